Source: an optimization exercise on an open RTL-to-GDS flow (aim: small area). Production flows keep margins and buffers that such runs may drop. Only simulation tests tie the RTL to the original design; equivalence was not proved. The runs stand in the order in which they began. Some may have run side by side, so a run need not build on the results above it, and the first need not be the original design. Some runs may be left out. An edit can pass the tests and still lose a function that they never use. Power and IR drop assume default switching activity.

**design/flow/standard.sh**
```bash
#!/bin/bash
# synth_recipe.tcl (not shown) runs the flow's synth.tcl, then flattens the netlist and writes it again
# the make line also repeats each setting of config.mk as NAME=value (left out here)
make -C /OpenROAD-flow-scripts/flow DESIGN_CONFIG=/design/flow/config.mk WORK_HOME=/design/flow/orfs CLKGATE_MAP_FILE= SYNTH_SCRIPT=/design/flow/synth_recipe.tcl "${@:-finish}"
```
**design/flow/flow/shrink.tcl**
```tcl
# Swap every standard cell of the synthesised netlist to the smallest-area
# drive strength of the same function.
read_db $::env(RESULTS)/1_synth.odb
set db [ord::get_db]
set block [ord::get_db_block]
set area {}
set by_base {}
foreach lib [$db getLibs] {
  foreach m [$lib getMasters] {
    set n [$m getName]
    if {[string match "*lpflow*" $n] || [string match "*probe*" $n]} { continue }
    if {[regexp {^(sky130_fd_sc_hd__[a-z0-9]+)_([0-9]+)$} $n -> base drive]} {
      dict lappend by_base $base $m
    }
  }
}
set swapped 0
set before 0.0
set after 0.0
foreach inst [$block getInsts] {
  set m [$inst getMaster]
  set n [$m getName]
  set a [expr {[$m getWidth] * [$m getHeight]}]
  set before [expr {$before + $a}]
  if {[regexp {^(sky130_fd_sc_hd__[a-z0-9]+)_([0-9]+)$} $n -> base drive] && [dict exists $by_base $base]} {
    set best $m
    set best_a $a
    foreach c [dict get $by_base $base] {
      set ca [expr {[$c getWidth] * [$c getHeight]}]
      # on equal area keep the stronger cell
      if {$ca < $best_a || ($ca == $best_a && [$c getName] ne [$best getName] && \
          [regexp {_([0-9]+)$} [$c getName] -> cd] && [regexp {_([0-9]+)$} [$best getName] -> bd] && $cd > $bd && $cd <= $drive)} {
        set best $c
        set best_a $ca
      }
    }
    if {$best ne $m} {
      if {[$inst swapMaster $best]} { incr swapped }
    }
  }
  set after [expr {$after + [[$inst getMaster] getWidth] * [[$inst getMaster] getHeight]}]
}
set dbu [$block getDbUnitsPerMicron]
puts "shrink: swapped $swapped cells, area [expr {$before / $dbu / $dbu}] -> [expr {$after / $dbu / $dbu}] um2"
write_db $::env(RESULTS)/1_synth.odb
```
**design/flow/flow/run.sh**
```bash
#!/bin/bash
# Own layout flow: the standard synthesis, then every cell set to its
# smallest drive before floorplanning (the resizer sizes up what timing or
# slew needs), a clock tree without dummy loads, and power recovery
# (downsizing of gates with slack) after global routing.
set -euo pipefail
W=$(pwd)
R=$W/orfs/results/$FLOW_PLATFORM/pacman_core/base
export CTS_ARGS="${CTS_ARGS_OVERRIDE:--sink_clustering_enable -repair_clock_nets -dont_use_dummy_load -buf_list sky130_fd_sc_hd__clkbuf_16 -sink_clustering_size 20 -sink_clustering_max_diameter 80}"
export BUFFER_PORTS_ARGS="-buffer_cell sky130_fd_sc_hd__buf_1"
export RECOVER_POWER=100

bash standard.sh synth > "$W/synth.log" 2>&1
RESULTS=$R openroad -no_init -exit flow/shrink.tcl > "$W/shrink.log" 2>&1
bash standard.sh > "$W/layout.log" 2>&1
```
**design/flow/config.mk**
```make
export PLATFORM = sky130hd
export DESIGN_NAME = pacman_core
export DESIGN_NICKNAME = pacman_core
export VERILOG_FILES = /design/flow/design.v
export SDC_FILE = /design/flow/constraint.sdc
export NUM_CORES = 4
export LEC_CHECK = 0
export CAP_MARGIN = 20
export CELL_PAD_IN_SITES_DETAIL_PLACEMENT = 1
export CELL_PAD_IN_SITES_GLOBAL_PLACEMENT = 2
export CORE_MARGIN = 2
export CORE_UTILIZATION = 40
export SLEW_MARGIN = 20
export SYNTH_HIERARCHICAL = 1
export SYNTH_MEMORY_MAX_BITS = 8192
export SYNTH_MINIMUM_KEEP_SIZE = 0
```
**design/flow/constraint.sdc**
```tcl
create_clock -name core_clock -period 10.0 [get_ports {CLOCK_50}]
set_input_delay 2.0000 -clock core_clock [delete_from_list [all_inputs] [get_ports {CLOCK_50}]]
set_output_delay 2.0000 -clock core_clock [all_outputs]
set_load 0.01 [all_outputs]
```
**design/flow/design.v**
```verilog
`default_nettype none
package pacman_pkg;
	localparam int MAP_COLS = 40;
	localparam int MAP_ROWS = 30;
	localparam int TILE_PX = 16;
	localparam int COL_W = 6;
	localparam int ROW_W = 5;
	localparam logic [COL_W-1:0] START_X = 6'd20;
	localparam logic [ROW_W-1:0] START_Y = 5'd15;
	localparam int WALL_COL = 10;
	localparam int WALL_ROW_LO = 5;
	localparam int WALL_ROW_HI = 24;
	localparam int PILL_LO = 6;
	localparam int PILL_HI = 9;
	localparam int PAC_LO = 2;
	localparam int PAC_HI = 13;
	localparam logic [23:0] COLOR_WALL = 24'h2121de;
	localparam logic [23:0] COLOR_PILL = 24'hffb8ae;
	localparam logic [23:0] COLOR_PACMAN = 24'hffff00;
	localparam logic [7:0] KEY_UP = 8'h75;
	localparam logic [7:0] KEY_DOWN = 8'h72;
	localparam logic [7:0] KEY_LEFT = 8'h6b;
	localparam logic [7:0] KEY_RIGHT = 8'h74;
	localparam int STATE_W = 4;
	localparam logic [STATE_W-1:0] ST_IDLE = 4'd0;
	localparam logic [STATE_W-1:0] ST_INIT = 4'd1;
	localparam logic [STATE_W-1:0] ST_INIT_END = 4'd2;
	localparam logic [STATE_W-1:0] ST_CHECK = 4'd3;
	localparam logic [STATE_W-1:0] ST_CLEAR = 4'd4;
	localparam logic [STATE_W-1:0] ST_WR_CLEAR = 4'd5;
	localparam logic [STATE_W-1:0] ST_REREAD = 4'd6;
	localparam logic [STATE_W-1:0] ST_PUT = 4'd7;
	localparam logic [STATE_W-1:0] ST_FINISH = 4'd8;
endpackage
`default_nettype wire
`default_nettype none
import pacman_pkg::*;
module keyboard_process (
	input logic CLOCK_50,
	input logic rst_n,
	input logic [7:0] scan_code,
	input logic code_valid,
	input logic make_break,
	output logic up,
	output logic down,
	output logic left,
	output logic right
);
	logic up_held;
	logic down_held;
	logic left_held;
	logic right_held;
	always_ff @(posedge CLOCK_50 or negedge rst_n) begin
		if (!rst_n) begin
			up_held <= 1'b0;
			down_held <= 1'b0;
			left_held <= 1'b0;
			right_held <= 1'b0;
		end else if (code_valid) begin
			case (scan_code)
				KEY_UP: begin
					up_held <= make_break;
				end
				KEY_DOWN: begin
					down_held <= make_break;
				end
				KEY_LEFT: begin
					left_held <= make_break;
				end
				KEY_RIGHT: begin
					right_held <= make_break;
				end
				default: begin
				end
			endcase
		end
	end
	assign up = up_held;
	assign down = down_held & ~up_held;
	assign left = left_held & ~up_held & ~down_held;
	assign right = right_held & ~up_held & ~down_held & ~left_held;
endmodule
`default_nettype wire
`default_nettype none
import pacman_pkg::*;
module pacman_loc_ctrl (
	input logic CLOCK_50,
	input logic rst_n,
	input logic start,
	input logic step_tick,
	input logic up,
	input logic down,
	input logic left,
	input logic right,
	output logic init_wr,
	output logic [ROW_W-1:0] init_cnt,
	output logic clr_wr,
	output logic put_wr,
	output logic [COL_W-1:0] tgt_x,
	output logic [ROW_W-1:0] tgt_y,
	input logic tgt_pill,
	output logic [COL_W-1:0] pac_x,
	output logic [ROW_W-1:0] pac_y,
	output logic [15:0] pill_count,
	output logic busy,
	output logic move_done,
	output logic move_blocked
);
	logic [STATE_W-1:0] state;
	logic [ROW_W-1:0] row_cnt;
	logic [COL_W-1:0] nxt_x;
	logic [ROW_W-1:0] nxt_y;
	logic got_pill;
	logic move_req;
	logic tgt_wall;
	logic [10:0] pills;
	always_comb begin
		nxt_x = pac_x;
		nxt_y = pac_y;
		if (up) begin
			nxt_y = pac_y - 1'b1;
		end else if (down) begin
			nxt_y = pac_y + 1'b1;
		end else if (left) begin
			nxt_x = pac_x - 1'b1;
		end else if (right) begin
			nxt_x = pac_x + 1'b1;
		end
	end
	assign move_req = step_tick & (up | down | left | right) & (state == ST_IDLE);
	assign busy = (state != ST_IDLE);
	assign tgt_wall = (tgt_y == '0) || (tgt_y == ROW_W'(MAP_ROWS - 1)) || (tgt_x == '0) ||
		(tgt_x == COL_W'(MAP_COLS - 1)) ||
		((tgt_x == COL_W'(WALL_COL)) && (tgt_y >= ROW_W'(WALL_ROW_LO)) && (tgt_y <= ROW_W'(WALL_ROW_HI)));
	assign init_wr = (state == ST_INIT) || (state == ST_INIT_END);
	assign init_cnt = row_cnt;
	assign clr_wr = (state == ST_WR_CLEAR);
	assign put_wr = (state == ST_FINISH);
	assign pill_count = {5'd0, pills};
	always_ff @(posedge CLOCK_50 or negedge rst_n) begin
		if (!rst_n) begin
			state <= ST_IDLE;
			row_cnt <= '0;
			pac_x <= START_X;
			pac_y <= START_Y;
			pills <= '0;
			move_done <= 1'b0;
			move_blocked <= 1'b0;
		end else begin
			move_done <= 1'b0;
			move_blocked <= 1'b0;
			if (start) begin
				state <= ST_INIT;
				row_cnt <= '0;
				pills <= '0;
				pac_x <= START_X;
				pac_y <= START_Y;
			end else begin
				case (state)
					ST_IDLE: begin
						if (move_req) begin
							state <= ST_CHECK;
						end
					end
					ST_INIT: begin
						row_cnt <= row_cnt + 1'b1;
						if (row_cnt == ROW_W'(MAP_ROWS - 1)) begin
							state <= ST_INIT_END;
						end
					end
					ST_INIT_END: state <= ST_IDLE;
					ST_CHECK: begin
						if (tgt_wall) begin
							move_done <= 1'b1;
							move_blocked <= 1'b1;
							state <= ST_IDLE;
						end else begin
							state <= ST_CLEAR;
						end
					end
					ST_CLEAR: state <= ST_WR_CLEAR;
					ST_WR_CLEAR: state <= ST_REREAD;
					ST_REREAD: state <= ST_PUT;
					ST_PUT: begin
						pac_x <= tgt_x;
						pac_y <= tgt_y;
						if (got_pill) begin
							pills <= pills + 1'b1;
						end
						state <= ST_FINISH;
					end
					ST_FINISH: begin
						move_done <= 1'b1;
						state <= ST_IDLE;
					end
					default: state <= ST_IDLE;
				endcase
			end
		end
	end
	always_ff @(posedge CLOCK_50) begin
		if (move_req) begin
			tgt_x <= nxt_x;
			tgt_y <= nxt_y;
		end
		if (state == ST_CHECK) begin
			got_pill <= tgt_pill;
		end
	end
endmodule
`default_nettype wire
`default_nettype none
import pacman_pkg::*;
module map_ram (
	input logic CLOCK_50,
	input logic init_wr,
	input logic [ROW_W-1:0] init_cnt,
	input logic clr_wr,
	input logic put_wr,
	input logic [COL_W-1:0] wr_x,
	input logic [ROW_W-1:0] wr_y,
	input logic [COL_W-1:0] rd_x,
	input logic [ROW_W-1:0] rd_y,
	output logic pill_a,
	output logic pac_a,
	output logic pill_b
);
	logic [MAP_ROWS-1:0][MAP_COLS-1:0] eaten;
	logic [MAP_ROWS-1:0] keep_r;
	logic [MAP_ROWS-1:0] put_r;
	logic [MAP_COLS-1:0] put_c;
	logic [COL_W-1:0] pl_x;
	logic [ROW_W-1:0] pl_y;
	logic pl_vis;
	logic st_vis;
	always_comb begin
		for (int r = 0; r < MAP_ROWS; r++) begin
			keep_r[r] = !(init_wr && (init_cnt == ROW_W'(r + 1)));
			put_r[r] = put_wr && (wr_y == ROW_W'(r));
		end
		for (int c = 0; c < MAP_COLS; c++) begin
			put_c[c] = (wr_x == COL_W'(c));
		end
	end
	for (genvar r = 0; r < MAP_ROWS; r++) begin : g_row
		for (genvar c = 0; c < MAP_COLS; c++) begin : g_col
			localparam bit NONE = (r == 0) || (r == MAP_ROWS - 1) || (c == 0) || (c == MAP_COLS - 1) ||
				((c == WALL_COL) && (r >= WALL_ROW_LO) && (r <= WALL_ROW_HI)) ||
				((c == int'(START_X)) && (r == int'(START_Y)));
			if (NONE) begin : g_none
				assign eaten[r][c] = 1'b1;
			end else begin : g_bit
				eaten_bit u_bit (
					.CLOCK_50(CLOCK_50),
					.keep(keep_r[r]),
					.put_r(put_r[r]),
					.put_c(put_c[c]),
					.eaten(eaten[r][c])
				);
			end
		end
	end
	always_ff @(posedge CLOCK_50) begin
		if (put_wr) begin
			pl_x <= wr_x;
			pl_y <= wr_y;
			pl_vis <= 1'b1;
		end else if (clr_wr) begin
			pl_vis <= 1'b0;
			st_vis <= 1'b0;
		end else if (init_wr) begin
			if (pl_y + 1'b1 == init_cnt) begin
				pl_vis <= 1'b0;
			end
			if (init_cnt == START_Y + 1'b1) begin
				st_vis <= 1'b1;
			end
		end
	end
	logic [MAP_ROWS-1:0] rs_a_n;
	logic [MAP_ROWS-1:0] rs_b_n;
	logic [MAP_COLS-1:0] cs_a;
	logic [MAP_COLS-1:0] cs_b;
	logic [MAP_COLS-1:0] col_a;
	logic [MAP_COLS-1:0] col_b;
	always_comb begin
		for (int r = 0; r < MAP_ROWS; r++) begin
			rs_a_n[r] = (rd_y != ROW_W'(r));
			rs_b_n[r] = (wr_y != ROW_W'(r));
		end
		for (int c = 0; c < MAP_COLS; c++) begin
			cs_a[c] = (rd_x == COL_W'(c));
			cs_b[c] = (wr_x == COL_W'(c));
		end
	end
	for (genvar c = 0; c < MAP_COLS; c++) begin : g_rd
		if (c == 0 || c == MAP_COLS - 1) begin : g_none
			assign col_a[c] = 1'b0;
			assign col_b[c] = 1'b0;
		end else begin : g_tree
			logic [MAP_ROWS-3:0] e;
			for (genvar r = 1; r < MAP_ROWS - 1; r++) begin : g_e
				assign e[r-1] = eaten[r][c];
			end
			pill_pick #(.N(MAP_ROWS - 2)) rd_a (
				.eaten(e),
				.sel_n(rs_a_n[MAP_ROWS-2:1]),
				.pill(col_a[c])
			);
			pill_pick #(.N(MAP_ROWS - 2)) rd_b (
				.eaten(e),
				.sel_n(rs_b_n[MAP_ROWS-2:1]),
				.pill(col_b[c])
			);
		end
	end
	sel_or #(.N(MAP_COLS - 2)) pick_a (
		.d(col_a[MAP_COLS-2:1]),
		.s(cs_a[MAP_COLS-2:1]),
		.y(pill_a)
	);
	sel_or #(.N(MAP_COLS - 2)) pick_b (
		.d(col_b[MAP_COLS-2:1]),
		.s(cs_b[MAP_COLS-2:1]),
		.y(pill_b)
	);
	assign pac_a = (pl_vis && pl_x == rd_x && pl_y == rd_y) ||
		(st_vis && rd_x == START_X && rd_y == START_Y);
endmodule
module eaten_bit (
	input logic CLOCK_50,
	input logic keep,
	input logic put_r,
	input logic put_c,
	output logic eaten
);
	always_ff @(posedge CLOCK_50) begin
		eaten <= (eaten & keep) | (put_r & put_c);
	end
endmodule
module pill_pick #(
	parameter int N = 2
) (
	input logic [N-1:0] eaten,
	input logic [N-1:0] sel_n,
	output logic pill
);
	localparam int G = (N + 1) / 2;
	logic [G-1:0] g;
	for (genvar i = 0; i < N / 2; i++) begin : g_pair
		pill_pick2 pair (
			.eaten(eaten[2*i +: 2]),
			.sel_n(sel_n[2*i +: 2]),
			.pill(g[i])
		);
	end
	if (N % 2 == 1) begin : g_rest
		assign g[G-1] = ~(eaten[N-1] | sel_n[N-1]);
	end
	assign pill = |g;
endmodule
module pill_pick2 (
	input logic [1:0] eaten,
	input logic [1:0] sel_n,
	output logic pill
);
	assign pill = ~((eaten[0] | sel_n[0]) & (eaten[1] | sel_n[1]));
endmodule
module sel_or #(
	parameter int N = 2
) (
	input logic [N-1:0] d,
	input logic [N-1:0] s,
	output logic y
);
	localparam int G3 = N / 3;
	localparam int R = N % 3;
	localparam int G = G3 + ((R != 0) ? 1 : 0);
	logic [G-1:0] g_n;
	for (genvar i = 0; i < G3; i++) begin : g_grp
		sel3_n grp (
			.d(d[3*i +: 3]),
			.s(s[3*i +: 3]),
			.y_n(g_n[i])
		);
	end
	if (R == 2) begin : g_rest2
		sel2_n grp (
			.d(d[N-1 -: 2]),
			.s(s[N-1 -: 2]),
			.y_n(g_n[G-1])
		);
	end else if (R == 1) begin : g_rest1
		assign g_n[G-1] = ~(d[N-1] & s[N-1]);
	end
	assign y = ~&g_n;
endmodule
module sel3_n (
	input logic [2:0] d,
	input logic [2:0] s,
	output logic y_n
);
	assign y_n = ~|(d & s);
endmodule
module sel2_n (
	input logic [1:0] d,
	input logic [1:0] s,
	output logic y_n
);
	assign y_n = ~|(d & s);
endmodule
`default_nettype none
import pacman_pkg::*;
module tile_pixel_gen (
	input logic CLOCK_50,
	input logic rst_n,
	input logic [9:0] pix_x,
	input logic [8:0] pix_y,
	output logic [COL_W-1:0] rd_x,
	output logic [ROW_W-1:0] rd_y,
	input logic pill_a,
	input logic pac_a,
	output logic [7:0] r,
	output logic [7:0] g,
	output logic [7:0] b
);
	logic [1:0] cls;
	logic [1:0] cls_s1;
	logic [1:0] cls_s2;
	logic [3:0] off_x;
	logic [3:0] off_y;
	logic in_grid;
	logic wall;
	logic in_pill;
	logic in_pac;
	assign rd_x = COL_W'(pix_x / TILE_PX);
	assign rd_y = ROW_W'(pix_y / TILE_PX);
	assign off_x = 4'(pix_x % TILE_PX);
	assign off_y = 4'(pix_y % TILE_PX);
	assign in_grid = (rd_y < ROW_W'(MAP_ROWS)) && (rd_x < COL_W'(MAP_COLS));
	assign wall = (rd_y == '0) || (rd_y == ROW_W'(MAP_ROWS - 1)) || (rd_x == '0) ||
		(rd_x == COL_W'(MAP_COLS - 1)) ||
		((rd_x == COL_W'(WALL_COL)) && (rd_y >= ROW_W'(WALL_ROW_LO)) && (rd_y <= ROW_W'(WALL_ROW_HI)));
	assign in_pill = (off_x >= PILL_LO) && (off_x <= PILL_HI) &&
		(off_y >= PILL_LO) && (off_y <= PILL_HI);
	assign in_pac = (off_x >= PAC_LO) && (off_x <= PAC_HI) &&
		(off_y >= PAC_LO) && (off_y <= PAC_HI);
	always_comb begin
		cls = 2'd0;
		if (in_grid) begin
			if (wall) begin
				cls = 2'd1;
			end else if (pac_a) begin
				cls = in_pac ? 2'd3 : 2'd0;
			end else if (pill_a) begin
				cls = in_pill ? 2'd2 : 2'd0;
			end
		end
	end
	always_ff @(posedge CLOCK_50) begin
		cls_s1 <= cls;
	end
	always_ff @(posedge CLOCK_50 or negedge rst_n) begin
		if (!rst_n) begin
			cls_s2 <= 2'd0;
		end else begin
			cls_s2 <= cls_s1;
		end
	end
	always_comb begin
		case (cls_s2)
			2'd1: {r, g, b} = COLOR_WALL;
			2'd2: {r, g, b} = COLOR_PILL;
			2'd3: {r, g, b} = COLOR_PACMAN;
			default: {r, g, b} = 24'h000000;
		endcase
	end
endmodule
`default_nettype wire
`default_nettype none
import pacman_pkg::*;
module pacman_core (
	input logic CLOCK_50,
	input logic rst_n,
	input logic [7:0] scan_code,
	input logic code_valid,
	input logic make_break,
	input logic start,
	input logic step_tick,
	input logic [9:0] pix_x,
	input logic [8:0] pix_y,
	output logic [7:0] r,
	output logic [7:0] g,
	output logic [7:0] b,
	output logic [COL_W-1:0] pac_x,
	output logic [ROW_W-1:0] pac_y,
	output logic [15:0] pill_count,
	output logic busy,
	output logic move_done,
	output logic move_blocked
);
	logic up;
	logic down;
	logic left;
	logic right;
	logic init_wr;
	logic [ROW_W-1:0] init_cnt;
	logic clr_wr;
	logic put_wr;
	logic [COL_W-1:0] tgt_x;
	logic [ROW_W-1:0] tgt_y;
	logic tgt_pill;
	logic [COL_W-1:0] rd_x;
	logic [ROW_W-1:0] rd_y;
	logic pill_a;
	logic pac_a;
	keyboard_process keyboard_ctrl (
		.CLOCK_50(CLOCK_50),
		.rst_n(rst_n),
		.scan_code(scan_code),
		.code_valid(code_valid),
		.make_break(make_break),
		.up(up),
		.down(down),
		.left(left),
		.right(right)
	);
	pacman_loc_ctrl pac_loc (
		.CLOCK_50(CLOCK_50),
		.rst_n(rst_n),
		.start(start),
		.step_tick(step_tick),
		.up(up),
		.down(down),
		.left(left),
		.right(right),
		.init_wr(init_wr),
		.init_cnt(init_cnt),
		.clr_wr(clr_wr),
		.put_wr(put_wr),
		.tgt_x(tgt_x),
		.tgt_y(tgt_y),
		.tgt_pill(tgt_pill),
		.pac_x(pac_x),
		.pac_y(pac_y),
		.pill_count(pill_count),
		.busy(busy),
		.move_done(move_done),
		.move_blocked(move_blocked)
	);
	map_ram map_mem (
		.CLOCK_50(CLOCK_50),
		.init_wr(init_wr),
		.init_cnt(init_cnt),
		.clr_wr(clr_wr),
		.put_wr(put_wr),
		.wr_x(tgt_x),
		.wr_y(tgt_y),
		.rd_x(rd_x),
		.rd_y(rd_y),
		.pill_a(pill_a),
		.pac_a(pac_a),
		.pill_b(tgt_pill)
	);
	tile_pixel_gen pix_gen (
		.CLOCK_50(CLOCK_50),
		.rst_n(rst_n),
		.pix_x(pix_x),
		.pix_y(pix_y),
		.rd_x(rd_x),
		.rd_y(rd_y),
		.pill_a(pill_a),
		.pac_a(pac_a),
		.r(r),
		.g(g),
		.b(b)
	);
endmodule
`default_nettype wire
```
==> impl_metrics.yaml, run 1 <==
run_status:
  status: "failed layout checks"
  failed_checks: "max-capacitance violations, max-slew violations"
floorplanning:
  pin_count: 87
  die_x_um: 337
  start_util_pct: 40.2
  core_area_mm2: 0.110
  die_y_um: 337
  die-area_mm2: 0.113
  core.rowCount: 122
detailed_routing:
  antenna_left: 0
  dr.pass1.iters: 6
  vias: 45200
  drc: 0
  drt_iter0_drc: 5191
  wirelength_um: 233000
  vias_per_cell: 7.40
  drt-wirelength-per-cell_um: 38.2
clocking:
  cts_setup_buffers: 0
  cts_root_buf: "clkbuf_16"
  clk_pin_slew_ns: 0.07
  clock_latency_ns: 0.67
  cts_made_buffers: 68
  cts_hold_buf: 0
  clk_path_buf_depth: 3
  cts_max_level: 3
  cts_tree: "built"
  post_cts_resized: 0
  clock-sinks: 1109
layout:
  area_growth_pct: 13.2
  final_cells: 6105
  fin_area_mm2: 0.0502
  final_common_cell: "o22ai_1"
  drive_gt1_share_pct: 8.89
  postLayoutCoreUtil_pct: 45.5
  layout_common_cells: "o22ai_1, dfxtp_1, a22o_1, nor4_1, nor2_1"
  nNetsFinal: 4660
placement:
  place.gp.congestion: 0.925
  dp_slack_ns: 2.58
  dp_cells: 6029
  numPortBuffers: 78
  hpwlAfterDp_um: 141000
  placed_area_mm2: 0.0486
sta:
  layout_worst_path_cycle_share_pct: 73.8
  slew_viol_final: 1202
  final_hold_viol_count: 0
  timing.final.ws_setup_ns: 2.62
  finClkSkew_ns: 0.0613
  slew_headroom_pct: -139
  setup_viol: 0
  fin_hold_ws_ns: 0.345
  timing.fmax_ghz: 0.135
  rsz0062_at_grt: "false"
  tightest_slew_ns: 3.59
  min_period_ns: 7.38
  tns_ns: 0
worst_setup_path:
  worstSetupEndpointType: "flop"
  crit_fanout: 26
  cp.required_ns: 10.54
  startpoint_type: "primary input"
  reg2regPathDepth: 10
  critPathKind: "primary input to flop"
  crit_arrival_ns: 7.92
global_route:
  track_usage_pct: 39.9
  grt_remaining_overflow: 0
  grt_pass1_wl_um: 327000
  grt_max_degree: 40
  first_global_vias: 43500
  antenna_found_initial: 13
min_path:
  hold_path.class: "flop to flop"
  hold_depth: 0
synth:
  ys_warn_count: 11
  syn_area_per_cell_um2: 10.4
  ys_ff_latch: 1109
  ys_seq_area_share_pct: 50.8
  synth_enable_flop_cells: 24
  synthArstFlopShare_pct: 3.52
  yosys_area_mm2: 0.0445
  yosysUniqueCellTypes: 75
  ys.flop_type: "dfxtp_1"
  syn_area_mm2: 0.0443
  syn-instance-count: 4276
flow_run:
  drv_cap: 36
power_and_ir_drop:
  p_per_area_mw_per_mm2: 158
  ir_worst_vdd_mv: 0.127
  leakagePower_nw: 19.4
  p_total_mw: 7.91
==> modules after synthesis, one instance, submodules excluded, a selection <==
module,cell area (um^2),flops+latches,copies in the design,cells inside
sel3_n,10.0,0,24,1
pacman_loc_ctrl,2460,45,1,251
tile_pixel_gen,594,4,1,78
map_ram,2050,13,1,361
keyboard_process,259,4,1,20
eaten_bit,28.8,1,1043,2
pill_pick2,6.26,0,1064,1
sel2_n,12.5,0,2,1
==> flip-flops by register name, indices dropped and copies added, names as in the netlist, 6 cells and up <==
signal                                 cells
pac_loc.pills                             11
map_mem.pl_x                               6
pac_loc.pac_x                              6
map_mem.g_row.g_col.g_bit.u_bit.eaten   1043
pac_loc.tgt_x                              6
==> final timing paths <==
| check | startpoint | end | slack (ns) |
|---|---|---|---|
| max in group asynchronous | rst_n | pac_loc.row_cnt[2] | 6.68 |
| worst min-delay path | pix_gen.cls_s1[0] | pix_gen.cls_s2[0] | 0.34 |
| worst max register to register | pac_loc.tgt_y[4] | pac_loc.got_pill | 2.65 |
| min in group asynchronous | rst_n | keyboard_ctrl.left_held | 1.99 |
| worst min register to register | pix_gen.cls_s1[0] | pix_gen.cls_s2[0] | 0.34 |
| worst max-delay path | pix_y[6] | pix_gen.cls_s1[1] | 2.62 |
==> synthesized netlist by cell type (all sizes together) (3+ instances only) <==
cell / count / area, um^2
edfxtp: 24 / 721
nor3b: 6 / 50.1
and2b: 4 / 30.0
a311oi: 3 / 26.3
inv: 13 / 48.8
nor2: 230 / 873
buf: 54 / 359
nor2b: 16 / 100
a22o: 1044 / 9140
nor3: 15 / 80.1
mux2: 4 / 45.0
nor4: 236 / 1490
a211oi: 6 / 55.1
clkbuf: 17 / 65.1
o22ai: 1065 / 6660
nand3b: 10 / 75.1
dfrtp: 33 / 826
or3: 8 / 50.1
o21ai: 7 / 35.0
or2: 4 / 25.0
dfxtp: 1046 / 20900
xor2: 16 / 140
nor4b: 5 / 56.3
a21oi: 16 / 80.1
a222oi: 24 / 240
dfstp: 6 / 158
nand4b: 4 / 35.0
xnor2: 26 / 228
a31oi: 3 / 18.8
nand3: 30 / 150
nand4: 100 / 626
and3: 7 / 43.8
nand2b: 13 / 88.8
conb: 3 / 11.3
ha: 12 / 150
or4: 7 / 52.6
nand2: 129 / 489
==> metal layers <==
metal / track usage, % / share of wire, %
met5: 0 / 0.044
met4: 19.4 / 5.4
met3: 10.3 / 11
met2: 59.1 / 42
met1: 53.9 / 42
==> cell families (layout without fill, tap and decap cells) <==
family | Yosys count | in the layout | share of synthesized area [%]
AO/OA/AOI/OAI | 2187 | 2187 | 36.9
other | 3 | 52 | 0.0253
AND/OR/NAND/NOR | 834 | 834 | 9.90
multiplexers | 5 | 5 | 0.124
buffers and inverters | 84 | 376 | 1.06
adder cells (fa/ha/maj) | 12 | 12 | 0.337
flip-flops | 1109 | 1109 | 50.8
XOR/XNOR | 42 | 42 | 0.826
==> where the power goes <==
| group | internal, mW | switching (mW) | leakage (nW) |
|---|---|---|---|
| logic | 0.176 | 0.459 | 9.39 |
| clock network | 1.21 | 1.57 | 0.838 |
| registers | 4.45 | 0.0492 | 9.14 |
==> cell type report <==
type                    count  area (um^2)
diodes                      4         10.0
clock buffers              68         1700
fillers                 12300        60100
inverters                  13         48.8
multi-input cells        3128        22100
flip-flops and latches   1109        22600
well taps                1488         1860
repair buffers            295         1780
==> critical path: stages <==
cell and delay (ns):
buf_1 0.60, nor2_1 0.27, nand2_1 1.21, o22ai_1 0.25, nor4_1 1.08, nand4_1 0.23
a222oi_1 0.81, nand4_1 0.17, or4_1 0.71, a311oi_1 0.29, a31oi_1 0.07, and3_1 0.16
==> inputs of run 2 (changes only) <==
--- a/design/flow/design.v
+++ b/design/flow/design.v
@@ -100,4 +100,6 @@
 	output logic [ROW_W-1:0] tgt_y,
 	input logic tgt_pill,
+	output logic [COL_W-1:0] pl_x,
+	output logic [ROW_W-1:0] pl_y,
 	output logic [COL_W-1:0] pac_x,
 	output logic [ROW_W-1:0] pac_y,
@@ -114,4 +116,5 @@
 	logic move_req;
 	logic tgt_wall;
+	logic restart;
 	logic [10:0] pills;
 	always_comb begin
@@ -133,5 +136,8 @@
 		(tgt_x == COL_W'(MAP_COLS - 1)) ||
 		((tgt_x == COL_W'(WALL_COL)) && (tgt_y >= ROW_W'(WALL_ROW_LO)) && (tgt_y <= ROW_W'(WALL_ROW_HI)));
-	assign init_wr = (state == ST_INIT) || (state == ST_INIT_END);
+	assign restart = (state == ST_INIT) || (state == ST_INIT_END);
+	assign init_wr = restart;
+	assign pl_x = restart ? tgt_x : pac_x;
+	assign pl_y = restart ? tgt_y : pac_y;
 	assign init_cnt = row_cnt;
 	assign clr_wr = (state == ST_WR_CLEAR);
@@ -200,5 +206,8 @@
 	end
 	always_ff @(posedge CLOCK_50) begin
-		if (move_req) begin
+		if (start && !restart) begin
+			tgt_x <= pac_x;
+			tgt_y <= pac_y;
+		end else if (move_req) begin
 			tgt_x <= nxt_x;
 			tgt_y <= nxt_y;
@@ -220,4 +229,6 @@
 	input logic [COL_W-1:0] wr_x,
 	input logic [ROW_W-1:0] wr_y,
+	input logic [COL_W-1:0] pl_x,
+	input logic [ROW_W-1:0] pl_y,
 	input logic [COL_W-1:0] rd_x,
 	input logic [ROW_W-1:0] rd_y,
@@ -230,6 +241,4 @@
 	logic [MAP_ROWS-1:0] put_r;
 	logic [MAP_COLS-1:0] put_c;
-	logic [COL_W-1:0] pl_x;
-	logic [ROW_W-1:0] pl_y;
 	logic pl_vis;
 	logic st_vis;
@@ -263,6 +272,4 @@
 	always_ff @(posedge CLOCK_50) begin
 		if (put_wr) begin
-			pl_x <= wr_x;
-			pl_y <= wr_y;
 			pl_vis <= 1'b1;
 		end else if (clr_wr) begin
@@ -303,14 +310,40 @@
 				assign e[r-1] = eaten[r][c];
 			end
-			pill_pick #(.N(MAP_ROWS - 2)) rd_a (
-				.eaten(e),
-				.sel_n(rs_a_n[MAP_ROWS-2:1]),
-				.pill(col_a[c])
-			);
-			pill_pick #(.N(MAP_ROWS - 2)) rd_b (
-				.eaten(e),
-				.sel_n(rs_b_n[MAP_ROWS-2:1]),
-				.pill(col_b[c])
-			);
+			if (c == WALL_COL) begin : g_wall
+				localparam int N = (WALL_ROW_LO - 1) + (MAP_ROWS - 2 - WALL_ROW_HI);
+				pill_pick #(.N(N)) rd_a (
+					.eaten({e[MAP_ROWS-3:WALL_ROW_HI], e[WALL_ROW_LO-2:0]}),
+					.sel_n({rs_a_n[MAP_ROWS-2:WALL_ROW_HI+1], rs_a_n[WALL_ROW_LO-1:1]}),
+					.pill(col_a[c])
+				);
+				pill_pick #(.N(N)) rd_b (
+					.eaten({e[MAP_ROWS-3:WALL_ROW_HI], e[WALL_ROW_LO-2:0]}),
+					.sel_n({rs_b_n[MAP_ROWS-2:WALL_ROW_HI+1], rs_b_n[WALL_ROW_LO-1:1]}),
+					.pill(col_b[c])
+				);
+			end else if (c == int'(START_X)) begin : g_start
+				localparam int SY = int'(START_Y);
+				pill_pick #(.N(MAP_ROWS - 3)) rd_a (
+					.eaten({e[MAP_ROWS-3:SY], e[SY-2:0]}),
+					.sel_n({rs_a_n[MAP_ROWS-2:SY+1], rs_a_n[SY-1:1]}),
+					.pill(col_a[c])
+				);
+				pill_pick #(.N(MAP_ROWS - 3)) rd_b (
+					.eaten({e[MAP_ROWS-3:SY], e[SY-2:0]}),
+					.sel_n({rs_b_n[MAP_ROWS-2:SY+1], rs_b_n[SY-1:1]}),
+					.pill(col_b[c])
+				);
+			end else begin : g_open
+				pill_pick #(.N(MAP_ROWS - 2)) rd_a (
+					.eaten(e),
+					.sel_n(rs_a_n[MAP_ROWS-2:1]),
+					.pill(col_a[c])
+				);
+				pill_pick #(.N(MAP_ROWS - 2)) rd_b (
+					.eaten(e),
+					.sel_n(rs_b_n[MAP_ROWS-2:1]),
+					.pill(col_b[c])
+				);
+			end
 		end
 	end
@@ -511,4 +544,6 @@
 	logic [ROW_W-1:0] tgt_y;
 	logic tgt_pill;
+	logic [COL_W-1:0] pl_x;
+	logic [ROW_W-1:0] pl_y;
 	logic [COL_W-1:0] rd_x;
 	logic [ROW_W-1:0] rd_y;
@@ -542,4 +577,6 @@
 		.tgt_y(tgt_y),
 		.tgt_pill(tgt_pill),
+		.pl_x(pl_x),
+		.pl_y(pl_y),
 		.pac_x(pac_x),
 		.pac_y(pac_y),
@@ -557,4 +594,6 @@
 		.wr_x(tgt_x),
 		.wr_y(tgt_y),
+		.pl_x(pl_x),
+		.pl_y(pl_y),
 		.rd_x(rd_x),
 		.rd_y(rd_y),
==> design/flow/flow/run.sh (replaced) <==
#!/bin/bash
# Own layout flow: the standard synthesis, then every cell set to its
# smallest drive before floorplanning (the resizer sizes up what timing or
# slew needs), small port buffers and a clock tree of fewer, larger
# clusters without dummy loads.
set -euo pipefail
W=$(pwd)
R=$W/orfs/results/$FLOW_PLATFORM/pacman_core/base
export CTS_ARGS="${CTS_ARGS_OVERRIDE:--sink_clustering_enable -repair_clock_nets -dont_use_dummy_load -buf_list sky130_fd_sc_hd__clkbuf_16 -sink_clustering_size 20 -sink_clustering_max_diameter 80}"
export BUFFER_PORTS_ARGS="-buffer_cell sky130_fd_sc_hd__buf_1"

bash standard.sh synth > "$W/synth.log" 2>&1
RESULTS=$R openroad -no_init -exit flow/shrink.tcl > "$W/shrink.log" 2>&1
bash standard.sh > "$W/layout.log" 2>&1
==> run 2 against run 1 <==
Against the previous run: now clean on timing, DRC and antenna; worst setup slack gained 0.14 ns; critical path depth grew 1; count of clock-buffer cells in the layout shrank 1; via count grew 0.27%; non-clock buffer count shrank 17; clock power is essentially flat; fmax grew 1.9%.
==> impl_metrics.yaml, run 2 <==
synth:
  yosys_area_mm2: 0.0442
  ys_ff_latch: 1098
  ys_seq_area_share_pct: 50.5
  synth_common_cells: "dfxtp_1, o22ai_1, a22o_1"
  ys.flop_type: "dfxtp_1"
  synthTopCellsByArea: "dfxtp_1, a22o_1, o22ai_1, nor4_1, dfrtp_1"
  syn-instance-count: 4262
  synth_enable_flop_cells: 13
  netlist.area_leader.share_pct: 47.3
  syn_area_mm2: 0.0440
  ys_warn_count: 11
  syn_area_per_cell_um2: 10.3
  synthArstFlopShare_pct: 3.55
  synth_top_area_cell: "dfxtp_1"
  yosysUniqueCellTypes: 76
clocking:
  cts_root_buf: "clkbuf_16"
  post_cts_resized: 0
  clk_path_buf_depth: 3
  cts_tree: "built"
  cts_hold_buf: 0
  cts_setup_buffers: 0
  clock-sinks: 1098
  cts_made_buffers: 67
  clock_latency_ns: 0.70
  cts_max_level: 3
  clk_pin_slew_ns: 0.06
global_route:
  grt_remaining_overflow: 0
  antenna_found_initial: 13
  grt_max_degree: 40
  grt_pass1_wl_um: 332000
  track_usage_pct: 40.8
  first_global_vias: 43800
worst_setup_path:
  cp-endpoint: "pix_gen.cls_s1[1]"
  crit_chain: "buf_1, nor3b_1, nand2_2, buf_4, o22ai_1, nor4_1, nand4_1, a222oi_1, nand4_1, or4_1, a311oi_1, a31oi_1, and3_1"
  r2r_setup_slack_ns: 4.04
  crit_arrival_ns: 7.77
  r2r-start: "pac_loc.tgt_y[0]"
  cp.required_ns: 10.53
  path_common_cell: "nand4_1"
  startpoint_type: "primary input"
  critPathLaunch: "pix_y[8]"
  crit_cells: 13
  r2r-end: "pac_loc.got_pill"
  crit_fanout: 21
  cpMaxStageDelayCell: "nor4_1"
  worstSetupEndpointType: "flop"
  cpLargestDelayFamily: "simple AND/OR/NAND/NOR gates"
  critical_path.max_stage_delay_ns: 1.06
  critPathBufInv: 2
  reg2regPathDepth: 10
  critPathKind: "primary input to flop"
layout:
  area_growth_pct: 13.3
  top_regs: "map_mem.g_row.g_col.g_bit.u_bit.eaten (1043), pac_loc.pills (11)"
  largest_reg_flops: 1043
  drive_gt1_share_pct: 10.1
  fin_area_mm2: 0.0498
  nNetsFinal: 4588
  top_register: "map_mem.g_row.g_col.g_bit.u_bit.eaten"
  layout_common_cells: "o22ai_1, dfxtp_1, a22o_1, nor4_1, buf_4"
  final_cells: 5958
detailed_routing:
  antenna_left: 0
  drt-wirelength-per-cell_um: 39.7
  wirelength_um: 236000
  vias_per_cell: 7.60
  drt_iter0_drc: 5222
  dr.pass1.iters: 8
  drc: 0
  vias: 45300
run_status:
  status: "finished clean"
flow_run:
  drv_cap: 0
placement:
  dp_cells: 5885
  placed_area_mm2: 0.0480
  hpwlAfterDp_um: 140000
  place.gp.congestion: 0.926
  numPortBuffers: 78
floorplanning:
  core.rowCount: 121
  die_x_um: 335
  die-area_mm2: 0.113
  start_util_pct: 40.4
  die_y_um: 335
  core_area_mm2: 0.109
  pin_count: 87
power_and_ir_drop:
  ir_worst_vdd_mv: 0.117
  p_per_area_mw_per_mm2: 174
  p_total_mw: 8.65
  leakagePower_nw: 19.4
sta:
  finClkSkew_ns: 0.0691
  rsz0062_at_grt: "false"
  tightest_slew_ns: 1.39
  layout_worst_path_cycle_share_pct: 72.4
  slew_viol_final: 0
  setup_viol: 0
  final_hold_viol_count: 0
  slew_headroom_pct: 6.67
  min_period_ns: 7.24
  timing.fmax_ghz: 0.138
  tns_ns: 0
min_path:
  hold_path.class: "flop to flop"
  hold_depth: 0
  min_from: "pix_gen.cls_s1[0]"
==> run 2: cell types whose count changed in the layout (fill, tap and decap cells not counted), sizes merged, moves of 11 or more <==
cell | previous run | this run
conb | 48 | 6
clkbuf | 104 | 69
o22ai | 1065 | 1046
buf | 259 | 276
nor2 | 230 | 218
edfxtp | 24 | 13
==> run 2: worst min path at each step <==
stage / to
after global placement: pix_gen.cls_s2[0]
after floorplan: pix_gen.cls_s2[0]
after CTS: pix_gen.cls_s2[0]
after global routing: pix_gen.cls_s2[0]
final: pix_gen.cls_s2[0]
after detailed placement: pix_gen.cls_s2[0]
==> run 2: area by class of cell <==
type,count,area (um^2)
Fill cell,12000,59100
Sequential cell,1098,22300
Multi-Input combinational cell,3082,22200
Timing Repair Buffer,278,1790
Tap cell,1414,1770
Clock buffer,67,1680
Inverter,16,60.1
Antenna cell,3,7.51
==> run 2: per-stage QoR <==
step	setup slack [ns]	hold slack (ns)	util (%)
after floorplan	4.78	0.316	-
after global routing	3.08	0.339	45.7
final	2.76	0.334	45.7
after detailed placement	2.55	0.322	44.1
after CTS	3.21	0.334	45.6
after global placement	2.54	0.321	44.0
==> run 2: power by group <==
group          internal, mW  switching (mW)  leakage, nW
logic                 0.412           0.985         9.52
registers              4.41          0.0718         9.04
clock network          1.20            1.57        0.826
==> run 2: Yosys stat by module (local to each module, per instance), a selection <==
module	cells	times used
keyboard_process	20	1
tile_pixel_gen	78	1
pacman_loc_ctrl	277	1
sel2_n	1	2
sel3_n	1	24
eaten_bit	2	1043
pill_pick2	1	1042
map_ram	349	1
==> run 2: cell families (layout without fill, tap and decap cells) <==
logic type / count (synthesis) / in the layout / synth area share, %
buf+inv: 86 / 361 / 1.09
fa+ha+maj: 12 / 12 / 0.339
xor+xnor: 36 / 36 / 0.713
mux: 12 / 12 / 0.303
compound gates: 2178 / 2178 / 37.0
other cells: 2 / 9 / 0.0170
simple gates: 838 / 838 / 10.1
flops: 1098 / 1098 / 50.5
==> run 2: layer usage <==
layer,track usage [%],up-vias,routed length (um)
li1,-,18600,-
met1,54.5,23200,97900
met2,59.7,2719,98900
met3,12.6,736,27200
met4,19.0,22,12400
met5,0,-,125
==> inputs of run 3 (changes only) <==
--- a/design/flow/config.mk
+++ b/design/flow/config.mk
@@ -6,10 +6,10 @@
 export NUM_CORES = 4
 export LEC_CHECK = 0
-export CAP_MARGIN = 20
+export CAP_MARGIN = 0
 export CELL_PAD_IN_SITES_DETAIL_PLACEMENT = 1
 export CELL_PAD_IN_SITES_GLOBAL_PLACEMENT = 2
 export CORE_MARGIN = 2
 export CORE_UTILIZATION = 40
-export SLEW_MARGIN = 20
+export SLEW_MARGIN = 0
 export SYNTH_HIERARCHICAL = 1
 export SYNTH_MEMORY_MAX_BITS = 8192
==> run 3 against run 2 <==
Against the previous run: the layout now fails its checks (max-capacitance violations, max-slew violations); synthesized area stayed put; final area shrank 0.28%; count of clock-buffer cells in the layout stayed put; sequential share of layout area is 0.13 points higher; register-to-register slack worse by 0.04 ns; hold slack better by 0.0071 ns; power shrank 0.17%; critical path depth decreased by 1; sequential cell count did not move; combinational power is essentially flat; clock skew down 0.024 ns; sequential power barely moved; highest routed layer unchanged.
==> impl_metrics.yaml, run 3 <==
run_status:
  status: "failed layout checks"
  failed_checks: "max-capacitance violations, max-slew violations"
layout:
  nNetsFinal: 4587
  largest_reg_flops: 1043
  drive_gt1_share_pct: 9.67
  multiInputGateArea_mm2: 0.0220
  top_regs: "map_mem.g_row.g_col.g_bit.u_bit.eaten (1043), pac_loc.pills (11)"
  top_register: "map_mem.g_row.g_col.g_bit.u_bit.eaten"
  layout_common_cells: "o22ai_1, dfxtp_1, a22o_1, nor4_1, buf_4"
  final_cells: 5956
  seq_area_mm2: 0.0223
  fin_area_mm2: 0.0497
  area_growth_pct: 13.0
  nFillCells: 12000
  postLayoutCoreUtil_pct: 45.6
detailed_routing:
  vias_per_cell: 7.59
  vias: 45200
  dr.pass1.iters: 8
  drc: 0
  antenna_left: 0
  drt_iter0_drc: 5358
  wirelength_um: 236000
  drt-wirelength-per-cell_um: 39.6
placement:
  place.gp.congestion: 0.926
  placed_area_mm2: 0.0479
  dp_cells: 5885
  numPortBuffers: 78
  hpwlAfterDp_um: 140000
sta:
  setup_viol: 0
  tightest_slew_ns: 1.59
  slew_viol_final: 3
  finClkSkew_ns: 0.0453
  layout_worst_path_cycle_share_pct: 70.9
  timing.fmax_ghz: 0.141
  min_period_ns: 7.09
  final_hold_viol_count: 0
  fin_hold_ws_ns: 0.341
  rsz0062_at_grt: "false"
  tns_ns: 0
  slew_headroom_pct: -6.88
synth:
  synth_top_area_cell: "dfxtp_1"
  ys.flop_type: "dfxtp_1"
  syn_area_per_cell_um2: 10.3
  ys_warn_count: 11
  synth_enable_flop_cells: 13
  yosysUniqueCellTypes: 76
  syn-instance-count: 4262
  synthTopCellsByArea: "dfxtp_1, a22o_1, o22ai_1, nor4_1, dfrtp_1"
  netlist.area_leader.share_pct: 47.3
  yosys_area_mm2: 0.0442
  ys_seq_area_share_pct: 50.5
  ys_ff_latch: 1098
  syn_area_mm2: 0.0440
  synthArstFlopShare_pct: 3.55
  synth_common_cells: "dfxtp_1, o22ai_1, a22o_1"
global_route:
  grt_max_degree: 40
  grt_remaining_overflow: 0
  antenna_found_initial: 12
  grt_pass1_wl_um: 332000
  track_usage_pct: 40.7
  gr-max-usage-layer: "met2"
  grtUsageMet3_pct: 11.1
  use_met1_pct: 55.4
  gr-usage-met2_pct: 59.8
  first_global_vias: 43600
power_and_ir_drop:
  clkPwrFrac_pct: 32.0
  switching_share_pct: 30.3
  pwr-share-seq_pct: 51.9
  switchingPower_mw: 2.62
  ir_worst_vdd_mv: 0.114
  p_per_area_mw_per_mm2: 174
  internal_power_mw: 6.02
  p_comb_share_pct: 16.1
  leakagePower_nw: 19.3
floorplanning:
  pin_count: 87
  die_x_um: 335
  start_util_pct: 40.4
  core.rowCount: 121
  core_area_mm2: 0.109
  die-area_mm2: 0.113
  die_y_um: 335
worst_setup_path:
  crit_fanout: 21
  critPathKind: "primary input to flop"
  crit_arrival_ns: 7.64
  startpoint_type: "primary input"
  cp.required_ns: 10.55
  worstSetupEndpointType: "flop"
clocking:
  cts_hold_buf: 0
  post_cts_resized: 0
  clk_pin_slew_ns: 0.08
  clock_latency_ns: 0.68
  clock-sinks: 1098
  clk_path_buf_depth: 3
  cts_tree: "built"
  cts_made_buffers: 67
  cts_root_buf: "clkbuf_16"
  cts_max_level: 3
  cts_setup_buffers: 0
min_path:
  hold_path.class: "flop to flop"
flow_run:
  drv_cap: 2
-- run 3: path summary, 6_finish.rpt --
path,to,cells past startpoint,slack (ns),startpoint
min in group asynchronous,pac_loc.pills[4],1,1.51,rst_n
worst max register to register,pac_loc.got_pill,9,4.00,pac_loc.tgt_y[0]
worst min register to register,pix_gen.cls_s2[0],0,0.34,pix_gen.cls_s1[0]
worst max-delay path,pix_gen.cls_s1[1],12,2.91,pix_y[7]
worst min-delay path,pix_gen.cls_s2[0],0,0.34,pix_gen.cls_s1[0]
max in group asynchronous,pac_loc.row_cnt[4],1,7.79,rst_n
-- run 3: layout make-up --
type	count	share of cell area (%)
antenna	2	0.0101
clock buffer	67	3.38
multi-input combinational	3082	44.4
sequential	1098	44.9
inverter	16	0.121
tap	1414	3.56
timing repair buffer	277	3.60
-- run 3: kinds of logic (layout without fill, tap and decap cells) --
| family | Yosys count | count (layout) | share of synthesized area, % |
|---|---|---|---|
| buffers and inverters | 86 | 360 | 1.09 |
| muxes | 12 | 12 | 0.303 |
| and+or+nand+nor | 838 | 838 | 10.1 |
| xor gates and xnor gates | 36 | 36 | 0.713 |
| DFF | 1098 | 1098 | 50.5 |
| other | 2 | 8 | 0.0170 |
| adders and majority gates | 12 | 12 | 0.339 |
| AOI/OAI and AO/OA | 2178 | 2178 | 37.0 |
-- run 3: worst max-delay path, stage by stage --
cell	delay, ns
buf_1	0.58
and3b_1	0.34
nand2_2	0.56
o22ai_1	0.20
nor4_1	0.89
nand4_1	0.28
a222oi_1	1.25
nand4_1	0.25
or4_1	0.72
a311oi_1	0.29
a31oi_1	0.07
and3_1	0.16
-- run 3: per-layer routing --
layer  wire, um  vias to the layer above
met2      98200                     2883
li1           -                    18600
met3      27100                      753
met4      12300                       12
met5         67                        -
met1      97900                    22900
-- run 3: modules after synthesis, one instance, submodules excluded, excerpt --
module            flops+latches  cells  area [um^2]
pill_pick2                    0      1         6.26
map_ram                       2    349         1720
pacman_loc_ctrl              45    277         2630
keyboard_process              4     20          259
tile_pixel_gen                4     78          588
sel3_n                        0      1         10.0
eaten_bit                     1      2         28.8
-- run 3: power by group through the flow --
stage | registers (mW) | clock network (mW) | logic (mW)
global placement | 4.58 | 0 | 1.31
detailed placement | 4.58 | 0 | 1.32
finish | 4.48 | 2.76 | 1.39
CTS | 4.48 | 2.79 | 1.33
global route | 4.49 | 2.94 | 1.43
floorplan | 4.54 | 0 | 0.712
-- run 3: stage by stage --
stage	power, mW	setup slack (ns)
final	8.63	2.91
after global routing	8.86	2.90
after CTS	8.59	3.18
after detailed placement	5.90	2.48
after global placement	5.90	2.54
after floorplan	5.25	4.78
==> inputs of run 4 (changes only) <==
--- a/design/flow/design.v
+++ b/design/flow/design.v
@@ -214,5 +214,5 @@
 		end
 		if (state == ST_CHECK) begin
-			got_pill <= tgt_pill;
+			got_pill <= tgt_pill && !(tgt_x == START_X && tgt_y == START_Y);
 		end
 	end
@@ -239,5 +239,5 @@
 	logic [MAP_ROWS-1:0][MAP_COLS-1:0] eaten;
 	logic [MAP_ROWS-1:0] keep_r;
-	logic [MAP_ROWS-1:0] put_r;
+	logic [MAP_ROWS-1:0] rs_b;
 	logic [MAP_COLS-1:0] put_c;
 	logic pl_vis;
@@ -246,8 +246,8 @@
 		for (int r = 0; r < MAP_ROWS; r++) begin
 			keep_r[r] = !(init_wr && (init_cnt == ROW_W'(r + 1)));
-			put_r[r] = put_wr && (wr_y == ROW_W'(r));
+			rs_b[r] = (wr_y == ROW_W'(r));
 		end
 		for (int c = 0; c < MAP_COLS; c++) begin
-			put_c[c] = (wr_x == COL_W'(c));
+			put_c[c] = put_wr && (wr_x == COL_W'(c));
 		end
 	end
@@ -263,5 +263,5 @@
 					.CLOCK_50(CLOCK_50),
 					.keep(keep_r[r]),
-					.put_r(put_r[r]),
+					.put_r(rs_b[r]),
 					.put_c(put_c[c]),
 					.eaten(eaten[r][c])
@@ -286,5 +286,4 @@
 	end
 	logic [MAP_ROWS-1:0] rs_a_n;
-	logic [MAP_ROWS-1:0] rs_b_n;
 	logic [MAP_COLS-1:0] cs_a;
 	logic [MAP_COLS-1:0] cs_b;
@@ -294,5 +293,4 @@
 		for (int r = 0; r < MAP_ROWS; r++) begin
 			rs_a_n[r] = (rd_y != ROW_W'(r));
-			rs_b_n[r] = (wr_y != ROW_W'(r));
 		end
 		for (int c = 0; c < MAP_COLS; c++) begin
@@ -317,7 +315,7 @@
 					.pill(col_a[c])
 				);
-				pill_pick #(.N(N)) rd_b (
+				free_pick #(.N(N)) rd_b (
 					.eaten({e[MAP_ROWS-3:WALL_ROW_HI], e[WALL_ROW_LO-2:0]}),
-					.sel_n({rs_b_n[MAP_ROWS-2:WALL_ROW_HI+1], rs_b_n[WALL_ROW_LO-1:1]}),
+					.sel({rs_b[MAP_ROWS-2:WALL_ROW_HI+1], rs_b[WALL_ROW_LO-1:1]}),
 					.pill(col_b[c])
 				);
@@ -329,7 +327,7 @@
 					.pill(col_a[c])
 				);
-				pill_pick #(.N(MAP_ROWS - 3)) rd_b (
+				free_pick #(.N(MAP_ROWS - 3)) rd_b (
 					.eaten({e[MAP_ROWS-3:SY], e[SY-2:0]}),
-					.sel_n({rs_b_n[MAP_ROWS-2:SY+1], rs_b_n[SY-1:1]}),
+					.sel({rs_b[MAP_ROWS-2:SY+1], rs_b[SY-1:1]}),
 					.pill(col_b[c])
 				);
@@ -340,7 +338,7 @@
 					.pill(col_a[c])
 				);
-				pill_pick #(.N(MAP_ROWS - 2)) rd_b (
+				free_pick #(.N(MAP_ROWS - 2)) rd_b (
 					.eaten(e),
-					.sel_n(rs_b_n[MAP_ROWS-2:1]),
+					.sel(rs_b[MAP_ROWS-2:1]),
 					.pill(col_b[c])
 				);
@@ -372,4 +370,33 @@
 	end
 endmodule
+module free_pick #(
+	parameter int N = 2
+) (
+	input logic [N-1:0] eaten,
+	input logic [N-1:0] sel,
+	output logic pill
+);
+	localparam int G3 = N / 3;
+	localparam int R = N % 3;
+	localparam int G = G3 + ((R != 0) ? 1 : 0);
+	logic [G-1:0] g;
+	for (genvar i = 0; i < G3; i++) begin : g_grp
+		sel3_n grp (
+			.d(eaten[3*i +: 3]),
+			.s(sel[3*i +: 3]),
+			.y_n(g[i])
+		);
+	end
+	if (R == 2) begin : g_rest2
+		sel2_n grp (
+			.d(eaten[N-1 -: 2]),
+			.s(sel[N-1 -: 2]),
+			.y_n(g[G-1])
+		);
+	end else if (R == 1) begin : g_rest1
+		assign g[G-1] = ~(eaten[N-1] & sel[N-1]);
+	end
+	assign pill = &g;
+endmodule
 module pill_pick #(
 	parameter int N = 2
--- a/design/flow/flow/run.sh
+++ b/design/flow/flow/run.sh
@@ -7,5 +7,5 @@
 W=$(pwd)
 R=$W/orfs/results/$FLOW_PLATFORM/pacman_core/base
-export CTS_ARGS="${CTS_ARGS_OVERRIDE:--sink_clustering_enable -repair_clock_nets -dont_use_dummy_load -buf_list sky130_fd_sc_hd__clkbuf_16 -sink_clustering_size 20 -sink_clustering_max_diameter 80}"
+export CTS_ARGS="${CTS_ARGS_OVERRIDE:--sink_clustering_enable -repair_clock_nets -dont_use_dummy_load -buf_list sky130_fd_sc_hd__clkbuf_16 -sink_clustering_size 23 -sink_clustering_max_diameter 85}"
 export BUFFER_PORTS_ARGS="-buffer_cell sky130_fd_sc_hd__buf_1"
 
--- a/design/flow/config.mk
+++ b/design/flow/config.mk
@@ -6,10 +6,10 @@
 export NUM_CORES = 4
 export LEC_CHECK = 0
-export CAP_MARGIN = 0
+export CAP_MARGIN = 30
 export CELL_PAD_IN_SITES_DETAIL_PLACEMENT = 1
 export CELL_PAD_IN_SITES_GLOBAL_PLACEMENT = 2
 export CORE_MARGIN = 2
 export CORE_UTILIZATION = 40
-export SLEW_MARGIN = 0
+export SLEW_MARGIN = 30
 export SYNTH_HIERARCHICAL = 1
 export SYNTH_MEMORY_MAX_BITS = 8192
==> run 4 against run 3 <==
Against the previous run: now clean on timing, DRC and antenna; non-clock buffer count fell by 50; core utilization fell by 0.23 points; global-route usage grew 0.77 points; via count shrank 1.6%; combinational power down about 30%; first-iteration DRC count grew 37%; die area fell by 0.18%; final cell count shrank 4.8%; wire length up 2.4%; sequential share of layout area increased by 0.23 points; clock power fell by 7.6%; power down 7.1%; critical path type unchanged; largest cell class unchanged.
==> impl_metrics.yaml, run 4 <==
run_status:
  status: "finished clean"
worst_setup_path:
  critPathKind: "primary input to flop"
  path_common_cell: "nand4_1"
  startpoint_type: "primary input"
  cp.required_ns: 10.59
  critical_path.max_stage_delay_ns: 0.85
  crit_chain: "buf_1, nor2_1, nand2_2, buf_4, o22ai_1, nor4_1, nand4_1, a222oi_1, nand4_1, or4_1, a311oi_1, a31oi_1, and3_1"
  cpMaxStageDelayCell: "nand2_2"
  worstSetupEndpointType: "flop"
  crit_arrival_ns: 7.23
  crit_fanout: 17
layout:
  drive_gt1_share_pct: 8.51
  nFillCells: 11700
  nNetsFinal: 4303
  final_common_cell: "dfxtp_1"
  top_regs: "map_mem.g_row.g_col.g_bit.u_bit.eaten (1043), pac_loc.pills (11)"
  final_cells: 5671
  top_register: "map_mem.g_row.g_col.g_bit.u_bit.eaten"
  area_growth_pct: 12.6
  layout_common_cells: "dfxtp_1, a22o_1, o22ai_1, a222oi_1, nor2_1"
  largest_reg_flops: 1043
global_route:
  antenna_found_initial: 3
  first_global_vias: 42600
  grt_pass1_wl_um: 333000
  grt_remaining_overflow: 0
  grt_max_degree: 77
  track_usage_pct: 41.5
detailed_routing:
  vias: 44500
  dr.pass1.iters: 11
  drt-wirelength-per-cell_um: 42.6
  wirelength_um: 241000
  antenna_left: 0
  drt_iter0_drc: 7318
  drc: 0
  vias_per_cell: 7.84
synth:
  syn_area_mm2: 0.0439
  ys_warn_count: 11
  syn_area_per_cell_um2: 10.9
  syn-instance-count: 4036
clocking:
  clock_latency_ns: 0.74
  cts_hold_buf: 0
  cts_made_buffers: 57
  cts_max_level: 2
  cts_root_buf: "clkbuf_16"
  clk_pin_slew_ns: 0.07
  clk_path_buf_depth: 3
  post_cts_resized: 0
  cts_setup_buffers: 0
  cts_tree: "built"
  clock-sinks: 1098
min_path:
  hold_path.class: "flop to flop"
sta:
  min_period_ns: 6.64
  layout_worst_path_cycle_share_pct: 66.4
  final_hold_viol_count: 0
  finClkSkew_ns: 0.0426
  slew_viol_final: 0
  tns_ns: 0
  timing.fmax_ghz: 0.151
  setup_viol: 0
  tightest_slew_ns: 1.13
  slew_headroom_pct: 24.6
  rsz0062_at_grt: "false"
  fin_hold_ws_ns: 0.331
flow_run:
  drv_cap: 0
floorplanning:
  die-area_mm2: 0.112
  start_util_pct: 40.3
  die_x_um: 335
  core_area_mm2: 0.109
  die_y_um: 335
  core.rowCount: 121
  pin_count: 87
power_and_ir_drop:
  switchingPower_mw: 2.35
  p_per_area_mw_per_mm2: 162
  p_comb_share_pct: 12.2
  p_total_mw: 8.02
  internal_power_mw: 5.67
  pwr-share-seq_pct: 56.0
  clkPwrFrac_pct: 31.8
  ir_worst_vdd_mv: 0.134
  switching_share_pct: 29.3
  leakagePower_nw: 18.3
placement:
  numPortBuffers: 78
  hpwlAfterDp_um: 133000
  place.gp.congestion: 0.894
  dp_cells: 5612
==> run 4: power groups by stage <==
stage | registers, mW | logic (mW) | clock network (mW)
2_1_floorplan | 4.54 | 0.472 | 0
3_3_place_gp | 4.59 | 0.908 | 0
3_5_place_dp | 4.59 | 0.929 | 0
4_1_cts | 4.49 | 0.932 | 2.56
5_1_grt | 4.50 | 0.996 | 2.71
6_report | 4.49 | 0.979 | 2.55
==> run 4: stage by stage <==
stage	instance area [um^2]	utilization [%]	setup WS (ns)
5_1_grt	49400	45.4	3.44
3_3_place_gp	47600	43.7	2.98
2_1_floorplan	43900	-	4.65
3_5_place_dp	47900	44.0	2.94
6_report	49400	45.4	3.36
4_1_cts	49400	45.3	3.68
==> run 4: routing by layer <==
metal  routed length [um]  track usage [%]  vias up
met3                27400             10.2      859
li1                     -                -    18100
met1                93800             53.6    22600
met5                   10                0        -
met4                17200             24.8        2
met2               103000             62.4     2976
==> run 4: worst max-delay path, delay by kind of cell <==
kind / cells / cell delay [ns]
compound gates: 4 / 1.03
buf+inv: 2 / 0.91
simple gates: 7 / 3.23
==> run 4: layout make-up <==
| type | count | area [um^2] | share of cell area, % |
|---|---|---|---|
| inverter | 14 | 52.6 | 0.106 |
| sequential | 1098 | 22300 | 45.2 |
| multi-input combinational | 2860 | 22200 | 44.9 |
| antenna | 1 | 2.50 | 0.00506 |
| timing repair buffer | 227 | 1670 | 3.37 |
| clock buffer | 57 | 1430 | 2.89 |
| tap | 1414 | 1770 | 3.58 |
==> run 4: path summary, 6_finish.rpt <==
check	from	endpoint	slack, ns	cells after the start
max	pix_y[6]	pix_gen.cls_s1[1]	3.36	13
min in group asynchronous	rst_n	pac_loc.pills[7]	1.35	2
max reg2reg	pac_loc.tgt_y[1]	pac_loc.got_pill	4.56	11
min reg2reg	pix_gen.cls_s1[0]	pix_gen.cls_s2[0]	0.33	0
min	pix_gen.cls_s1[0]	pix_gen.cls_s2[0]	0.33	0
max in group asynchronous	rst_n	pac_loc.pac_x[4]	8.23	2
==> inputs of run 5 (changes only) <==
--- a/design/flow/design.v
+++ b/design/flow/design.v
@@ -147,5 +147,4 @@
 		if (!rst_n) begin
 			state <= ST_IDLE;
-			row_cnt <= '0;
 			pac_x <= START_X;
 			pac_y <= START_Y;
@@ -158,5 +157,4 @@
 			if (start) begin
 				state <= ST_INIT;
-				row_cnt <= '0;
 				pills <= '0;
 				pac_x <= START_X;
@@ -170,5 +168,4 @@
 					end
 					ST_INIT: begin
-						row_cnt <= row_cnt + 1'b1;
 						if (row_cnt == ROW_W'(MAP_ROWS - 1)) begin
 							state <= ST_INIT_END;
@@ -205,4 +202,11 @@
 		end
 	end
+	always_ff @(posedge CLOCK_50) begin
+		if (start) begin
+			row_cnt <= '0;
+		end else if (state == ST_INIT) begin
+			row_cnt <= row_cnt + 1'b1;
+		end
+	end
 	always_ff @(posedge CLOCK_50) begin
 		if (start && !restart) begin
--- a/design/flow/flow/run.sh
+++ b/design/flow/flow/run.sh
@@ -7,5 +7,5 @@
 W=$(pwd)
 R=$W/orfs/results/$FLOW_PLATFORM/pacman_core/base
-export CTS_ARGS="${CTS_ARGS_OVERRIDE:--sink_clustering_enable -repair_clock_nets -dont_use_dummy_load -buf_list sky130_fd_sc_hd__clkbuf_16 -sink_clustering_size 23 -sink_clustering_max_diameter 85}"
+export CTS_ARGS="${CTS_ARGS_OVERRIDE:--sink_clustering_enable -repair_clock_nets -dont_use_dummy_load -buf_list sky130_fd_sc_hd__clkbuf_16 -sink_clustering_size 25 -sink_clustering_max_diameter 90}"
 export BUFFER_PORTS_ARGS="-buffer_cell sky130_fd_sc_hd__buf_1"
 
==> run 5 against run 4 <==
Against the previous run: via count shrank 0.51%; register-to-register slack lost 0.24 ns; wire length shrank 2.1%; core utilization shrank 0.051 points; sequential power is essentially flat; final area shrank 0.11%; count of clock-buffer cells in the layout shrank 3; clock skew grew 0.0083 ns; still clean on timing, DRC and antenna.
==> impl_metrics.yaml, run 5 <==
worst_setup_path:
  crit_fanout: 20
  worstSetupEndpointType: "flop"
  cp.required_ns: 10.59
  critPathKind: "primary input to flop"
  crit_arrival_ns: 7.32
  startpoint_type: "primary input"
synth:
  syn_area_per_cell_um2: 10.9
  syn-instance-count: 4033
  syn_area_mm2: 0.0439
  ys_warn_count: 11
layout:
  nNetsFinal: 4287
  top_register: "map_mem.g_row.g_col.g_bit.u_bit.eaten"
  layout_common_cells: "dfxtp_1, a22o_1, o22ai_1, a222oi_1, nor2_1"
  top_regs: "map_mem.g_row.g_col.g_bit.u_bit.eaten (1043), pac_loc.pills (11)"
  antennaDiodeCount: 0
  area_growth_pct: 12.5
  multiInputGateArea_mm2: 0.0222
  final_common_cell: "dfxtp_1"
  fin_area_mm2: 0.0494
  largest_reg_flops: 1043
  postLayoutCoreUtil_pct: 45.3
  nFillCells: 11700
  drive_gt1_share_pct: 8.09
  seq_area_mm2: 0.0223
global_route:
  grt_max_degree: 77
  grt_pass1_wl_um: 328000
  grt_remaining_overflow: 0
  first_global_vias: 42400
  track_usage_pct: 40.6
  antenna_found_initial: 3
flow_run:
  drv_cap: 0
clocking:
  post_cts_resized: 0
  clock_latency_ns: 0.72
  clk_pin_slew_ns: 0.06
  cts_tree: "built"
  cts_root_buf: "clkbuf_16"
  cts_setup_buffers: 0
  clock-sinks: 1098
  clk_path_buf_depth: 3
  cts_hold_buf: 0
  cts_made_buffers: 54
  cts_max_level: 2
detailed_routing:
  antenna_left: 0
  drt_iter0_drc: 7207
  drc: 0
  drt-wirelength-per-cell_um: 41.8
  wirelength_um: 236000
  dr.pass1.iters: 9
  vias_per_cell: 7.82
  vias: 44200
run_status:
  status: "finished clean"
floorplanning:
  die_x_um: 335
  core_area_mm2: 0.109
  die-area_mm2: 0.112
  core.rowCount: 121
  start_util_pct: 40.3
  pin_count: 87
  die_y_um: 335
sta:
  timing.fmax_ghz: 0.149
  tns_ns: 0
  timing.final.ws_setup_ns: 3.27
  tightest_slew_ns: 1.14
  min_period_ns: 6.73
  slew_viol_final: 0
  slew_headroom_pct: 24.3
  setup_viol: 0
  rsz0062_at_grt: "false"
  layout_worst_path_cycle_share_pct: 67.3
  final_hold_viol_count: 0
  finClkSkew_ns: 0.0509
power_and_ir_drop:
  leakagePower_nw: 18.3
  ir_worst_vdd_mv: 0.125
  p_total_mw: 7.95
  p_per_area_mw_per_mm2: 161
placement:
  hpwlAfterDp_um: 131000
  dp_slack_ns: 2.86
  place.gp.congestion: 0.858
  numPortBuffers: 78
  placed_area_mm2: 0.0479
min_path:
  hold_path.class: "flop to flop"
-- run 5: final timing paths --
kind,startpoint,to,slack [ns],cells past startpoint
max,pix_y[5],pix_gen.cls_s1[1],3.27,13
min,pix_gen.cls_s1[1],pix_gen.cls_s2[1],0.33,0
max reg2reg,pac_loc.tgt_y[1],pac_loc.got_pill,4.32,10
min reg2reg,pix_gen.cls_s1[1],pix_gen.cls_s2[1],0.33,0
max in group asynchronous,rst_n,pac_loc.pills[6],8.03,1
min in group asynchronous,rst_n,pac_loc.pills[10],1.39,1
-- run 5: per-layer routing --
layer	global-route usage, %	part of all wire, %
met4	21.0	6.1
met2	61.1	42
met5	0	0
met1	54.7	40
met3	8.63	11
-- run 5: through the flow --
step | hold slack (ns) | cells
finish | 0.328 | 5654
global route | 0.336 | 5654
CTS | 0.330 | 5651
detailed placement | 0.321 | 5597
global placement | 0.317 | 5590
floorplan | 0.316 | 4037
-- run 5: where the power goes --
group | total, mW | switching [mW] | leakage, nW | internal (mW)
registers | 4.49 | 0.0794 | 9.02 | 4.41
logic | 0.970 | 0.729 | 8.65 | 0.242
clock network | 2.49 | 1.52 | 0.665 | 0.964
-- run 5: worst max-delay path, stage by stage --
cell and delay [ns]:
buf_1 0.52, nor3b_1 0.31, nand2_2 0.83, buf_4 0.56, o22ai_1 0.18, nor4_1 0.38, nand4_1 0.33, a222oi_1 0.52
nand4_1 0.38, or4_1 0.77, a311oi_1 0.28, a31oi_1 0.06, and3_1 0.16
-- run 5: cell type report --
type,instances,share of cell area (%)
clock buffers,54,2.74
inverters,15,0.114
multi-input cells,2858,44.9
flip-flops and latches,1098,45.2
well taps,1414,3.58
repair buffers,215,3.47
==> inputs of run 6 (changes only) <==
--- a/design/flow/config.mk
+++ b/design/flow/config.mk
@@ -8,7 +8,8 @@
 export CAP_MARGIN = 30
 export CELL_PAD_IN_SITES_DETAIL_PLACEMENT = 1
-export CELL_PAD_IN_SITES_GLOBAL_PLACEMENT = 2
+export CELL_PAD_IN_SITES_GLOBAL_PLACEMENT = 1
 export CORE_MARGIN = 2
 export CORE_UTILIZATION = 40
+export PLACE_DENSITY = 0.7
 export SLEW_MARGIN = 30
 export SYNTH_HIERARCHICAL = 1
==> run 6 against run 5 <==
Against the previous run: final cell count increased by 0.74%; still clean; worst setup slack got worse by 0.35 ns; core utilization decreased by 0.15 points; wire length decreased by 4.0%; combinational power decreased by 2.3%; largest cell class unchanged; count of clock-buffer cells in the layout decreased by 1.
==> impl_metrics.yaml, run 6 <==
run_status:
  status: "finished clean"
detailed_routing:
  dr.pass1.iters: 8
  vias: 45400
  wirelength_um: 227000
  drt-wirelength-per-cell_um: 39.8
  antenna_left: 0
  vias_per_cell: 7.97
  drc: 0
  drt_iter0_drc: 7521
sta:
  final_hold_viol_count: 0
  timing.fmax_ghz: 0.141
  tns_ns: 0
  tightest_slew_ns: 1.15
  setup_viol: 0
  slew_headroom_pct: 22.9
  layout_worst_path_cycle_share_pct: 70.8
  slew_viol_final: 0
  rsz0062_at_grt: "false"
  finClkSkew_ns: 0.0675
  min_period_ns: 7.08
placement:
  dp_cells: 5639
  hpwlAfterDp_um: 133000
  placed_area_mm2: 0.0478
  place.gp.congestion: 0.940
  numPortBuffers: 78
worst_setup_path:
  r2r-end: "pac_loc.got_pill"
  crit_fanout: 20
  critPathBufInv: 2
  crit_arrival_ns: 7.66
  cpMaxStageDelayCell: "a222oi_1"
  cp.required_ns: 10.58
  crit_chain: "buf_1, and2b_1, nand2_2, buf_4, o22ai_1, nor4_1, nand4_1, a222oi_1, nand4_1, or4_1, a311oi_1, a31oi_1, and3_1"
  r2r-start: "pac_loc.tgt_y[3]"
  worstSetupEndpointType: "flop"
  reg2regPathDepth: 11
  critical_path.max_stage_delay_ns: 1.05
  critPathKind: "primary input to flop"
  r2r_setup_slack_ns: 4.66
  startpoint_type: "primary input"
  cpLargestDelayFamily: "simple AND/OR/NAND/NOR gates"
  critPathLaunch: "pix_y[4]"
  path_common_cell: "nand4_1"
layout:
  drive_gt1_share_pct: 8.76
  fin_area_mm2: 0.0492
  final_cells: 5696
  nNetsFinal: 4327
  largest_reg_flops: 1043
  top_register: "map_mem.g_row.g_col.g_bit.u_bit.eaten"
  top_regs: "map_mem.g_row.g_col.g_bit.u_bit.eaten (1043), pac_loc.pills (11)"
  area_growth_pct: 12.1
  final_common_cell: "dfxtp_1"
  layout_common_cells: "dfxtp_1, a22o_1, o22ai_1, a222oi_1, buf_4"
floorplanning:
  start_util_pct: 40.3
  core.rowCount: 121
  die_y_um: 335
  pin_count: 87
  die-area_mm2: 0.112
  die_x_um: 335
  core_area_mm2: 0.109
global_route:
  grt_remaining_overflow: 0
  grt_pass1_wl_um: 319000
  track_usage_pct: 38.8
  antenna_found_initial: 10
  first_global_vias: 44000
  grt_max_degree: 77
min_path:
  min_from: "pix_gen.cls_s1[1]"
  hold_path.class: "flop to flop"
  hold_depth: 0
  hold_path_end: "pix_gen.cls_s2[1]"
power_and_ir_drop:
  ir_worst_vdd_mv: 0.147
  p_per_area_mw_per_mm2: 160
  leakagePower_nw: 18.1
clocking:
  cts_tree: "built"
  clk_pin_slew_ns: 0.08
  cts_hold_buf: 0
  clk_path_buf_depth: 3
  cts_root_buf: "clkbuf_16"
  cts_made_buffers: 53
  cts_max_level: 2
  post_cts_resized: 0
  clock-sinks: 1098
  cts_setup_buffers: 0
  clock_latency_ns: 0.74
synth:
  syn-instance-count: 4033
  ys_warn_count: 11
  syn_area_per_cell_um2: 10.9
  syn_area_mm2: 0.0439
flow_run:
  drv_cap: 0
-- run 6: where the power goes --
group | internal, mW | total (mW) | leakage [nW] | switching (mW)
clock | 0.947 | 2.43 | 0.653 | 1.49
sequential | 4.41 | 4.50 | 9.02 | 0.0816
combinational | 0.242 | 0.948 | 8.41 | 0.705
total | 5.60 | 7.88 | 18.1 | 2.27
-- run 6: layout make-up --
type,count,area [um^2]
Tap cell,1414,1770
Inverter,15,56.3
Antenna cell,2,5.00
Multi-Input combinational cell,2858,22000
Sequential cell,1098,22300
Clock buffer,53,1330
Fill cell,11800,59700
Timing Repair Buffer,256,1790
-- run 6: through the flow --
step,setup slack (ns),power [mW],utilization [%],hold slack (ns)
6_report,2.92,7.88,45.2,0.334
2_1_floorplan,4.65,5.03,-,0.316
3_3_place_gp,2.74,5.47,43.7,0.325
5_1_grt,3.04,8.04,45.2,0.347
4_1_cts,3.44,7.83,45.1,0.338
3_5_place_dp,2.72,5.49,43.9,0.321
-- run 6: worst max-delay path by stage --
stage / endpoint / slack [ns] / cells after the start
detailed placement: pix_gen.cls_s1[1] / 2.72 / 13
finish: pix_gen.cls_s1[1] / 2.92 / 13
floorplan: pac_loc.got_pill / 4.65 / 9
CTS: pix_gen.cls_s1[1] / 3.44 / 13
global placement: pix_gen.cls_s1[1] / 2.74 / 13
global route: pix_gen.cls_s1[1] / 3.04 / 13
-- run 6: routing by layer --
| metal | up-vias | routed length [um] | GRT usage, % |
|---|---|---|---|
| li1 | 18100 | - | - |
| met5 | - | 72 | 0 |
| met3 | 956 | 30800 | 11.7 |
| met4 | 10 | 17000 | 24.4 |
| met2 | 3497 | 93100 | 56.5 |
| met1 | 22800 | 85700 | 50.1 |
==> inputs of run 7 (changes only) <==
--- a/design/flow/config.mk
+++ b/design/flow/config.mk
@@ -11,5 +11,5 @@
 export CORE_MARGIN = 2
 export CORE_UTILIZATION = 40
-export PLACE_DENSITY = 0.7
+export PLACE_DENSITY = 0.8
 export SLEW_MARGIN = 30
 export SYNTH_HIERARCHICAL = 1
==> run 7 against run 6 <==
Against the previous run: hold slack gained 0.0018 ns; via count fell by 0.28%; synthesized cell count stayed put; final cell count fell by 0.88%; final area down 1.0%; sequential share of layout area up 0.46 points; power shrank 1.7%; register-to-register slack lost 0.14 ns.
==> impl_metrics.yaml, run 7 <==
floorplanning:
  pin_count: 87
  core_area_mm2: 0.109
  start_util_pct: 40.3
  core.rowCount: 121
  die_x_um: 335
  die-area_mm2: 0.112
  die_y_um: 335
layout:
  top_register: "map_mem.g_row.g_col.g_bit.u_bit.eaten"
  final_common_cell: "dfxtp_1"
  area_growth_pct: 11.0
  top_regs: "map_mem.g_row.g_col.g_bit.u_bit.eaten (1043), pac_loc.pills (11)"
  largest_reg_flops: 1043
  layout_common_cells: "dfxtp_1, a22o_1, o22ai_1, a222oi_1, nor2_1"
  nNetsFinal: 4275
  drive_gt1_share_pct: 7.47
detailed_routing:
  vias_per_cell: 8.01
  drt-wirelength-per-cell_um: 37.1
  vias: 45200
  dr.pass1.iters: 9
  antenna_left: 0
  drc: 0
  wirelength_um: 209000
  drt_iter0_drc: 7983
flow_run:
  drv_cap: 0
global_route:
  grt_pass1_wl_um: 300000
  antenna_found_initial: 7
  grt_remaining_overflow: 0
  gr-max-usage-layer: "met2"
  track_usage_pct: 35.5
  grt_max_degree: 75
  use_met1_pct: 44.3
  gr-usage-met2_pct: 53.0
  grtUsageMet3_pct: 11.5
  first_global_vias: 44100
synth:
  syn_area_per_cell_um2: 10.9
  syn-instance-count: 4033
  syn_area_mm2: 0.0439
  ys_warn_count: 11
worst_setup_path:
  critPathKind: "primary input to flop"
  worstSetupEndpointType: "flop"
  crit_fanout: 24
  cp.required_ns: 10.58
  crit_chain: "buf_1, nor2_1, nand2_2, buf_4, o22ai_1, nor4_1, nand4_1, a222oi_1, nand4_1, or4_1, a311oi_1, a31oi_1, and3_1"
  reg2regPathDepth: 11
  cpMaxStageDelayCell: "nand2_2"
  critical_path.max_stage_delay_ns: 0.84
  crit_arrival_ns: 7.43
  path_common_cell: "nand4_1"
  startpoint_type: "primary input"
clocking:
  clk_pin_slew_ns: 0.10
  cts_root_buf: "clkbuf_16"
  clk_path_buf_depth: 3
  cts_tree: "built"
  post_cts_resized: 0
  cts_made_buffers: 50
  cts_hold_buf: 0
  cts_max_level: 2
  clock_latency_ns: 0.70
  cts_setup_buffers: 0
  clock-sinks: 1098
sta:
  rsz0062_at_grt: "false"
  slew_viol_final: 0
  min_period_ns: 6.84
  setup_viol: 0
  tns_ns: 0
  final_hold_viol_count: 0
  tightest_slew_ns: 1.13
  timing.fmax_ghz: 0.146
  slew_headroom_pct: 22.5
  timing.final.ws_setup_ns: 3.16
  finClkSkew_ns: 0.0326
  layout_worst_path_cycle_share_pct: 68.4
placement:
  numPortBuffers: 78
  hpwlAfterDp_um: 120000
  dp_slack_ns: 2.85
  place.gp.congestion: 0.947
power_and_ir_drop:
  p_per_area_mw_per_mm2: 159
  leakagePower_nw: 17.8
  p_total_mw: 7.74
  ir_worst_vdd_mv: 0.148
min_path:
  hold_path.class: "flop to flop"
  hold_depth: 0
run_status:
  status: "finished clean"
==> run 7: per-layer routing <==
layer  share of wire (%)  vias up
met2                  42     3672
li1                    -    18000
met4                 7.6        6
met3                  15      995
met1                  36    22600
met5               0.017        -
==> run 7: power by group <==
group / internal (mW) / total, mW / switching, mW
Clock: 0.896 / 2.34 / 1.45
Combinational: 0.235 / 0.909 / 0.673
Sequential: 4.41 / 4.49 / 0.0789
==> run 7: layout make-up <==
cell class / instances / area, um^2
fill: 11800 / 60200
sequential: 1098 / 22300
multi-input combinational: 2858 / 21900
tap: 1414 / 1770
timing repair buffer: 207 / 1440
clock buffer: 50 / 1250
inverter: 15 / 56.3
antenna: 4 / 10.0
==> run 7: worst max-delay path, delay by kind of cell <==
kind                   cells  cell delay, ns
buffers and inverters      2            1.05
AOI/OAI and AO/OA          4            1.18
and+or+nand+nor            7            3.12
==> run 7: final timing paths <==
check / startpoint / endpoint / slack (ns)
max in group asynchronous: rst_n / pix_gen.cls_s2[1] / 8.05
worst min-delay path: pix_gen.cls_s1[0] / pix_gen.cls_s2[0] / 0.34
worst min register to register: pix_gen.cls_s1[0] / pix_gen.cls_s2[0] / 0.34
min in group asynchronous: rst_n / pac_loc.move_blocked / 1.39
worst max register to register: pac_loc.tgt_y[0] / pac_loc.got_pill / 4.52
worst max-delay path: pix_y[6] / pix_gen.cls_s1[1] / 3.16
==> run 7: metrics by stage <==
step / cell area, um^2 / hold WS (ns) / utilization [%] / std cells
floorplan: 43900 / 0.316 / - / 4037
global placement: 47300 / 0.324 / 43.5 / 5592
detailed placement: 47400 / 0.322 / 43.6 / 5592
CTS: 48700 / 0.340 / 44.7 / 5642
global route: 48700 / 0.347 / 44.7 / 5642
finish: 48700 / 0.336 / 44.7 / 5646
==> inputs of run 8 (changes only) <==
--- a/design/flow/config.mk
+++ b/design/flow/config.mk
@@ -7,9 +7,9 @@
 export LEC_CHECK = 0
 export CAP_MARGIN = 30
-export CELL_PAD_IN_SITES_DETAIL_PLACEMENT = 1
+export CELL_PAD_IN_SITES_DETAIL_PLACEMENT = 0
 export CELL_PAD_IN_SITES_GLOBAL_PLACEMENT = 1
 export CORE_MARGIN = 2
 export CORE_UTILIZATION = 40
-export PLACE_DENSITY = 0.8
+export PLACE_DENSITY = 0.7
 export SLEW_MARGIN = 30
 export SYNTH_HIERARCHICAL = 1
==> run 8 against run 7 <==
Against the previous run: non-clock buffer count increased by 49; critical path depth unchanged; die area unchanged; final area increased by 0.96%; largest cell class unchanged; clock skew increased by 0.021 ns; wire length increased by 5.2%; combinational power increased by 3.2%; largest power group unchanged; count of clock-buffer cells in the layout increased by 2; synthesized cell count unchanged; synthesized area unchanged; hold slack about the same; fmax decreased by 2.6%.
==> impl_metrics.yaml, run 8 <==
layout:
  fin_area_mm2: 0.0492
  postLayoutCoreUtil_pct: 45.2
  top_regs: "map_mem.g_row.g_col.g_bit.u_bit.eaten (1043), pac_loc.pills (11)"
  nNetsFinal: 4326
  top_register: "map_mem.g_row.g_col.g_bit.u_bit.eaten"
  final_cells: 5695
  largest_reg_flops: 1043
  drive_gt1_share_pct: 8.74
  area_growth_pct: 12.1
  layout_common_cells: "dfxtp_1, a22o_1, o22ai_1, a222oi_1, buf_4"
  nFillCells: 10300
  final_common_cell: "dfxtp_1"
floorplanning:
  core_area_mm2: 0.109
  core.rowCount: 121
  die_x_um: 335
  pin_count: 87
  start_util_pct: 40.3
  die-area_mm2: 0.112
  die_y_um: 335
worst_setup_path:
  crit_chain: "buf_1, and2b_1, nand2_2, buf_4, o22ai_1, nor4_1, nand4_1, a222oi_1, nand4_1, or4_1, a311oi_1, a31oi_1, and3_1"
  path_common_cell: "nand4_1"
  crit_arrival_ns: 7.61
  cpLargestDelayFamily: "simple AND/OR/NAND/NOR gates"
  worstSetupEndpointType: "flop"
  critical_path.max_stage_delay_ns: 0.98
  critPathKind: "primary input to flop"
  cp.required_ns: 10.58
  cpMaxStageDelayCell: "a222oi_1"
  crit_fanout: 14
  reg2regPathDepth: 11
  crit_cells: 13
  critPathBufInv: 2
  startpoint_type: "primary input"
power_and_ir_drop:
  ir_worst_vdd_mv: 0.143
  leakagePower_nw: 18.1
  p_total_mw: 7.84
  p_per_area_mw_per_mm2: 159
detailed_routing:
  wirelength_um: 220000
  vias: 44500
  met1_length_um: 83100
  vias_per_cell: 7.82
  dr.pass1.iters: 10
  drt-wirelength-per-cell_um: 38.7
  antenna_left: 0
  route.met2.wl_um: 89200
  highest_layer: "met5"
  drt_iter0_drc: 8178
  drc: 0
  wl_met3_um: 32000
clocking:
  clock-sinks: 1098
  post_cts_resized: 0
  clock_latency_ns: 0.70
  clk_pin_slew_ns: 0.08
  clk_path_buf_depth: 3
  cts_made_buffers: 52
  cts_tree: "built"
  cts_root_buf: "clkbuf_16"
  cts_hold_buf: 0
  cts_setup_buffers: 0
  cts_max_level: 2
global_route:
  grt_remaining_overflow: 0
  grt_max_degree: 77
  antenna_found_initial: 2
  track_usage_pct: 37.6
  grt_pass1_wl_um: 307000
  first_global_vias: 41300
placement:
  place.gp.congestion: 0.940
  placed_area_mm2: 0.0478
  numPortBuffers: 78
  dp_slack_ns: 2.73
  dp_cells: 5639
  hpwlAfterDp_um: 127000
min_path:
  hold_depth: 0
  hold_path.class: "flop to flop"
flow_run:
  drv_cap: 0
sta:
  rsz0062_at_grt: "false"
  fin_hold_ws_ns: 0.335
  tightest_slew_ns: 1.15
  layout_worst_path_cycle_share_pct: 70.3
  slew_viol_final: 0
  slew_headroom_pct: 21.3
  final_hold_viol_count: 0
  timing.final.ws_setup_ns: 2.97
  min_period_ns: 7.03
  setup_viol: 0
  tns_ns: 0
  timing.fmax_ghz: 0.142
  finClkSkew_ns: 0.0539
synth:
  syn_area_mm2: 0.0439
  syn-instance-count: 4033
  syn_area_per_cell_um2: 10.9
  ys_warn_count: 11
run_status:
  status: "finished clean"
## run 8: changes by cell type in the layout (fill, tap and decap cells not counted), sizes merged
cell	change
buf	+49
clkbuf	+2
diode	-2
## run 8: final timing paths
| kind | start | endpoint | slack, ns |
|---|---|---|---|
| min | pix_gen.cls_s1[0] | pix_gen.cls_s2[0] | 0.34 |
| min in group asynchronous | rst_n | pac_loc.pac_x[5] | 1.37 |
| max reg2reg | pac_loc.tgt_y[4] | pac_loc.got_pill | 4.67 |
| max | pix_y[4] | pix_gen.cls_s1[1] | 2.97 |
| min reg2reg | pix_gen.cls_s1[0] | pix_gen.cls_s2[0] | 0.34 |
| max in group asynchronous | rst_n | keyboard_ctrl.right_held | 8.09 |
## run 8: layout make-up
cell class / count / area (um^2) / area share [%]
well taps: 1414 / 1770 / 3.60
flip-flops and latches: 1098 / 22300 / 45.3
clock buffers: 52 / 1300 / 2.65
diodes: 2 / 5.00 / 0.0102
repair buffers: 256 / 1790 / 3.64
multi-input cells: 2858 / 22000 / 44.7
inverters: 15 / 56.3 / 0.115
## run 8: routing by layer
| layer | vias to the layer above | global-route usage (%) |
|---|---|---|
| met4 | 2 | 21.8 |
| li1 | 18100 | - |
| met5 | - | 0.347 |
| met3 | 892 | 11.8 |
| met2 | 3577 | 54.0 |
| met1 | 22000 | 49.4 |
## run 8: where the power goes
group | switching [mW] | total [mW] | internal (mW)
clock | 1.48 | 2.41 | 0.930
sequential | 0.0804 | 4.49 | 4.41
combinational | 0.695 | 0.938 | 0.242
total | 2.25 | 7.84 | 5.59
## run 8: worst register-to-register path, stage by stage, from the launching register on
cell,delay (ns)
edfxtp_1,0.56
nand2b_1,0.61
nor2_4,0.64
buf_4,0.65
a222oi_1,0.28
nand4_1,0.17
a2111oi_0,0.10
buf_4,0.22
a222oi_1,0.82
nand4_1,0.16
or4_1,0.65
o31a_1,0.19
==> inputs of run 9 (changes only) <==
==> design/flow/flow/run.sh (replaced) <==
#!/bin/bash
# Own layout flow: the standard synthesis, then every cell set to its
# smallest drive before floorplanning (the resizer sizes up what timing or
# slew needs), small port buffers and a clock tree of fewer, larger
# clusters of plain buf_12 drivers without dummy loads.
set -euo pipefail
W=$(pwd)
R=$W/orfs/results/$FLOW_PLATFORM/pacman_core/base
export CTS_ARGS="${CTS_ARGS_OVERRIDE:--sink_clustering_enable -repair_clock_nets -dont_use_dummy_load -buf_list sky130_fd_sc_hd__buf_12 -sink_clustering_size 25 -sink_clustering_max_diameter 90}"
export BUFFER_PORTS_ARGS="-buffer_cell sky130_fd_sc_hd__buf_1"

bash standard.sh synth > "$W/synth.log" 2>&1
RESULTS=$R openroad -no_init -exit flow/shrink.tcl > "$W/shrink.log" 2>&1
bash standard.sh > "$W/layout.log" 2>&1
--- a/design/flow/config.mk
+++ b/design/flow/config.mk
@@ -7,9 +7,9 @@
 export LEC_CHECK = 0
 export CAP_MARGIN = 30
-export CELL_PAD_IN_SITES_DETAIL_PLACEMENT = 0
+export CELL_PAD_IN_SITES_DETAIL_PLACEMENT = 1
 export CELL_PAD_IN_SITES_GLOBAL_PLACEMENT = 1
 export CORE_MARGIN = 2
 export CORE_UTILIZATION = 40
-export PLACE_DENSITY = 0.7
+export PLACE_DENSITY = 0.8
 export SLEW_MARGIN = 30
 export SYNTH_HIERARCHICAL = 1
==> run 9 against run 8 <==
Against the previous run: still clean; count of clock-buffer cells in the layout shrank 2; hold slack gained 0.00054 ns; register-to-register slack lost 0.10 ns; synthesized cell count is the same; via count grew 1.4%; combinational power shrank 3.5%; die area is the same; clock skew shrank 0.023 ns; fmax grew 1.6%.
==> impl_metrics.yaml, run 9 <==
run_status:
  status: "finished clean"
global_route:
  antenna_found_initial: 5
  grt_max_degree: 75
  grt_remaining_overflow: 0
  grt_pass1_wl_um: 299000
  track_usage_pct: 35.5
  first_global_vias: 43900
worst_setup_path:
  critPathBufInv: 2
  path_common_cell: "nand4_1"
  critPathKind: "primary input to flop"
  startpoint_type: "primary input"
  crit_arrival_ns: 7.45
  cp.required_ns: 10.54
  cpLargestDelayFamily: "simple AND/OR/NAND/NOR gates"
  cpMaxStageDelayCell: "or4_1"
  worstSetupEndpointType: "flop"
  crit_fanout: 26
  crit_chain: "buf_1, and3b_1, nand2_2, buf_4, o22ai_1, nor4_1, nand4_1, a222oi_1, nand4_1, or4_1, a311oi_1, a31oi_1, and3_1"
  critical_path.max_stage_delay_ns: 0.81
synth:
  syn_area_mm2: 0.0439
  ys_warn_count: 11
  syn-instance-count: 4033
  syn_area_per_cell_um2: 10.9
power_and_ir_drop:
  p_per_area_mw_per_mm2: 158
  ir_worst_vdd_mv: 0.152
  p_total_mw: 7.64
  leakagePower_nw: 17.7
sta:
  layout_worst_path_cycle_share_pct: 69.1
  timing.final.ws_setup_ns: 3.09
  rsz0062_at_grt: "false"
  tns_ns: 0
  finClkSkew_ns: 0.0311
  setup_viol: 0
  timing.fmax_ghz: 0.145
  slew_viol_final: 0
  final_hold_viol_count: 0
  min_period_ns: 6.91
  tightest_slew_ns: 1.17
  slew_headroom_pct: 20.3
layout:
  final_cells: 5643
  drive_gt1_share_pct: 7.47
  final_common_cell: "dfxtp_1"
  top_regs: "map_mem.g_row.g_col.g_bit.u_bit.eaten (1043), pac_loc.pills (11)"
  postLayoutCoreUtil_pct: 44.5
  top_register: "map_mem.g_row.g_col.g_bit.u_bit.eaten"
  area_growth_pct: 10.4
  layout_common_cells: "dfxtp_1, a22o_1, o22ai_1, a222oi_1, nor2_1"
  largest_reg_flops: 1043
  nNetsFinal: 4275
clocking:
  post_cts_resized: 0
  cts_setup_buffers: 0
  clock-sinks: 1098
  cts_max_level: 2
  clk_pin_slew_ns: 0.11
  cts_root_buf: "buf_12"
  clk_path_buf_depth: 3
  cts_hold_buf: 0
  cts_made_buffers: 50
  clock_latency_ns: 0.63
  cts_tree: "built"
detailed_routing:
  drc: 0
  drt-wirelength-per-cell_um: 37.1
  met1_length_um: 75400
  vias: 45200
  route.met2.wl_um: 87100
  antenna_left: 0
  wl_met3_um: 30600
  drt_iter0_drc: 8147
  vias_per_cell: 8.00
  dr.pass1.iters: 11
  wirelength_um: 209000
  highest_layer: "met5"
floorplanning:
  core.rowCount: 121
  core_area_mm2: 0.109
  die_x_um: 335
  pin_count: 87
  die_y_um: 335
  start_util_pct: 40.3
  die-area_mm2: 0.112
placement:
  hpwlAfterDp_um: 120000
  dp_cells: 5592
  dp_slack_ns: 2.85
  place.gp.congestion: 0.947
  numPortBuffers: 78
flow_run:
  drv_cap: 0
min_path:
  hold_path.class: "flop to flop"
==> run 9: through the flow <==
stage | hold slack, ns | area (um^2)
floorplan | 0.316 | 43900
global placement | 0.324 | 47300
detailed placement | 0.322 | 47400
CTS | 0.340 | 48400
global route | 0.347 | 48400
finish | 0.336 | 48400
==> run 9: area by class of cell <==
class	count	area, um^2
diodes	1	2.50
clock buffers	50	1000
fillers	11800	60400
inverters	15	56.3
multi-input cells	2858	21900
flip-flops and latches	1098	22300
well taps	1414	1770
repair buffers	207	1440
==> run 9: power breakdown <==
| part | switching [mW] | internal (mW) |
|---|---|---|
| logic | 0.670 | 0.235 |
| registers | 0.0803 | 4.41 |
| clock network | 1.47 | 0.777 |
| total | 2.22 | 5.42 |
==> run 9: worst register-to-register path, cell delays in order, from the launching register on <==
cell and delay [ns]:
edfxtp_1 0.64, or3b_2 0.64, nor2_4 0.14, buf_4 0.63, buf_4 0.61, a222oi_1 0.23, nand4_1 0.20, a2111oi_0 0.11
a222oi_1 0.75, nand4_1 0.29, or4_1 0.74, o31a_1 0.20
==> run 9: path summary, 6_finish.rpt <==
check,from,endpoint,slack [ns],depth (start not counted)
worst min-delay path,pix_gen.cls_s1[0],pix_gen.cls_s2[0],0.34,0
worst max register to register,pac_loc.tgt_y[0],pac_loc.got_pill,4.57,11
max in group asynchronous,rst_n,keyboard_ctrl.left_held,8.00,1
worst max-delay path,pix_y[7],pix_gen.cls_s1[1],3.09,13
worst min register to register,pix_gen.cls_s1[0],pix_gen.cls_s2[0],0.34,0
min in group asynchronous,rst_n,pac_loc.move_blocked,1.44,1
==> run 9: per-layer routing <==
layer | global-route usage, % | vias to the layer above
met5 | 0 | -
met4 | 21.8 | 4
met3 | 11.0 | 1061
met2 | 53.1 | 3684
met1 | 44.6 | 22400
li1 | - | 18000
==> inputs of run 10 (changes only) <==
--- a/design/flow/config.mk
+++ b/design/flow/config.mk
@@ -11,5 +11,5 @@
 export CORE_MARGIN = 2
 export CORE_UTILIZATION = 40
-export PLACE_DENSITY = 0.8
+export PLACE_DENSITY = 0.9
 export SLEW_MARGIN = 30
 export SYNTH_HIERARCHICAL = 1
==> run 10 against run 9 <==
Against the previous run: count of clock-buffer cells in the layout up 1; critical path depth stayed put; first-iteration DRC count up 16%; clock skew grew 0.055 ns; fmax shrank 4.1%; global-route usage is 1.1 points higher; power up 0.77%; sequential share of layout area barely moved; non-clock buffer count is 8 higher; final area is essentially flat; largest power group unchanged.
==> impl_metrics.yaml, run 10 <==
run_status:
  status: "finished clean"
layout:
  largest_reg_flops: 1043
  top_regs: "map_mem.g_row.g_col.g_bit.u_bit.eaten (1043), pac_loc.pills (11)"
  fin_area_mm2: 0.0485
  layout_common_cells: "dfxtp_1, a22o_1, o22ai_1, a222oi_1, nor2_1"
  area_growth_pct: 10.5
  top_register: "map_mem.g_row.g_col.g_bit.u_bit.eaten"
  nFillCells: 11900
  nNetsFinal: 4284
  drive_gt1_share_pct: 7.60
  final_common_cell: "dfxtp_1"
worst_setup_path:
  path_common_cell: "nand4_1"
  startpoint_type: "primary input"
  reg2regPathDepth: 11
  critical_path.max_stage_delay_ns: 1.00
  cpMaxStageDelayCell: "a222oi_1"
  critPathKind: "primary input to flop"
  worstSetupEndpointType: "flop"
  crit_arrival_ns: 7.74
  crit_chain: "buf_1, and3b_1, nand2_2, buf_4, o22ai_1, nor4_1, nand4_1, a222oi_1, nand4_1, or4_1, a311oi_1, a31oi_1, and3_1"
  crit_fanout: 20
  cp.required_ns: 10.53
floorplanning:
  die_y_um: 335
  core.rowCount: 121
  pin_count: 87
  core_area_mm2: 0.109
  die_x_um: 335
  start_util_pct: 40.3
  die-area_mm2: 0.112
clocking:
  clock-sinks: 1098
  clk_pin_slew_ns: 0.09
  cts_max_level: 2
  cts_hold_buf: 0
  cts_root_buf: "buf_12"
  post_cts_resized: 0
  cts_setup_buffers: 0
  cts_made_buffers: 51
  cts_tree: "built"
  clk_path_buf_depth: 3
  clock_latency_ns: 0.63
synth:
  ys_warn_count: 11
  syn-instance-count: 4033
  syn_area_per_cell_um2: 10.9
  syn_area_mm2: 0.0439
global_route:
  grt_max_degree: 77
  first_global_vias: 46300
  grt_remaining_overflow: 0
  grt_pass1_wl_um: 309000
  track_usage_pct: 36.6
  antenna_found_initial: 9
power_and_ir_drop:
  ir_worst_vdd_mv: 0.148
  p_per_area_mw_per_mm2: 159
  switchingPower_mw: 2.27
  clkPwrFrac_pct: 29.6
  pwr-share-seq_pct: 58.3
  switching_share_pct: 29.4
  p_comb_share_pct: 12.1
  leakagePower_nw: 17.7
  internal_power_mw: 5.44
sta:
  slew_viol_final: 0
  timing.final.ws_setup_ns: 2.79
  rsz0062_at_grt: "false"
  tns_ns: 0
  finClkSkew_ns: 0.0863
  timing.fmax_ghz: 0.139
  layout_worst_path_cycle_share_pct: 72.1
  setup_viol: 0
  final_hold_viol_count: 0
  min_period_ns: 7.21
  fin_hold_ws_ns: 0.334
  slew_headroom_pct: 24.3
  tightest_slew_ns: 1.14
detailed_routing:
  vias_per_cell: 8.25
  drt_iter0_drc: 9415
  drt-wirelength-per-cell_um: 37.8
  wirelength_um: 214000
  drc: 0
  antenna_left: 0
  vias: 46700
  dr.pass1.iters: 13
placement:
  placed_area_mm2: 0.0474
  hpwlAfterDp_um: 119000
  numPortBuffers: 78
  dp_slack_ns: 3.03
  place.gp.congestion: 0.938
min_path:
  hold_path.class: "flop to flop"
  hold_depth: 0
flow_run:
  drv_cap: 0
## run 10: cell types whose count changed in the layout (fill, tap and decap cells not counted), sizes merged
cell	change
buf	+9
diode	+7
## run 10: worst paths after layout
path,start,end,slack [ns]
min in group asynchronous,rst_n,keyboard_ctrl.down_held,1.44
worst min-delay path,pix_gen.cls_s1[0],pix_gen.cls_s2[0],0.33
max in group asynchronous,rst_n,pix_gen.cls_s2[0],7.98
worst max-delay path,pix_y[7],pix_gen.cls_s1[1],2.79
worst max register to register,pac_loc.tgt_y[0],pac_loc.got_pill,4.19
worst min register to register,pix_gen.cls_s1[0],pix_gen.cls_s2[0],0.33
## run 10: per-stage QoR
step	cells	utilization, %	power (mW)
floorplan	4037	-	5.03
global placement	5600	43.4	5.40
detailed placement	5600	43.5	5.44
CTS	5651	44.5	7.59
global route	5652	44.5	7.84
finish	5659	44.5	7.70
## run 10: cell type report
cell class              instances  area (um^2)  area share, %
diodes                          8         20.0         0.0413
clock buffers                  51         1020           2.11
inverters                      15         56.3          0.116
multi-input cells            2858        21900           45.1
flip-flops and latches       1098        22300           46.0
well taps                    1414         1770           3.65
repair buffers                215         1450           2.99
## run 10: critical path: cells and delay by family
family,cells,cell delay [ns]
simple gates,7,2.83
buf+inv,2,1.21
compound gates,4,1.64
## run 10: metal layers
metal	track usage [%]	wire (um)	up-vias
met5	0	95	-
met4	27.3	20500	6
met3	16.9	37800	1468
met2	50.4	83400	4611
met1	44.1	72400	22600
li1	-	-	18000
## run 10: power by group through the flow
stage	combinational [mW]	sequential (mW)	clock, mW
global route	0.934	4.50	2.41
global placement	0.819	4.58	0
detailed placement	0.852	4.59	0
floorplan	0.482	4.54	0
finish	0.930	4.49	2.28
CTS	0.857	4.49	2.25
==> inputs of run 11 (changes only) <==
--- a/design/flow/design.v
+++ b/design/flow/design.v
@@ -289,5 +289,6 @@
 		end
 	end
-	logic [MAP_ROWS-1:0] rs_a_n;
+	logic [MAP_ROWS-1:0] rs_a;
+	logic pill_a_any;
 	logic [MAP_COLS-1:0] cs_a;
 	logic [MAP_COLS-1:0] cs_b;
@@ -296,5 +297,5 @@
 	always_comb begin
 		for (int r = 0; r < MAP_ROWS; r++) begin
-			rs_a_n[r] = (rd_y != ROW_W'(r));
+			rs_a[r] = (rd_y == ROW_W'(r));
 		end
 		for (int c = 0; c < MAP_COLS; c++) begin
@@ -314,7 +315,7 @@
 			if (c == WALL_COL) begin : g_wall
 				localparam int N = (WALL_ROW_LO - 1) + (MAP_ROWS - 2 - WALL_ROW_HI);
-				pill_pick #(.N(N)) rd_a (
+				free_pick #(.N(N)) rd_a (
 					.eaten({e[MAP_ROWS-3:WALL_ROW_HI], e[WALL_ROW_LO-2:0]}),
-					.sel_n({rs_a_n[MAP_ROWS-2:WALL_ROW_HI+1], rs_a_n[WALL_ROW_LO-1:1]}),
+					.sel({rs_a[MAP_ROWS-2:WALL_ROW_HI+1], rs_a[WALL_ROW_LO-1:1]}),
 					.pill(col_a[c])
 				);
@@ -326,7 +327,7 @@
 			end else if (c == int'(START_X)) begin : g_start
 				localparam int SY = int'(START_Y);
-				pill_pick #(.N(MAP_ROWS - 3)) rd_a (
+				free_pick #(.N(MAP_ROWS - 3)) rd_a (
 					.eaten({e[MAP_ROWS-3:SY], e[SY-2:0]}),
-					.sel_n({rs_a_n[MAP_ROWS-2:SY+1], rs_a_n[SY-1:1]}),
+					.sel({rs_a[MAP_ROWS-2:SY+1], rs_a[SY-1:1]}),
 					.pill(col_a[c])
 				);
@@ -337,7 +338,7 @@
 				);
 			end else begin : g_open
-				pill_pick #(.N(MAP_ROWS - 2)) rd_a (
+				free_pick #(.N(MAP_ROWS - 2)) rd_a (
 					.eaten(e),
-					.sel_n(rs_a_n[MAP_ROWS-2:1]),
+					.sel(rs_a[MAP_ROWS-2:1]),
 					.pill(col_a[c])
 				);
@@ -353,6 +354,7 @@
 		.d(col_a[MAP_COLS-2:1]),
 		.s(cs_a[MAP_COLS-2:1]),
-		.y(pill_a)
+		.y(pill_a_any)
 	);
+	assign pill_a = pill_a_any && !(rs_a[START_Y] && cs_a[START_X]);
 	sel_or #(.N(MAP_COLS - 2)) pick_b (
 		.d(col_b[MAP_COLS-2:1]),
@@ -403,32 +405,4 @@
 	assign pill = &g;
 endmodule
-module pill_pick #(
-	parameter int N = 2
-) (
-	input logic [N-1:0] eaten,
-	input logic [N-1:0] sel_n,
-	output logic pill
-);
-	localparam int G = (N + 1) / 2;
-	logic [G-1:0] g;
-	for (genvar i = 0; i < N / 2; i++) begin : g_pair
-		pill_pick2 pair (
-			.eaten(eaten[2*i +: 2]),
-			.sel_n(sel_n[2*i +: 2]),
-			.pill(g[i])
-		);
-	end
-	if (N % 2 == 1) begin : g_rest
-		assign g[G-1] = ~(eaten[N-1] | sel_n[N-1]);
-	end
-	assign pill = |g;
-endmodule
-module pill_pick2 (
-	input logic [1:0] eaten,
-	input logic [1:0] sel_n,
-	output logic pill
-);
-	assign pill = ~((eaten[0] | sel_n[0]) & (eaten[1] | sel_n[1]));
-endmodule
 module sel_or #(
 	parameter int N = 2
--- a/design/flow/config.mk
+++ b/design/flow/config.mk
@@ -11,5 +11,5 @@
 export CORE_MARGIN = 2
 export CORE_UTILIZATION = 40
-export PLACE_DENSITY = 0.9
+export PLACE_DENSITY = 0.8
 export SLEW_MARGIN = 30
 export SYNTH_HIERARCHICAL = 1
==> run 11 against run 10 <==
Against the previous run: still clean on timing, DRC and antenna; power shrank 3.5%; critical path depth grew 2; synthesized cell count shrank 5.5%; sequential share of layout area grew 0.086 points; count of clock-buffer cells in the layout is the same; final area shrank 0.19%; first-iteration DRC count shrank 12%; fmax grew 6.8%; register-to-register slack gained 0.23 ns; synthesized area shrank 0.17%; die area shrank 0.17%.
==> impl_metrics.yaml, run 11 <==
sta:
  timing.fmax_ghz: 0.148
  finClkSkew_ns: 0.106
  tns_ns: 0
  slew_headroom_pct: 31.1
  slew_viol_final: 0
  setup_viol: 0
  min_period_ns: 6.75
  timing.final.ws_setup_ns: 3.25
  tightest_slew_ns: 1.03
  rsz0062_at_grt: "false"
  final_hold_viol_count: 0
  layout_worst_path_cycle_share_pct: 67.5
clocking:
  cts_root_buf: "buf_12"
  clock-sinks: 1098
  clk_pin_slew_ns: 0.09
  clk_path_buf_depth: 3
  clock_latency_ns: 0.68
  cts_made_buffers: 51
  post_cts_resized: 0
  cts_hold_buf: 0
  cts_max_level: 2
  cts_tree: "built"
  cts_setup_buffers: 0
floorplanning:
  core.rowCount: 121
  die_y_um: 335
  die-area_mm2: 0.112
  start_util_pct: 40.3
  die_x_um: 335
  core_area_mm2: 0.109
  pin_count: 87
layout:
  final_cells: 5435
  top_register: "map_mem.g_row.g_col.g_bit.u_bit.eaten"
  multiInputGateArea_mm2: 0.0219
  postLayoutCoreUtil_pct: 44.5
  largest_reg_flops: 1043
  nFillCells: 11600
  nNetsFinal: 4068
  seq_area_mm2: 0.0223
  top_regs: "map_mem.g_row.g_col.g_bit.u_bit.eaten (1043), pac_loc.pills (11)"
  final_common_cell: "dfxtp_1"
  layout_common_cells: "dfxtp_1, a22o_1, a222oi_1, buf_4, nand2_1"
  area_growth_pct: 10.5
  antennaDiodeCount: 0
  drive_gt1_share_pct: 8.46
worst_setup_path:
  worstSetupEndpointType: "flop"
  startpoint_type: "primary input"
  critPathLaunch: "pix_y[7]"
  critPathKind: "primary input to flop"
  crit_arrival_ns: 7.23
  cp.required_ns: 10.48
  crit_fanout: 30
  r2r-start: "pac_loc.tgt_y[3]"
power_and_ir_drop:
  switching_share_pct: 27.6
  clkPwrFrac_pct: 30.0
  p_per_area_mw_per_mm2: 154
  p_comb_share_pct: 9.6
  p_total_mw: 7.44
  internal_power_mw: 5.39
  pwr-share-seq_pct: 60.4
  ir_worst_vdd_mv: 0.129
  switchingPower_mw: 2.05
  leakagePower_nw: 16.9
global_route:
  grt_max_degree: 63
  first_global_vias: 41800
  antenna_found_initial: 3
  grt_pass1_wl_um: 276000
  grt_remaining_overflow: 0
  track_usage_pct: 32.1
detailed_routing:
  drt_iter0_drc: 8330
  antenna_left: 0
  dr.pass1.iters: 14
  vias: 42700
  drt-wirelength-per-cell_um: 34.7
  vias_per_cell: 7.85
  drc: 0
  wirelength_um: 189000
placement:
  numPortBuffers: 78
  dp_slack_ns: 3.01
  hpwlAfterDp_um: 112000
  place.gp.congestion: 1.01
  dp_cells: 5383
min_path:
  hold_path.class: "flop to flop"
  min_from: "pix_gen.cls_s1[0]"
synth:
  syn_area_per_cell_um2: 11.5
  syn-instance-count: 3813
  ys_warn_count: 11
  syn_area_mm2: 0.0438
run_status:
  status: "finished clean"
flow_run:
  drv_cap: 0
## run 11: power by group through the flow
stage	Sequential, mW	Combinational [mW]	Clock, mW
after floorplan	4.54	0.402	0
after global placement	4.59	0.661	0
after detailed placement	4.59	0.683	0
after CTS	4.49	0.685	2.26
after global routing	4.50	0.741	2.40
final	4.49	0.712	2.23
## run 11: through the flow
stage                     cell area, um^2  hold WS (ns)
after floorplan                     43800         0.316
after global placement              47300         0.324
after detailed placement            47300         0.329
after CTS                           48300         0.339
after global routing                48400         0.343
final                               48400         0.335
## run 11: per-layer routing
layer,up-vias,part of all wire (%),global-route usage (%)
met2,3001,42,47.3
li1,17500,-,-
met1,21500,38,41.6
met4,6,7.2,20.4
met5,-,0.024,0.0434
met3,649,13,8.32
## run 11: critical path, stage by stage
cell and delay, ns:
buf_1 0.55, nand3_1 0.38, nor2_4 0.57, buf_4 0.58, a222oi_1 0.20, nand3_1 0.28
a2111oi_0 0.15, a222oi_1 0.40, buf_2 0.27, nand4_1 0.32, or4_1 0.74, nor2b_1 0.25
a311oi_1 0.28, a31oi_1 0.07, and3_1 0.17
## run 11: final timing paths
check / slack, ns / to / cells after the start
setup / recovery: 3.25 / pix_gen.cls_s1[1] / 15
hold / removal: 0.34 / pix_gen.cls_s2[0] / 0
setup reg to reg: 4.42 / pac_loc.got_pill / 11
hold reg to reg: 0.34 / pix_gen.cls_s2[0] / 0
max in group asynchronous: 7.96 / pac_loc.state[1] / 1
min in group asynchronous: 1.48 / pac_loc.state[3] / 1
## run 11: final cells by class
class	count	share of cell area, %
timing repair buffer	219	2.79
inverter	14	0.109
clock buffer	51	2.11
multi-input combinational	2639	45.3
tap	1414	3.66
sequential	1098	46.1
==> inputs of run 12 (changes only) <==
--- a/design/flow/config.mk
+++ b/design/flow/config.mk
@@ -6,5 +6,5 @@
 export NUM_CORES = 4
 export LEC_CHECK = 0
-export CAP_MARGIN = 30
+export CAP_MARGIN = 20
 export CELL_PAD_IN_SITES_DETAIL_PLACEMENT = 1
 export CELL_PAD_IN_SITES_GLOBAL_PLACEMENT = 1
@@ -12,5 +12,5 @@
 export CORE_UTILIZATION = 40
 export PLACE_DENSITY = 0.8
-export SLEW_MARGIN = 30
+export SLEW_MARGIN = 20
 export SYNTH_HIERARCHICAL = 1
 export SYNTH_MEMORY_MAX_BITS = 8192
==> run 12 against run 11 <==
Against the previous run: sequential cell count unchanged; final cell count increased by 0.20%; synthesized cell count unchanged; largest cell class unchanged; largest power group unchanged.
==> impl_metrics.yaml, run 12 <==
sta:
  setup_viol: 0
  min_period_ns: 6.78
  rsz0062_at_grt: "false"
  tightest_slew_ns: 1.28
  layout_worst_path_cycle_share_pct: 67.8
  slew_viol_final: 0
  finClkSkew_ns: 0.111
  tns_ns: 0
  final_hold_viol_count: 0
  timing.fmax_ghz: 0.147
  slew_headroom_pct: 14.7
  timing.final.ws_setup_ns: 3.22
clocking:
  cts_setup_buffers: 0
  cts_root_buf: "buf_12"
  clk_path_buf_depth: 3
  cts_tree: "built"
  clock-sinks: 1098
  cts_max_level: 2
  cts_hold_buf: 0
  cts_made_buffers: 52
  clk_pin_slew_ns: 0.06
  clock_latency_ns: 0.68
  post_cts_resized: 0
placement:
  numPortBuffers: 78
  hpwlAfterDp_um: 112000
  place.gp.congestion: 1.01
  placed_area_mm2: 0.0473
  dp_slack_ns: 2.54
worst_setup_path:
  startpoint_type: "primary input"
  cp.required_ns: 10.47
  r2r-start: "pac_loc.tgt_y[1]"
  critPathKind: "primary input to flop"
  crit_fanout: 32
  crit_arrival_ns: 7.25
  critPathLaunch: "pix_y[7]"
  worstSetupEndpointType: "flop"
run_status:
  status: "finished clean"
floorplanning:
  core.rowCount: 121
  pin_count: 87
  die-area_mm2: 0.112
  die_x_um: 335
  die_y_um: 335
  core_area_mm2: 0.109
  start_util_pct: 40.3
power_and_ir_drop:
  pwr-share-seq_pct: 60.2
  switchingPower_mw: 2.06
  clkPwrFrac_pct: 30.2
  p_total_mw: 7.46
  ir_worst_vdd_mv: 0.133
  p_comb_share_pct: 9.6
  internal_power_mw: 5.40
  switching_share_pct: 27.6
  p_per_area_mw_per_mm2: 154
  leakagePower_nw: 16.9
global_route:
  grt_pass1_wl_um: 275000
  grt_remaining_overflow: 0
  first_global_vias: 42000
  track_usage_pct: 32.1
  antenna_found_initial: 4
  grt_max_degree: 63
layout:
  fin_area_mm2: 0.0484
  nNetsFinal: 4068
  drive_gt1_share_pct: 8.38
  largest_reg_flops: 1043
  final_common_cell: "dfxtp_1"
  area_growth_pct: 10.5
  top_register: "map_mem.g_row.g_col.g_bit.u_bit.eaten"
  top_regs: "map_mem.g_row.g_col.g_bit.u_bit.eaten (1043), pac_loc.pills (11)"
  layout_common_cells: "dfxtp_1, a22o_1, a222oi_1, buf_4, nand2_1"
synth:
  syn_area_mm2: 0.0438
  syn-instance-count: 3813
  ys_warn_count: 11
  syn_area_per_cell_um2: 11.5
min_path:
  min_from: "pix_gen.cls_s1[0]"
  hold_path.class: "flop to flop"
detailed_routing:
  wirelength_um: 188000
  vias: 42400
  vias_per_cell: 7.79
  drt-wirelength-per-cell_um: 34.6
  drc: 0
  dr.pass1.iters: 11
  drt_iter0_drc: 7768
  antenna_left: 0
flow_run:
  drv_cap: 0
run 12: worst paths after layout:
path	to	slack, ns	cells after the start
worst max-delay path	pix_gen.cls_s1[1]	3.22	15
min in group asynchronous	pac_loc.pills[6]	1.51	1
worst min-delay path	pix_gen.cls_s2[0]	0.33	0
worst max register to register	pac_loc.got_pill	3.75	10
max in group asynchronous	keyboard_ctrl.down_held	7.87	1
worst min register to register	pix_gen.cls_s2[0]	0.33	0
run 12: area by class of cell:
class,count,area (um^2)
fill,11600,60300
sequential,1098,22300
multi-input combinational,2639,21900
tap,1414,1770
timing repair buffer,218,1350
clock buffer,52,1040
inverter,14,52.6
antenna,11,27.5
run 12: power by group through the flow:
| stage | sequential [mW] | clock (mW) | combinational (mW) |
|---|---|---|---|
| floorplan | 4.54 | 0 | 0.402 |
| global placement | 4.59 | 0 | 0.661 |
| detailed placement | 4.59 | 0 | 0.677 |
| CTS | 4.49 | 2.28 | 0.681 |
| global route | 4.50 | 2.42 | 0.739 |
| finish | 4.49 | 2.26 | 0.714 |
run 12: worst max-delay path, cell delays in order:
cell and delay (ns):
buf_1 0.57, nand3b_1 0.52, nor2_4 0.43, buf_4 0.59, a222oi_1 0.22, nand4_1 0.27, a2111oi_0 0.15, a222oi_1 0.38
clkbuf_4 0.26, nand4_1 0.30, or4_1 0.75, nor2b_1 0.25, a311oi_1 0.30, a31oi_1 0.06, and3_1 0.17
run 12: routing by layer:
layer  global-route usage, %  wire length [um]  up-vias
met5                   0.651               109        -
met4                    20.4             13500        2
met3                    8.47             23100      615
met2                    47.5             79500     2940
met1                    41.2             72200    21300
li1                        -                 -    17500
run 12: per-stage QoR:
step | std cells | hold slack (ns) | util [%]
floorplan | 3817 | 0.316 | -
global placement | 5382 | 0.324 | 43.5
detailed placement | 5382 | 0.329 | 43.5
CTS | 5434 | 0.335 | 44.5
global route | 5435 | 0.339 | 44.5
finish | 5446 | 0.332 | 44.5
==> inputs of run 13 (changes only) <==
--- a/design/flow/config.mk
+++ b/design/flow/config.mk
@@ -6,11 +6,11 @@
 export NUM_CORES = 4
 export LEC_CHECK = 0
-export CAP_MARGIN = 20
+export CAP_MARGIN = 30
 export CELL_PAD_IN_SITES_DETAIL_PLACEMENT = 1
 export CELL_PAD_IN_SITES_GLOBAL_PLACEMENT = 1
 export CORE_MARGIN = 2
-export CORE_UTILIZATION = 40
+export CORE_UTILIZATION = 60
 export PLACE_DENSITY = 0.8
-export SLEW_MARGIN = 20
+export SLEW_MARGIN = 30
 export SYNTH_HIERARCHICAL = 1
 export SYNTH_MEMORY_MAX_BITS = 8192
==> run 13 against run 12 <==
Against the previous run: final area is 1.0% lower; synthesized area unchanged; critical path depth down 1; global-route usage increased by 17 points; largest power group unchanged; clock skew down 0.017 ns; clock power shrank 2%; sequential cell count is the same; first-iteration DRC count up 26%; wire length increased by 1.5%; non-clock buffer count down 7.
==> impl_metrics.yaml, run 13 <==
run_status:
  status: "finished clean"
placement:
  hpwlAfterDp_um: 118000
  numPortBuffers: 78
  place.gp.congestion: 1.16
  dp_cells: 4920
clocking:
  clock-sinks: 1098
  post_cts_resized: 0
  clk_pin_slew_ns: 0.10
  cts_root_buf: "buf_12"
  cts_setup_buffers: 0
  cts_hold_buf: 0
  cts_max_level: 2
  cts_made_buffers: 50
  clk_path_buf_depth: 3
  cts_tree: "built"
  clock_latency_ns: 0.62
detailed_routing:
  antenna_left: 0
  vias: 43800
  drt_iter0_drc: 9821
  drt-wirelength-per-cell_um: 38.4
  drc: 0
  vias_per_cell: 8.79
  wirelength_um: 191000
  dr.pass1.iters: 14
flow_run:
  drv_cap: 0
sta:
  tightest_slew_ns: 1.19
  rsz0062_at_grt: "false"
  finClkSkew_ns: 0.0941
  layout_worst_path_cycle_share_pct: 72.4
  min_period_ns: 7.24
  timing.fmax_ghz: 0.138
  tns_ns: 0
  final_hold_viol_count: 0
  slew_viol_final: 0
  setup_viol: 0
  slew_headroom_pct: 18.8
layout:
  final_cells: 4977
  top_register: "map_mem.g_row.g_col.g_bit.u_bit.eaten"
  drive_gt1_share_pct: 8.23
  postLayoutCoreUtil_pct: 66.0
  top_regs: "map_mem.g_row.g_col.g_bit.u_bit.eaten (1043), pac_loc.pills (11)"
  layout_common_cells: "dfxtp_1, a22o_1, a222oi_1, nand2_1, buf_4"
  nNetsFinal: 4059
  largest_reg_flops: 1043
  final_common_cell: "dfxtp_1"
  area_growth_pct: 9.35
worst_setup_path:
  r2r-start: "pac_loc.tgt_y[3]"
  critPathKind: "primary input to flop"
  crit_fanout: 17
  cp.required_ns: 10.48
  critPathLaunch: "pix_y[7]"
  startpoint_type: "primary input"
  r2r_setup_slack_ns: 4.43
  worstSetupEndpointType: "flop"
  crit_arrival_ns: 7.73
power_and_ir_drop:
  p_per_area_mw_per_mm2: 155
  p_comb_share_pct: 9.8
  clkPwrFrac_pct: 29.7
  switching_share_pct: 27.7
  pwr-share-seq_pct: 60.5
  internal_power_mw: 5.37
  leakagePower_nw: 16.9
  ir_worst_vdd_mv: 0.163
  switchingPower_mw: 2.05
floorplanning:
  core_area_mm2: 0.0726
  pin_count: 87
  die_y_um: 274
  core.rowCount: 99
  start_util_pct: 60.3
  die_x_um: 274
  die-area_mm2: 0.0752
synth:
  syn_area_per_cell_um2: 11.5
  ys_warn_count: 11
  syn-instance-count: 3813
  syn_area_mm2: 0.0438
min_path:
  min_from: "pix_gen.cls_s1[1]"
  hold_path.class: "flop to flop"
global_route:
  first_global_vias: 43900
  grt_remaining_overflow: 0
  track_usage_pct: 48.9
  grt_pass1_wl_um: 282000
  grt_max_degree: 65
  antenna_found_initial: 6
## run 13: power by group through the flow
stage	logic, mW	registers [mW]	clock network, mW
after floorplan	0.402	4.54	0
after global placement	0.646	4.58	0
after detailed placement	0.687	4.59	0
after CTS	0.691	4.49	2.18
after global routing	0.743	4.49	2.34
final	0.726	4.49	2.21
## run 13: layer usage
metal	vias to the layer above	track usage, %	wire length [um]
met5	-	0	0
met4	0	39.8	17500
met3	903	10.9	24900
met2	3764	73.2	83000
met1	21600	60.7	65600
li1	17500	-	-
## run 13: area by class of cell
class | instances | area (um^2)
fillers | 7405 | 24700
diodes | 6 | 15.0
clock buffers | 50 | 1000
well taps | 959 | 1200
inverters | 14 | 52.6
multi-input cells | 2639 | 22000
repair buffers | 211 | 1380
flip-flops and latches | 1098 | 22300
## run 13: final timing paths
kind,to,cells past startpoint
setup reg to reg,pac_loc.got_pill,10
min in group asynchronous,pac_loc.pills[3],1
setup / recovery,pix_gen.cls_s1[1],14
hold / removal,pix_gen.cls_s2[1],0
hold reg to reg,pix_gen.cls_s2[1],0
max in group asynchronous,pac_loc.pac_x[1],1
## run 13: critical path: stages
cell and delay, ns:
buf_1 0.60, or3b_1 0.60, nor2_4 0.81, buf_4 0.39, a222oi_1 0.12, nand4_1 0.33, a2111oi_0 0.17, a222oi_1 0.87
nand4_1 0.31, or4_1 0.69, nor2b_1 0.28, a311oi_1 0.28, a31oi_1 0.07, and3_1 0.17
## run 13: per-stage QoR
step / hold slack (ns) / power, mW / area (um^2) / worst slack [ns]
6_report: 0.338 / 7.42 / 47900 / 2.76
5_1_grt: 0.346 / 7.58 / 47900 / 2.89
4_1_cts: 0.338 / 7.36 / 47800 / 3.27
3_5_place_dp: 0.324 / 5.27 / 46800 / 2.69
3_3_place_gp: 0.322 / 5.23 / 46600 / 2.69
2_1_floorplan: 0.316 / 4.95 / 43800 / 4.03
==> inputs of run 14 (changes only) <==
--- a/design/flow/config.mk
+++ b/design/flow/config.mk
@@ -10,5 +10,5 @@
 export CELL_PAD_IN_SITES_GLOBAL_PLACEMENT = 1
 export CORE_MARGIN = 2
-export CORE_UTILIZATION = 60
+export CORE_UTILIZATION = 70
 export PLACE_DENSITY = 0.8
 export SLEW_MARGIN = 30
==> run 14 against run 13 <==
Against the previous run: the flow now stops in 3_1_place_gp_skip_io; synthesized area unchanged; synthesized cell count unchanged.
==> impl_metrics.yaml, run 14 <==
floorplanning:
  die_y_um: 254
  core.rowCount: 91
  die_x_um: 254
  start_util_pct: 70.8
synth:
  syn-instance-count: 3813
  syn_area_per_cell_um2: 11.5
  syn_area_mm2: 0.0438
  ys_warn_count: 11
run_status:
  stop_stage: "3_1_place_gp_skip_io"
  firstError: "[ERROR GPL-0301] Utilization 101.828 % exceeds 100%."
  status: "stopped before the end"
==> inputs of run 15 (changes only) <==
--- a/design/flow/config.mk
+++ b/design/flow/config.mk
@@ -6,11 +6,11 @@
 export NUM_CORES = 4
 export LEC_CHECK = 0
-export CAP_MARGIN = 30
+export CAP_MARGIN = 10
 export CELL_PAD_IN_SITES_DETAIL_PLACEMENT = 1
 export CELL_PAD_IN_SITES_GLOBAL_PLACEMENT = 1
 export CORE_MARGIN = 2
-export CORE_UTILIZATION = 70
+export CORE_UTILIZATION = 40
 export PLACE_DENSITY = 0.8
-export SLEW_MARGIN = 30
+export SLEW_MARGIN = 10
 export SYNTH_HIERARCHICAL = 1
 export SYNTH_MEMORY_MAX_BITS = 8192
==> run 15 against run 14 <==
Against the previous run: now clean on timing, DRC and antenna; synthesized cell count is the same; synthesized area did not move.
==> impl_metrics.yaml, run 15 <==
power_and_ir_drop:
  switchingPower_mw: 2.06
  p_comb_share_pct: 9.5
  switching_share_pct: 27.6
  internal_power_mw: 5.38
  ir_worst_vdd_mv: 0.127
  leakagePower_nw: 16.8
  pwr-share-seq_pct: 60.4
  clkPwrFrac_pct: 30.1
  p_total_mw: 7.44
  p_per_area_mw_per_mm2: 154
layout:
  fin_area_mm2: 0.0483
  final_common_cell: "dfxtp_1"
  layout_common_cells: "dfxtp_1, a22o_1, a222oi_1, buf_4, nand2_1"
  top_register: "map_mem.g_row.g_col.g_bit.u_bit.eaten"
  top_regs: "map_mem.g_row.g_col.g_bit.u_bit.eaten (1043), pac_loc.pills (11)"
  largest_reg_flops: 1043
  nNetsFinal: 4066
  drive_gt1_share_pct: 8.31
  area_growth_pct: 10.3
  final_cells: 5437
sta:
  min_period_ns: 7.58
  layout_worst_path_cycle_share_pct: 75.8
  tns_ns: 0
  setup_viol: 0
  slew_headroom_pct: 13.5
  finClkSkew_ns: 0.127
  tightest_slew_ns: 1.29
  timing.final.ws_setup_ns: 2.42
  timing.fmax_ghz: 0.132
  final_hold_viol_count: 0
  rsz0062_at_grt: "false"
  slew_viol_final: 0
floorplanning:
  core.rowCount: 121
  core_area_mm2: 0.109
  start_util_pct: 40.3
  die_x_um: 335
  die-area_mm2: 0.112
  pin_count: 87
  die_y_um: 335
clocking:
  cts_made_buffers: 51
  clk_pin_slew_ns: 0.06
  clk_path_buf_depth: 3
  cts_root_buf: "buf_12"
  cts_setup_buffers: 0
  clock-sinks: 1098
  cts_tree: "built"
  cts_hold_buf: 0
  cts_max_level: 2
  post_cts_resized: 0
  clock_latency_ns: 0.69
global_route:
  first_global_vias: 41900
  antenna_found_initial: 5
  grt_max_degree: 63
  grt_pass1_wl_um: 275000
  grt_remaining_overflow: 0
  track_usage_pct: 32.1
detailed_routing:
  antenna_left: 0
  route.met2.wl_um: 80200
  wl_met3_um: 23500
  drt_iter0_drc: 7994
  drt-wirelength-per-cell_um: 34.6
  vias_per_cell: 7.81
  vias: 42500
  drc: 0
  wirelength_um: 188000
  dr.pass1.iters: 12
  met1_length_um: 72200
  highest_layer: "met5"
placement:
  hpwlAfterDp_um: 111000
  dp_slack_ns: 2.50
  place.gp.congestion: 1.01
  numPortBuffers: 78
  placed_area_mm2: 0.0473
  dp_cells: 5382
worst_setup_path:
  critPathKind: "primary input to flop"
  cpMaxStageDelayCell: "a222oi_1"
  crit_arrival_ns: 8.04
  crit_fanout: 31
  critical_path.max_stage_delay_ns: 1.14
  cp.required_ns: 10.46
  worstSetupEndpointType: "flop"
  startpoint_type: "primary input"
  crit_chain: "buf_1, nand2b_1, nor2_4, buf_4, a222oi_1, nand4_1, a2111oi_0, a222oi_1, nand4_1, or4_1, nor2b_1, a311oi_1, a31oi_1, and3_1"
min_path:
  hold_path.class: "flop to flop"
flow_run:
  drv_cap: 0
synth:
  syn_area_mm2: 0.0438
  syn-instance-count: 3813
  ys_warn_count: 11
  syn_area_per_cell_um2: 11.5
run_status:
  status: "finished clean"
## run 15: critical path, delay by kind of cell
kind                   cells  cell delay [ns]
AO/OA/AOI/OAI              5             1.88
buffers and inverters      2             0.94
AND/OR/NAND/NOR            7             3.19
## run 15: path summary, 6_finish.rpt
kind / startpoint / to / slack [ns] / cells after the start
max: pix_y[5] / pix_gen.cls_s1[1] / 2.42 / 14
min: pix_gen.cls_s1[0] / pix_gen.cls_s2[0] / 0.33 / 0
max reg2reg: pac_loc.tgt_y[3] / pac_loc.got_pill / 3.81 / 10
min reg2reg: pix_gen.cls_s1[0] / pix_gen.cls_s2[0] / 0.33 / 0
max in group asynchronous: rst_n / keyboard_ctrl.left_held / 7.88 / 1
min in group asynchronous: rst_n / pac_loc.state[2] / 1.52 / 1
## run 15: area by class of cell
class | count | area, um^2
diodes | 4 | 10.0
clock buffers | 51 | 1020
fillers | 11600 | 60400
inverters | 14 | 52.6
multi-input cells | 2639 | 21800
flip-flops and latches | 1098 | 22300
well taps | 1414 | 1770
repair buffers | 217 | 1340
## run 15: per-stage QoR
stage	utilization, %	hold slack, ns
2_1_floorplan	-	0.316
3_3_place_gp	43.5	0.324
3_5_place_dp	43.5	0.329
4_1_cts	44.4	0.335
5_1_grt	44.4	0.339
6_report	44.4	0.332
## run 15: per-layer routing
| metal | vias to the layer above | track usage, % |
|---|---|---|
| met2 | 3028 | 47.9 |
| li1 | 17500 | - |
| met1 | 21300 | 41.5 |
| met4 | 4 | 19.4 |
| met5 | - | 0 |
| met3 | 584 | 8.09 |
## run 15: power groups by stage
stage	sequential, mW	combinational (mW)	clock, mW
final	4.49	0.709	2.24
after global routing	4.50	0.736	2.40
after CTS	4.49	0.679	2.26
after detailed placement	4.59	0.676	0
after global placement	4.59	0.661	0
after floorplan	4.54	0.402	0

-- what the ideal ports hide --
Ports are ideal in the flow. The routed layouts listed here were re-timed in OpenROAD.
Step 1: set_driving_cell puts a clkbuf_16 on CLOCK_50 and a buf_2 on each other input, an assumption about the parent block.
Step 2, shift: input delay + t, output delay - t, t = (earliest + latest rising clock arrival at the registers) / 2. This alone moves slack from input paths to output paths.
a / b / c = no drivers / after step 1 / after step 2; a / b = the first two.
| run | t (ns) | setup WS [ns] | hold WS [ns] | pins driven straight from the clock port |
|---|---|---|---|---|
| run 1 | 0.718 | 2.618 / 2.650 / 1.939 | 0.345 / 0.345 / 0.345 | 1 |
| run 2 | 0.746 | 2.758 / 2.799 / 2.053 | 0.334 / 0.334 / 0.334 | 1 |
| run 3 | 0.721 | 2.911 / 2.943 / 2.222 | 0.341 / 0.341 / 0.341 | 1 |
| run 4 | 0.793 | 3.362 / 3.399 / 2.606 | 0.331 / 0.331 / 0.331 | 1 |
| run 5 | 0.778 | 3.270 / 3.317 / 2.538 | 0.328 / 0.328 / 0.328 | 1 |
| run 6 | 0.762 | 2.920 / 2.965 / 2.202 | 0.334 / 0.334 / 0.334 | 1 |
| run 7 | 0.744 | 3.158 / 3.183 / 2.439 | 0.336 / 0.336 / 0.336 | 1 |
| run 8 | 0.756 | 2.974 / 3.022 / 2.265 | 0.335 / 0.335 / 0.335 | 1 |
| run 9 | 0.693 | 3.086 / 3.105 / 2.412 | 0.336 / 0.336 / 0.336 | 1 |
| run 10 | 0.682 | 2.788 / 2.803 / 2.120 | 0.334 / 0.334 / 0.334 | 1 |
| run 11 | 0.699 | 3.249 / 3.299 / 2.601 | 0.335 / 0.335 / 0.335 | 1 |
| run 12 | 0.698 | 3.218 / 3.266 / 2.568 | 0.332 / 0.332 / 0.332 | 1 |
| run 13 | 0.656 | 2.756 / 2.808 / 2.152 | 0.338 / 0.338 / 0.338 | 1 |
| run 15 | 0.698 | 2.419 / 2.469 / 1.771 | 0.332 / 0.332 / 0.332 | 1 |
For run 4, which loses most, drivers alone change the setup slack by +0.037 ns; drivers and shift together by -0.756 ns.
